What follows belongs to an exercise in optimizing a design on an open flow for small area; a production flow would make more cautious choices.
Function was checked by simulation only, so behaviour that the tests miss may differ from the original.
Order is by start time. A run may have started before the one above it ended, and the first run may already hold edits.
The series may have gaps, and a smaller design here may also do less where the tests do not look.
No activity file was given, so power comes from the tool's default toggle rates.

===== run.sh =====
#!/bin/bash
# synth_recipe.tcl (not shown) runs the flow's synth.tcl, then flattens the netlist and writes it again
# the make line also repeats each setting of config.mk as NAME=value (left out here)
make -C /OpenROAD-flow-scripts/flow DESIGN_CONFIG=/design/flow/config.mk WORK_HOME=/design/flow/orfs CLKGATE_MAP_FILE= SYNTH_SCRIPT=/design/flow/synth_recipe.tcl finish

===== config.mk =====
export PLATFORM = sky130hd
export DESIGN_NAME = data_memory_pipelined
export DESIGN_NICKNAME = data_memory_pipelined
export VERILOG_FILES = /design/flow/design.v
export SDC_FILE = /design/flow/constraint.sdc
export NUM_CORES = 4
export LEC_CHECK = 0
export CAP_MARGIN = 20
export CORE_MARGIN = 2
export CORE_UTILIZATION = 40
export SLEW_MARGIN = 20

===== constraint.sdc =====
create_clock -name core_clock -period 5.0 [get_ports {clock}]
set_input_delay 1.0000 -clock core_clock [delete_from_list [all_inputs] [get_ports {clock}]]
set_output_delay 1.0000 -clock core_clock [all_outputs]
set_load 0.01 [all_outputs]

===== design.v =====
package dmem_pkg;
    typedef enum logic {
        ST_CLEAR = 1'b0,
        ST_READY = 1'b1
    } state_t;
    typedef enum logic [1:0] {
        ERR_OK      = 2'd0,
        ERR_RANGE   = 2'd1,
        ERR_BOTH    = 2'd2,
        ERR_NONE_OP = 2'd3
    } err_t;
    function automatic integer bytes_of(input integer data_width);
        bytes_of = data_width / 8;
    endfunction
    function automatic integer index_width(input integer depth);
        index_width = (depth > 1) ? $clog2(depth) : 1;
    endfunction
endpackage
module dmem_read_pipe #(
    parameter int DATA_WIDTH = 16,
    parameter int LATENCY    = 1
) (
    input  logic                  clock,
    input  logic                  reset_n,
    input  logic                  in_vld,
    input  logic                  in_err,
    input  logic [DATA_WIDTH-1:0] in_dat,
    output logic                  out_vld,
    output logic                  out_err,
    output logic [DATA_WIDTH-1:0] out_dat
);
    logic [LATENCY-1:0]    vld_q;
    logic [LATENCY-1:0]    err_q;
    logic [DATA_WIDTH-1:0] dat_q [LATENCY];
    always_ff @(posedge clock or negedge reset_n) begin
        if (!reset_n) begin
            vld_q <= '0;
            err_q <= '0;
            for (int i = 0; i < LATENCY; i++) begin
                dat_q[i] <= '0;
            end
        end else begin
            vld_q[0] <= in_vld;
            err_q[0] <= in_err;
            if (in_vld) begin
                dat_q[0] <= in_dat;
            end
            for (int i = 1; i < LATENCY; i++) begin
                vld_q[i] <= vld_q[i-1];
                err_q[i] <= err_q[i-1];
                if (vld_q[i-1]) begin
                    dat_q[i] <= dat_q[i-1];
                end
            end
        end
    end
    assign out_vld = vld_q[LATENCY-1];
    assign out_err = err_q[LATENCY-1];
    assign out_dat = dat_q[LATENCY-1];
endmodule
module data_memory_pipelined #(
    parameter int DATA_WIDTH   = 16,
    parameter int ADDR_WIDTH   = 16,
    parameter int DEPTH        = 256,
    parameter int READ_LATENCY = 1
) (
    input  logic                      clock,
    input  logic                      reset_n,
    input  logic                      ReqValid,
    output logic                      ReqReady,
    input  logic                      MemWrite,
    input  logic                      MemRead,
    input  logic [ADDR_WIDTH-1:0]     Address,
    input  logic [DATA_WIDTH-1:0]     WriteData,
    input  logic [DATA_WIDTH/8-1:0]   ByteEnable,
    output logic [DATA_WIDTH-1:0]     ReadData,
    output logic                      ReadValid,
    output logic                      AccessError
);
    localparam int BYTES     = dmem_pkg::bytes_of(DATA_WIDTH);
    localparam int LANE_BITS = (BYTES > 1) ? $clog2(BYTES) : 0;
    localparam int IDX_W     = dmem_pkg::index_width(DEPTH);
    dmem_pkg::state_t                state;
    dmem_pkg::state_t                state_nxt;
    logic                  clr_we;
    logic [IDX_W-1:0]      clr_cnt;
    logic [DATA_WIDTH-1:0] mem [DEPTH];
    logic [ADDR_WIDTH-1:0] word_addr;
    logic [IDX_W-1:0]      word_idx;
    dmem_pkg::err_t                  err_cause;
    logic                  acc;
    logic                  req_err;
    logic                  wr_acc;
    logic                  pipe_vld;
    logic                  pipe_err;
    logic [DATA_WIDTH-1:0] pipe_dat;
    assign word_addr = Address >> LANE_BITS;
    assign word_idx  = word_addr[IDX_W-1:0];
    always_ff @(posedge clock or negedge reset_n) begin
        if (!reset_n) begin
            state   <= dmem_pkg::ST_CLEAR;
            clr_cnt <= '0;
        end else begin
            state <= state_nxt;
            if (clr_we) begin
                clr_cnt <= clr_cnt + 1'b1;
            end
        end
    end
    always_comb begin
        state_nxt = state;
        ReqReady  = 1'b0;
        clr_we    = 1'b0;
        case (state)
            dmem_pkg::ST_CLEAR: begin
                clr_we = 1'b1;
                if (clr_cnt == IDX_W'(DEPTH - 1)) begin
                    state_nxt = dmem_pkg::ST_READY;
                end
            end
            dmem_pkg::ST_READY: begin
                ReqReady = 1'b1;
            end
            default: state_nxt = dmem_pkg::ST_CLEAR;
        endcase
    end
    always_comb begin
        err_cause = dmem_pkg::ERR_OK;
        if (MemWrite && MemRead) begin
            err_cause = dmem_pkg::ERR_BOTH;
        end else if (!MemWrite && !MemRead) begin
            err_cause = dmem_pkg::ERR_NONE_OP;
        end else if (64'(word_addr) >= 64'(DEPTH)) begin
            err_cause = dmem_pkg::ERR_RANGE;
        end
    end
    assign acc     = ReqValid && ReqReady;
    assign req_err = (err_cause != dmem_pkg::ERR_OK);
    assign wr_acc  = acc && MemWrite && !req_err;
    assign pipe_vld = acc && MemRead;
    assign pipe_err = acc && req_err;
    assign pipe_dat = req_err ? '0 : mem[word_idx];
    always_ff @(posedge clock) begin
        if (clr_we) begin
            mem[clr_cnt] <= '0;
        end else if (wr_acc) begin
            for (int b = 0; b < BYTES; b++) begin
                if (ByteEnable[b]) begin
                    mem[word_idx][8*b +: 8] <= WriteData[8*b +: 8];
                end
            end
        end
    end
    dmem_read_pipe #(
        .DATA_WIDTH (DATA_WIDTH),
        .LATENCY    (READ_LATENCY)
    ) u_read_pipe (
        .clock   (clock),
        .reset_n (reset_n),
        .in_vld  (pipe_vld),
        .in_err  (pipe_err),
        .in_dat  (pipe_dat),
        .out_vld (ReadValid),
        .out_err (AccessError),
        .out_dat (ReadData)
    );
endmodule

==> impl_metrics.csv, run 1 <==
group,metric,value,unit
status,status,"timing/DRC/antenna clean",
synth,synth_seq_area_share,75.9,%
synth,synth_top_area_share,75.4,%
synth,netlist_top_cells_count,"4096 x edfxtp_1, 828 x mux2i_1, 616 x nor2_1, 614 x mux4_2, 234 x clkbuf_1",
power,ir_drop,0.337,mV
critical_path,crit_fanout,8,
sta,fin_hold_ws,0.207,ns
global_routing,grt-ovfl-total,0,
die,dieWidth,642,um
route,vias_per_cell,5.85,
clocking,clk_pin_slew,0.07,ns
clocking,clockBufferDepth,4,
clocking,ctsResizeCount,0,
synth,synthArstFlopShare,0.655,%
global_routing,grt_usage,22.8,%
placement,pre_cts_ws,0.186,ns
die,row_count,234,
min_path,hold_class,"input port to async pin",
finish,drive_above_1_share,26.0,%
sta,fin_crit_sh,79.2,%
critical_path,path_class,"input port to flop",
global_routing,grt_pass1_wl,673000,um
sta,rsz0062_at_grt,"no",
die,core,0.406,sq mm
placement,gp_congestion,0.876,
synth,synthFlopType,"edfxtp_1",
sta,hold_viol,0,
placement,place_area,0.178,sq mm
synth,synth_area_leaders,"edfxtp_1 75%, mux4_2 8.5%, mux2i_1 5.1%",
placement,io_buffers,56,
critical_path,cp.required,5.66,ns
clocking,htreeDepth,5,
synth,ys_ff_latch,4123,
sta,max_freq,253,MHz
route,drc,0,
clocking,cts_buffers,406,
finish,regArea,0.124,sq mm
finish,fin_area,0.192,sq mm
flow_run,drv_cap,0,
synth,postSynthAreaPerCell,19.6,sq um
route,dr_total_vias,88424,
clocking,cts.hold.buffers_added,0,
clocking,cts_tree,"built",
sta,max-slew-margin-rel,28.8,%
synth,synth_warnings,3,
global_routing,grt_max_degree,104,
finish,areaGrowthSynthToFinish,17.5,%
critical_path,rr_worst_depth,10,
synth,syn_inst,8302,
route,drt_iter0_drc,11245,
synth,synth_edf_count,4096,
sta,report.final.setup_viol,0,
critical_path,worst_ep_arrival_time,4.62,ns
finish,multi_input_area,0.0355,sq mm
power,p_per_area,368,mW/mm^2
sta,period_needed,3.96,ns
die,chipHeight,642,um
power,p_leak,53.5,nW
finish,n_fill_cell,33721,
die,initial_core_util,40.1,%
clocking,cts_num_sinks,4123,
route,routed_wirelength,481000,um
die,dieArea,0.413,sq mm
sta,tightest_slew,1.07,ns
sta,skew,0.0630,ns
sta,setup_tns,0,ns
critical_path,worstSetupEndpointType,"flop",
clocking,post_cts_buffers,0,
global_routing,grt_pass1_vias,87734,
placement,post-dp-hpwl,320000,um
die,io-pin-count,58,
route,ant_nets,0,
synth,syn_area,0.163,sq mm
clocking,cts_root_buf,"clkbuf_16",
critical_path,start_kind,"input port",
finish,fin_util,47.2,%
route,dr.pass1.iters,6,
sta,timing.final.max_slew_violations,0,
sta,finalWorstSetupSlack,1.04,ns
finish,fin_nets,9371,
route,wire_per_inst,31.8,um
synth,yosysMostFrequentCell,"edfxtp_1",
synth,synth_top_area_cell,"edfxtp_1",
clocking,clk_latency,0.99,ns
global_routing,antenna_found_initial,29,
synth,yosysUniqueCellTypes,89,
-- power by group --
group	internal (mW)	total, mW	switching (mW)
combinational	0.751	2.33	1.57
clock	17.6	30.8	13.2
sequential	37.4	37.4	0
total	55.8	70.5	14.7
-- per-layer routing --
metal,up-vias,GRT usage [%],part of all wire [%]
met4,14,7.12,3.4
met2,4542,37.1,48
met1,46759,31.2,39
li1,36345,-,-
met3,764,4.48,9.4
met5,-,0,0.020
-- worst max-delay path: stages --
cell and delay (ns):
clkdlybuf4s50_1 0.54, inv_1 0.06, ha_1 0.19, nor4_1 0.18, a21oi_1 0.18, nor3_4 0.24, buf_12 0.17, mux2_2 0.37
or2_2 0.34, nand2b_2 0.21, buf_12 0.16, buf_4 0.19, nor2_1 0.49, buf_4 0.26
-- state kept, by name, summed over array words and instances, names as in the netlist --
register           flops
u_read_pipe.err_q      1
u_read_pipe.vld_q      1
clr_cnt                8
u_read_pipe.dat_q     16
mem                 4096
state                  1
-- path summary, 6_finish.rpt --
check / from / to / slack (ns)
worst max-delay path: MemWrite / mem[47][14] / 1.04
worst min-delay path: reset_n / u_read_pipe.dat_q[0][9] / 0.21
worst max register to register: state / mem[47][14] / 1.73
worst min register to register: clr_cnt[7] / clr_cnt[7] / 0.57
max in group asynchronous: reset_n / u_read_pipe.err_q / 4.17
min in group core_clock: clr_cnt[7] / clr_cnt[7] / 0.57
-- per-stage QoR --
step / power (mW) / cells
floorplan: 39.5 / 8302
global placement: 40.4 / 14349
finish: 70.5 / 15113
CTS: 70.8 / 15101
detailed placement: 40.4 / 14349
global route: 72.2 / 15104
-- placed cells by master, fill, tap and decap left out, types with 40 or more instances in the layout --
master           instances
a221oi_1               223
a22oi_1                117
mux2i_1                828
nand2_1                 99
a21oi_1                121
nor3_1                  82
a221o_1                 90
a211oi_1                45
mux4_2                 614
o21ai_0                135
edfxtp_1              4096
clkbuf_1                62
clkdlybuf4s50_1         47
clkinv_2                74
clkinv_1               104
nand2b_1                40
clkbuf_16              411
nor2_1                 613
bufinv_16               47
nand3_1                 49
buf_12                 220
buf_4                  947
-- layout make-up --
cell class / count / share of cell area [%]
antenna: 12 / 0.0157
clock buffer: 479 / 5.53
clock inverter: 273 / 1.46
inverter: 12 / 0.0314
multi-input combinational: 3565 / 18.5
sequential: 4123 / 64.6
tap: 5428 / 3.55
timing repair buffer: 1221 / 6.30
-- kinds of logic after synthesis --
kind of cell	Yosys count	synth area share, %
DFF	4123	75.9
muxes	1487	14.0
and+or+nand+nor	1047	2.84
AOI/OAI and AO/OA	1021	4.73
buffers and inverters	614	2.48
xor gates and xnor gates	7	0.0376
adders and majority gates	3	0.0230
==> inputs of run 2 (changes only) <==
==> design.v (replaced) <==
package dmem_pkg;
    typedef enum logic {
        ST_CLEAR = 1'b0,
        ST_READY = 1'b1
    } state_t;
    typedef enum logic [1:0] {
        ERR_OK      = 2'd0,
        ERR_RANGE   = 2'd1,
        ERR_BOTH    = 2'd2,
        ERR_NONE_OP = 2'd3
    } err_t;
    function automatic integer bytes_of(input integer data_width);
        bytes_of = data_width / 8;
    endfunction
    function automatic integer index_width(input integer depth);
        index_width = (depth > 1) ? $clog2(depth) : 1;
    endfunction
endpackage
module dmem_read_pipe (
    input  logic [2:0] sel,
    input  logic [2:0] bits,
    output logic       y_n
);
    assign y_n = !(|(sel & bits));
endmodule
module data_memory_pipelined #(
    parameter int DATA_WIDTH   = 16,
    parameter int ADDR_WIDTH   = 16,
    parameter int DEPTH        = 256,
    parameter int READ_LATENCY = 1
) (
    input  logic                      clock,
    input  logic                      reset_n,
    input  logic                      ReqValid,
    output logic                      ReqReady,
    input  logic                      MemWrite,
    input  logic                      MemRead,
    input  logic [ADDR_WIDTH-1:0]     Address,
    input  logic [DATA_WIDTH-1:0]     WriteData,
    input  logic [DATA_WIDTH/8-1:0]   ByteEnable,
    output logic [DATA_WIDTH-1:0]     ReadData,
    output logic                      ReadValid,
    output logic                      AccessError
);
    localparam int BYTES     = dmem_pkg::bytes_of(DATA_WIDTH);
    localparam int LANE_BITS = (BYTES > 1) ? $clog2(BYTES) : 0;
    localparam int IDX_W     = dmem_pkg::index_width(DEPTH);
    localparam int LO_W      = IDX_W / 2;
    localparam int HI_W      = IDX_W - LO_W;
    logic                        ready_q;
    logic                        clr;
    logic [ADDR_WIDTH-1:0]       word_addr;
    logic [IDX_W-1:0]            word_idx;
    logic                        in_range;
    logic                        op_ok;
    logic                        acc;
    logic                        req_err;
    logic [(1<<HI_W)-1:0]        hi_sel;
    logic [(1<<LO_W)-1:0]        lo_sel;
    logic [DEPTH-1:0]            word_sel;
    logic [BYTES-1:0]            lane_we;
    logic [DATA_WIDTH-1:0]       wdata;
    logic [DEPTH*DATA_WIDTH-1:0] mem_q;
    logic [DATA_WIDTH-1:0]       rd_word;
    always_ff @(posedge clock or negedge reset_n) begin
        if (!reset_n) begin
            ready_q <= 1'b0;
        end else begin
            ready_q <= 1'b1;
        end
    end
    assign ReqReady = ready_q;
    assign clr      = !ready_q;
    assign word_addr = Address >> LANE_BITS;
    assign word_idx  = word_addr[IDX_W-1:0];
    assign in_range  = (64'(word_addr) < 64'(DEPTH));
    assign op_ok     = MemWrite ^ MemRead;
    assign acc       = ReqValid && ready_q;
    assign req_err   = !op_ok || !in_range;
    always_comb begin
        for (int i = 0; i < (1 << HI_W); i++) begin
            hi_sel[i] = clr || ((word_idx[IDX_W-1:LO_W] == HI_W'(i)) && in_range && !(MemWrite && MemRead));
        end
        for (int j = 0; j < (1 << LO_W); j++) begin
            lo_sel[j] = clr || (word_idx[LO_W-1:0] == LO_W'(j));
        end
        for (int w = 0; w < DEPTH; w++) begin
            word_sel[w] = hi_sel[w >> LO_W] && lo_sel[w % (1 << LO_W)];
        end
    end
    assign lane_we = clr ? '1 : ({BYTES{acc && MemWrite}} & ByteEnable);
    assign wdata   = clr ? '0 : WriteData;
    always_ff @(posedge clock) begin
        for (int w = 0; w < DEPTH; w++) begin
            for (int b = 0; b < BYTES; b++) begin
                if (word_sel[w] && lane_we[b]) begin
                    mem_q[w*DATA_WIDTH + 8*b +: 8] <= wdata[8*b +: 8];
                end
            end
        end
    end
    logic [DEPTH-1:0] col [DATA_WIDTH];
    logic             rsp_vld_q;
    logic             rsp_err_q;
    always_comb begin
        for (int i = 0; i < DATA_WIDTH; i++) begin
            for (int w = 0; w < DEPTH; w++) begin
                col[i][w] = mem_q[w*DATA_WIDTH + i];
            end
        end
    end
    localparam int NGRP = (DEPTH + 2) / 3;
    logic [3*NGRP-1:0] sel_pad;
    logic [NGRP-1:0]   grp_n [DATA_WIDTH];
    assign sel_pad = (3*NGRP)'(word_sel);
    for (genvar i = 0; i < DATA_WIDTH; i++) begin : g_rd
        logic [3*NGRP-1:0] bits_pad;
        assign bits_pad = (3*NGRP)'(col[i]);
        for (genvar g = 0; g < NGRP; g++) begin : g_grp
            dmem_read_pipe u_aoi (.sel(sel_pad[3*g +: 3]), .bits(bits_pad[3*g +: 3]), .y_n(grp_n[i][g]));
        end
        assign rd_word[i] = !(&grp_n[i]);
    end
    always_ff @(posedge clock or negedge reset_n) begin
        if (!reset_n) begin
            rsp_vld_q <= 1'b0;
            rsp_err_q <= 1'b0;
        end else begin
            rsp_vld_q <= acc && MemRead;
            rsp_err_q <= acc && req_err;
        end
    end
    always_ff @(posedge clock) begin
        ReadData <= rd_word;
    end
    assign ReadValid   = rsp_vld_q;
    assign AccessError = rsp_err_q;
endmodule
--- a/config.mk
+++ b/config.mk
@@ -11 +11,2 @@
 export SLEW_MARGIN = 20
+export SYNTH_HIERARCHICAL = 1
==> run 2 against run 1 <==
  * Now fails the layout checks on negative setup slack
  * Synthesized area down 11%
  * Core utilization up 1.9 points
  * Global-route usage up 0.40 points
  * Critical endpoint is now ReadData[5]
==> impl_metrics.csv, run 2 <==
group,metric,value,unit
sta,tightest_slew,1.20,ns
clocking,cts_buffers,400,
die,dieArea,0.366,sq mm
route,route.met2.wl,202000,um
placement,post-place-cells,13090,
synth,syn_area,0.144,sq mm
finish,top_register,"mem_q",
synth,synth_edf_count,4096,
power,intPower,59.2,mW
power,seqPwrFrac,53.4,%
sta,max_freq,199,MHz
route,top_layer,"met5",
finish,fin_nets,8761,
die,initial_core_util,40.2,%
clocking,cts_tree,"built",
critical_path,worstSetupEndpointType,"flop",
route,drc,0,
route,wire_per_inst,31.5,um
clocking,clk_latency,0.96,ns
synth,netlist_top_cells_count,"4096 x edfxtp_1, 1376 x a222oi_1, 769 x nor2_1, 353 x nand4_1, 87 x clkbuf_1",
global_routing,grt_pass1_wl,609000,um
route,ant_nets,0,
finish,n_fill_cell,28920,
sta,skew,0.0496,ns
route,dr_total_vias,86156,
sta,hold_viol,0,
status,so_faults,"negative setup slack",
critical_path,cp.required,5.82,ns
sta,report.final.setup_viol,1,
power,net-switching-power,17.3,mW
synth,synth_top_area_share,85.2,%
finish,instances_no_fill,13837,
global_routing,grt_pass1_vias,83511,
power,clock_power_share,38.6,%
die,io-pin-count,58,
min_path,hold_class,"input port to async pin",
synth,syn_inst,6999,
sta,timing.final.max_slew_violations,0,
sta,fin_crit_sh,101,%
route,drt_iter0_drc,17263,
route,dr.pass1.iters,9,
flow_run,drv_cap,0,
route,vias_per_cell,6.23,
clocking,clk_pin_slew,0.06,ns
synth,synthArstFlopShare,0.0729,%
synth,synth_warnings,10,
sta,max-slew-margin-rel,19.9,%
status,status,"failed layout checks",
sta,rsz0062_at_grt,"no",
placement,gp_congestion,0.890,
die,core,0.359,sq mm
finish,top_regs,"mem_q x4096, ReadData x16",
power,switching_share,22.7,%
power,power.total,76.6,mW
die,chipHeight,605,um
global_routing,grt-ovfl-total,0,
synth,yosysMostFrequentCell,"edfxtp_1",
finish,final_common_cell,"edfxtp_1",
synth,synthFlopType,"edfxtp_1",
finish,areaGrowthSynthToFinish,21.9,%
placement,post-dp-hpwl,287000,um
synth,synth_top_area_cell,"edfxtp_1",
route,routed_wirelength,437000,um
placement,io_buffers,56,
critical_path,crit_fanout,21,
sta,period_needed,5.04,ns
clocking,post_cts_buffers,0,
power,p_leak,54.0,nW
synth,postSynthAreaPerCell,20.6,sq um
power,p_comb_share,8.0,%
critical_path,path_class,"input port to flop",
die,row_count,220,
sta,finalWorstSetupSlack,-0.0370,ns
synth,synth_seq_area_share,85.5,%
critical_path,start_kind,"input port",
clocking,cts_root_buf,"clkbuf_16",
clocking,cts_num_sinks,4115,
clocking,htreeDepth,5,
route,wl_met1,164000,um
synth,yosysUniqueCellTypes,32,
power,ir_drop,0.320,mV
route,route.met3.wl,50400,um
finish,largest_reg_flops,4096,
critical_path,worst_ep_arrival_time,5.85,ns
synth,ys_ff_latch,4115,
clocking,clockBufferDepth,4,
die,dieWidth,605,um
finish,drive_above_1_share,22.6,%
global_routing,antenna_found_initial,24,
global_routing,grt_max_degree,178,
synth,synth_area_leaders,"edfxtp_1 85%, a222oi_1 9.5%, nor2_1 2.0%",
power,p_per_area,435,mW/mm^2
finish,most-common-layout-cells,"4096 x edfxtp_1, 1376 x a222oi_1, 1175 x buf_4",
global_routing,grt_usage,23.2,%
==> run 2: changes by cell type after synthesis, moves of 90 or more <==
cell,delta
mux2i_1,-828
a221oi_1,-223
clkbuf_1,-147
a22oi_1,-117
nand4_1,+341
o21ai_0,-126
a222oi_1,+1374
a221o_1,-90
a21oi_1,-121
mux4_2,-614
nor2_1,+153
==> run 2: layer usage <==
layer / global-route usage (%) / vias up
met5: 0 / -
met4: 9.76 / 8
met3: 4.49 / 770
met2: 36.6 / 5592
met1: 31.7 / 44356
li1: - / 35430
==> run 2: logic make-up after synthesis <==
family	synth area share [%]
and+or+nand+nor	4.29
DFF	85.5
buffers and inverters	0.485
other	0.00520
adders and majority gates	0.00866
AOI/OAI and AO/OA	9.76
==> run 2: layout make-up <==
cell class              instances  area (sq um)  share of cell area (%)
flip-flops and latches       4115        123000                    70.1
multi-input cells            2789         20800                    11.8
repair buffers               1415         13000                    7.41
clock buffers                 480         10400                    5.91
well taps                    4773          5970                    3.39
clock inverters               249          2420                    1.37
diodes                         16          40.0                  0.0227
==> run 2: metrics by stage <==
step	setup TNS (ns)	hold slack (ns)	util, %	worst slack [ns]	cell area (sq um)
floorplan	-268.60	0.507	-	-0.192	145000
global placement	-9.98	0.542	45.4	-1.39	163000
detailed placement	-9.51	0.540	45.4	-1.03	163000
CTS	0	0.189	49.0	0.0944	176000
global route	0	0.229	49.0	0.0508	176000
finish	-0.0370	0.252	49.0	-0.0370	176000
==> run 2: path summary, 6_finish.rpt <==
check | start | endpoint | slack (ns) | depth (start not counted)
worst max-delay path | MemWrite | ReadData[5] | -0.04 | 15
worst min-delay path | reset_n | rsp_vld_q | 0.25 | 1
worst max register to register | ready_q | ReadData[5] | 0.11 | 13
worst min register to register | mem_q[937] | ReadData[9] | 0.55 | 3
max in group asynchronous | reset_n | ready_q | 4.59 | 1
min in group core_clock | mem_q[937] | ReadData[9] | 0.55 | 3
==> run 2: power by group through the flow <==
stage          logic [mW]  clock network (mW)  registers [mW]
6_report             6.11                29.6            40.9
5_1_grt              6.35                31.2            41.0
4_1_cts              6.03                29.9            40.9
3_5_place_dp         6.01                   0            41.6
3_3_place_gp         5.90                   0            41.4
2_1_floorplan        2.48                   0            41.4
==> run 2: critical path, stage by stage <==
cell	delay, ns
clkdlybuf4s50_1	0.51
ha_1	0.25
nand3b_1	0.18
buf_12	0.13
o31a_2	0.35
buf_12	0.24
nor2_1	0.13
buf_4	0.20
a222oi_1	0.53
nand4_1	0.29
nor4_4	0.60
buf_4	0.22
nand4_1	0.34
buf_4	0.29
or4_1	0.51
==> run 2: modules after synthesis (local to each module, per instance) <==
module,cell area [sq um],copies in the design,cells
data_memory_pipelined,131000,1,5623
dmem_read_pipe,10.0,1376,1
==> run 2: repair_timing <==
| item | in CTS | in global routing |
|---|---|---|
| gates resized for setup | 1 | 2 |
| hold endpoints to repair | 0 | 0 |
| hold buffers | 0 | 0 |
| setup endpoints to repair | 1 | 2 |
==> inputs of run 3 (changes only) <==
--- a/config.mk
+++ b/config.mk
@@ -9,3 +9,3 @@
 export CORE_MARGIN = 2
-export CORE_UTILIZATION = 40
+export CORE_UTILIZATION = 60
 export SLEW_MARGIN = 20
==> run 3 against run 2 <==
  * Via count rose by 1.8%
  * Global-route usage rose by 13 points
  * Wire length rose by 1.7%
  * Cell area rose by 0.12%
  * Clock skew rose by 0.00078 ns
  * Count of clock-buffer cells in the layout rose by 14
  * Core utilization rose by 24 points
  * The layout still fails its checks (negative setup slack)
  * Flip-flop and latch count did not move
  * Total power rose by 0.22%
==> impl_metrics.csv, run 3 <==
group,metric,value,unit
synth,synth_warnings,10,
status,so_faults,"negative setup slack",
route,drc,0,
route,top_layer,"met5",
route,wire_per_inst,35.4,um
clocking,cts_buffers,413,
sta,report.final.setup_viol,1,
route,ant_nets,0,
sta,rsz0062_at_grt,"no",
clocking,clk_latency,1.00,ns
synth,yosysMostFrequentCell,"edfxtp_1",
placement,pre_cts_ws,-1.02,ns
clocking,clk_pin_slew,0.06,ns
critical_path,slowest_delay,0.74,ns
sta,max_freq,199,MHz
finish,drive_above_1_share,24.9,%
die,dieWidth,495,um
critical_path,path_class,"input port to flop",
route,dr_total_vias,87693,
synth,synth_top_area_cell,"edfxtp_1",
global_routing,grt_pass1_wl,618000,um
finish,fin_nets,9064,
synth,syn_inst,6999,
finish,final_common_cell,"edfxtp_1",
critical_path,timing.rr.end,"ReadData[6]",
synth,synth_edf_count,4096,
sta,fin_crit_sh,100,%
synth,synth_area_leaders,"edfxtp_1 85%, a222oi_1 9.5%, nor2_1 2.0%",
global_routing,antenna_found_initial,43,
clocking,clockBufferDepth,4,
power,p_leak,55.5,nW
critical_path,cp.required,5.84,ns
global_routing,grt_pass1_vias,83898,
synth,yosysUniqueCellTypes,32,
route,routed_wirelength,444000,um
status,status,"failed layout checks",
placement,io_buffers,56,
sta,max-slew-margin-rel,19.7,%
synth,synthFlopType,"edfxtp_1",
route,wl_met1,163000,um
synth,synth_seq_area_share,85.5,%
min_path,hold_class,"input port to async pin",
flow_run,drv_cap,0,
power,ir_drop,0.356,mV
route,vias_per_cell,6.98,
synth,postSynthAreaPerCell,20.6,sq um
synth,syn_area,0.144,sq mm
sta,timing.final.max_slew_violations,0,
finish,top_register,"mem_q",
route,route.met3.wl,56000,um
route,dr.pass1.iters,10,
finish,instances_no_fill,12555,
finish,largest_reg_flops,4096,
die,row_count,180,
finish,most-common-layout-cells,"4096 x edfxtp_1, 1479 x buf_4, 1376 x a222oi_1",
die,initial_core_util,60.2,%
critical_path,r2r_setup_slack,0.09,ns
clocking,cts_root_buf,"clkbuf_16",
critical_path,cpMaxStageDelayCell,"nor4_1",
route,route.met2.wl,207000,um
die,chipHeight,495,um
finish,fin_util,73.5,%
critical_path,worst_ep_arrival_time,5.85,ns
synth,ys_ff_latch,4115,
synth,synth_top_area_share,85.2,%
placement,post-place-cells,11793,
sta,skew,0.0504,ns
critical_path,crit_fanout,7,
synth,netlist_top_cells_count,"4096 x edfxtp_1, 1376 x a222oi_1, 769 x nor2_1, 353 x nand4_1, 87 x clkbuf_1",
sta,finalWorstSetupSlack,-0.0190,ns
global_routing,grt_max_degree,179,
critical_path,path_buf_inv,7,
global_routing,grt_usage,36.1,%
sta,period_needed,5.02,ns
critical_path,cp_common_cell,"buf_4",
route,drt_iter0_drc,17931,
global_routing,grt-ovfl-total,0,
clocking,post_cts_buffers,0,
die,core,0.240,sq mm
clocking,cts_num_sinks,4115,
critical_path,r2r-start,"ready_q",
die,dieArea,0.245,sq mm
power,p_per_area,435,mW/mm^2
critical_path,critPathTopFamily,"simple AND/OR/NAND/NOR gates",
critical_path,start_kind,"input port",
synth,synthArstFlopShare,0.0729,%
sta,setup_tns,-0.0190,ns
placement,gp_congestion,0.918,
finish,areaGrowthSynthToFinish,22.1,%
clocking,htreeDepth,5,
sta,hold_viol,0,
clocking,cts_tree,"built",
placement,post-dp-hpwl,297000,um
finish,n_fill_cell,14413,
die,io-pin-count,58,
critical_path,rr_worst_depth,13,
critical_path,cp_cell_sequence,"clkdlybuf4s50_1 > buf_4 > nand2_1 > buf_4 > o21a_2 > buf_12 > buf_4 > nor2_1 > buf_4 > a222oi_1 > nand4_1 > nor4_1 > nand4_1 > buf_4 > or4_1",
critical_path,worstSetupEndpointType,"flop",
finish,top_regs,"mem_q x4096, ReadData x16",
sta,tightest_slew,1.20,ns
-- run 3: changes by cell type in the layout (fill, tap and decap cells not counted), sizes merged, moves of 3 or more --
cell	change
inv	-4
buf	+290
bufinv	-3
diode	+9
clkbuf	+14
-- run 3: worst max path at each step --
stage | startpoint | endpoint | slack, ns | cells after the start
floorplan | ready_q | mem_q[1004] | -0.19 | 4
global placement | Address[12] | ReadData[13] | -1.0 | 17
detailed placement | Address[15] | ReadData[13] | -1.02 | 16
CTS | Address[15] | ReadData[13] | 0.002 | 16
global route | ready_q | ReadData[6] | 0.03 | 13
finish | Address[3] | ReadData[4] | -0.02 | 15
-- run 3: cell type report --
type / instances / area (sq um) / area share [%]
multi-input combinational: 2789 / 20900 / 11.9
sequential: 4115 / 123000 / 70.0
timing repair buffer: 1705 / 15100 / 8.55
clock inverter: 242 / 2100 / 1.19
antenna: 25 / 62.6 / 0.0355
tap: 3185 / 3990 / 2.26
clock buffer: 494 / 10700 / 6.09
-- run 3: repair_timing --
action | in CTS | in global routing
hold buffers | 0 | 0
endpoints found under the hold margin | 0 | 0
gates resized for setup | 1 | 5
setup endpoints to repair | 1 | 5
-- run 3: Yosys stat by module (local to each module, per instance) --
module	flip-flops and latches	cells inside
data_memory_pipelined	4115	5623
dmem_read_pipe	0	1
-- run 3: worst reg2reg max path, delay by kind of cell (launching register included) --
kind,cells,cell delay (ns)
AO/OA/AOI/OAI,2,0.69
AND/OR/NAND/NOR,5,1.95
buffers and inverters,6,1.36
flip-flops,1,0.75
-- run 3: cells by family (layout without fill, tap and decap cells) --
group	Yosys count	after routing	share of synthesized area, %
other	2	90	0.00520
flip-flops	4115	4115	85.5
buffers and inverters	158	2441	0.485
AND/OR/NAND/NOR	1305	1305	4.29
adder cells (fa/ha/maj)	1	1	0.00866
AO/OA/AOI/OAI	1418	1418	9.76
-- run 3: routing by layer --
layer	up-vias	GRT usage, %
li1	36041	-
met1	44700	51.3
met2	6162	55.2
met3	770	8.42
met4	20	13.9
met5	-	0
-- run 3: report_power, final --
part           total, mW  internal (mW)  switching, mW
combinational       6.22           2.13           4.09
sequential          40.9           40.3          0.564
clock               29.6           17.0           12.6
total               76.7           59.5           17.3
-- run 3: metrics by stage --
step / power, mW / hold WS [ns] / instance area, sq um
2_1_floorplan: 43.9 / 0.507 / 145000
4_1_cts: 76.8 / 0.138 / 176000
6_report: 76.7 / 0.189 / 176000
3_5_place_dp: 47.7 / 0.555 / 163000
3_3_place_gp: 47.5 / 0.541 / 163000
5_1_grt: 78.6 / 0.157 / 176000
==> inputs of run 4 (changes only) <==
--- a/design.v
+++ b/design.v
@@ -25,2 +25,16 @@
 endmodule
+module dmem_sel_nor2 (
+    input  logic a_n,
+    input  logic b_n,
+    output logic y
+);
+    assign y = !(a_n || b_n);
+endmodule
+module dmem_wsel_nand2 (
+    input  logic a,
+    input  logic b,
+    output logic y_n
+);
+    assign y_n = !(a && b);
+endmodule
 module data_memory_pipelined #(
@@ -49,2 +63,4 @@
     localparam int HI_W      = IDX_W - LO_W;
+    localparam int NGRP      = DEPTH / 3;
+    localparam int NREST     = DEPTH - 3 * NGRP;
     logic                        ready_q;
@@ -54,5 +70,5 @@
     logic                        in_range;
-    logic                        op_ok;
     logic                        acc;
     logic                        req_err;
+    logic                        rd_ok;
     logic [(1<<HI_W)-1:0]        hi_sel;
@@ -60,2 +76,5 @@
     logic [DEPTH-1:0]            word_sel;
+    logic [(1<<HI_W)-1:0]        hi_wr;
+    logic [(1<<LO_W)-1:0]        lo_wr;
+    logic [BYTES-1:0]            word_we [DEPTH];
     logic [BYTES-1:0]            lane_we;
@@ -63,3 +82,10 @@
     logic [DEPTH*DATA_WIDTH-1:0] mem_q;
-    logic [DATA_WIDTH-1:0]       rd_word;
+    logic [DEPTH-1:0]            col [DATA_WIDTH];
+    logic [DATA_WIDTH-1:0]       rd_lo;
+    logic [DATA_WIDTH-1:0]       rd_hi;
+    logic [DATA_WIDTH-1:0]       rd_lo_q;
+    logic [DATA_WIDTH-1:0]       rd_hi_q;
+    logic                        rd_ok_q;
+    logic                        rsp_vld_q;
+    logic                        rsp_err_q;
     always_ff @(posedge clock or negedge reset_n) begin
@@ -76,17 +102,24 @@
     assign in_range  = (64'(word_addr) < 64'(DEPTH));
-    assign op_ok     = MemWrite ^ MemRead;
     assign acc       = ReqValid && ready_q;
-    assign req_err   = !op_ok || !in_range;
+    assign req_err   = (MemWrite == MemRead) || !in_range;
+    assign rd_ok     = in_range && !MemWrite;
     always_comb begin
         for (int i = 0; i < (1 << HI_W); i++) begin
-            hi_sel[i] = clr || ((word_idx[IDX_W-1:LO_W] == HI_W'(i)) && in_range && !(MemWrite && MemRead));
+            hi_sel[i] = (word_idx[IDX_W-1:LO_W] == HI_W'(i));
+            hi_wr[i]  = clr || hi_sel[i];
         end
         for (int j = 0; j < (1 << LO_W); j++) begin
-            lo_sel[j] = clr || (word_idx[LO_W-1:0] == LO_W'(j));
-        end
-        for (int w = 0; w < DEPTH; w++) begin
-            word_sel[w] = hi_sel[w >> LO_W] && lo_sel[w % (1 << LO_W)];
+            lo_sel[j] = (word_idx[LO_W-1:0] == LO_W'(j));
+            lo_wr[j]  = clr || lo_sel[j];
         end
     end
-    assign lane_we = clr ? '1 : ({BYTES{acc && MemWrite}} & ByteEnable);
+    for (genvar w = 0; w < DEPTH; w++) begin : g_dec
+        dmem_sel_nor2 u_sel (.a_n(!hi_sel[w >> LO_W]), .b_n(!lo_sel[w % (1 << LO_W)]), .y(word_sel[w]));
+        logic wsel_n;
+        dmem_wsel_nand2 u_wsel (.a(hi_wr[w >> LO_W]), .b(lo_wr[w % (1 << LO_W)]), .y_n(wsel_n));
+        for (genvar b = 0; b < BYTES; b++) begin : g_lane
+            dmem_sel_nor2 u_we (.a_n(wsel_n), .b_n(!lane_we[b]), .y(word_we[w][b]));
+        end
+    end
+    assign lane_we = clr ? '1 : ({BYTES{acc && MemWrite && !MemRead && in_range}} & ByteEnable);
     assign wdata   = clr ? '0 : WriteData;
@@ -95,3 +128,3 @@
             for (int b = 0; b < BYTES; b++) begin
-                if (word_sel[w] && lane_we[b]) begin
+                if (word_we[w][b]) begin
                     mem_q[w*DATA_WIDTH + 8*b +: 8] <= wdata[8*b +: 8];
@@ -101,5 +134,2 @@
     end
-    logic [DEPTH-1:0] col [DATA_WIDTH];
-    logic             rsp_vld_q;
-    logic             rsp_err_q;
     always_comb begin
@@ -111,13 +141,13 @@
     end
-    localparam int NGRP = (DEPTH + 2) / 3;
-    logic [3*NGRP-1:0] sel_pad;
-    logic [NGRP-1:0]   grp_n [DATA_WIDTH];
-    assign sel_pad = (3*NGRP)'(word_sel);
     for (genvar i = 0; i < DATA_WIDTH; i++) begin : g_rd
-        logic [3*NGRP-1:0] bits_pad;
-        assign bits_pad = (3*NGRP)'(col[i]);
+        logic [NGRP-1:0] grp_n;
         for (genvar g = 0; g < NGRP; g++) begin : g_grp
-            dmem_read_pipe u_aoi (.sel(sel_pad[3*g +: 3]), .bits(bits_pad[3*g +: 3]), .y_n(grp_n[i][g]));
+            dmem_read_pipe u_aoi (.sel(word_sel[3*g +: 3]), .bits(col[i][3*g +: 3]), .y_n(grp_n[g]));
         end
-        assign rd_word[i] = !(&grp_n[i]);
+        assign rd_lo[i] = !(&grp_n[NGRP/2-1:0]);
+        if (NREST > 0) begin : g_rest
+            assign rd_hi[i] = !(&grp_n[NGRP-1:NGRP/2]) || |(word_sel[DEPTH-1 -: NREST] & col[i][DEPTH-1 -: NREST]);
+        end else begin : g_norest
+            assign rd_hi[i] = !(&grp_n[NGRP-1:NGRP/2]);
+        end
     end
@@ -133,4 +163,7 @@
     always_ff @(posedge clock) begin
-        ReadData <= rd_word;
+        rd_lo_q <= rd_lo;
+        rd_hi_q <= rd_hi;
+        rd_ok_q <= rd_ok;
     end
+    assign ReadData    = (rd_lo_q | rd_hi_q) & {DATA_WIDTH{rd_ok_q}};
     assign ReadValid   = rsp_vld_q;
--- a/config.mk
+++ b/config.mk
@@ -10,2 +10,7 @@
 export CORE_UTILIZATION = 60
+export CTS_BUF_LIST = sky130_fd_sc_hd__clkbuf_8
+export CTS_CLUSTER_DIAMETER = 60
+export CTS_CLUSTER_SIZE = 16
+export GPL_TIMING_DRIVEN = 1
+export SETUP_SLACK_MARGIN = 0.3
 export SLEW_MARGIN = 20
==> run 4 against run 3 <==
  * Now clean on timing, DRC and antenna
  * Synthesized area grew 0.26%
  * Wire length fell by 6.2%
  * Global-route usage decreased by 2.4 points
  * Register-to-register slack better by 1.7 ns
  * Total power decreased by 22%
  * Largest cell class unchanged
==> impl_metrics.csv, run 4 <==
group,metric,value,unit
flow_run,drv_cap,0,
global_routing,grt_pass1_vias,79126,
clocking,cts_tree,"built",
min_path,hold_class,"input port to flop",
die,core,0.240,sq mm
sta,fin_hold_ws,0.511,ns
power,p_leak,48.7,nW
global_routing,grt_usage,33.7,%
finish,areaGrowthSynthToFinish,11.8,%
placement,post-dp-hpwl,271000,um
power,p_comb_share,4.9,%
die,row_count,180,
die,dieArea,0.245,sq mm
finish,final_common_cell,"edfxtp_1",
placement,post-place-cells,11239,
route,ant_nets,0,
die,chipHeight,495,um
power,seqPwrFrac,68.3,%
placement,pre_cts_ws,-0.316,ns
critical_path,cp.required,5.98,ns
route,dr.pass1.iters,10,
route,routed_wirelength,417000,um
power,clock_power_share,26.7,%
global_routing,grt-ovfl-total,0,
route,wire_per_inst,35.8,um
synth,syn_inst,7124,
sta,hold_viol,0,
route,drc,0,
route,dr_total_vias,83509,
status,status,"timing/DRC/antenna clean",
sta,skew,0.0429,ns
clocking,clk_pin_slew,0.10,ns
critical_path,path_buf_inv,4,
critical_path,critPathTopFamily,"simple AND/OR/NAND/NOR gates",
clocking,cts_num_sinks,4132,
synth,synth_top_area_cell,"edfxtp_1",
die,io-pin-count,58,
critical_path,start_kind,"input port",
die,initial_core_util,60.2,%
sta,fin_crit_sh,84.4,%
sta,finalWorstSetupSlack,0.779,ns
finish,drive_above_1_share,15.9,%
synth,netlist_top_cells_count,"4096 x edfxtp_1, 1360 x a222oi_1, 772 x nor2_1, 323 x nand2_1, 322 x nand4_1",
power,switching_share,21.8,%
finish,largest_reg_flops,4096,
global_routing,antenna_found_initial,25,
clocking,htreeDepth,5,
sta,report.final.setup_viol,0,
synth,synth_edf_count,4096,
synth,synthFlopType,"edfxtp_1",
critical_path,slowest_delay,0.88,ns
synth,synth_seq_area_share,85.5,%
clocking,ctsResizeCount,0,
finish,instances_no_fill,11630,
clocking,post_cts_buffers,0,
synth,syn_area,0.145,sq mm
sta,rsz0062_at_grt,"no",
finish,most-common-layout-cells,"4096 x edfxtp_1, 1360 x a222oi_1, 820 x buf_4",
route,vias_per_cell,7.18,
critical_path,path_class,"input port to flop",
synth,synth_top_area_share,85.0,%
global_routing,grt_max_degree,119,
synth,postSynthAreaPerCell,20.3,sq um
route,drt_iter0_drc,16640,
placement,io_buffers,56,
power,p_per_area,370,mW/mm^2
synth,ys_ff_latch,4132,
power,intPower,46.8,mW
finish,top_regs,"mem_q x4096, rd_hi_q x16, rd_lo_q x16",
synth,synthArstFlopShare,0.0726,%
clocking,cts_buffers,310,
critical_path,cpMaxStageDelayCell,"nor3_1",
synth,yosysUniqueCellTypes,23,
power,net-switching-power,13.1,mW
finish,fin_nets,8409,
global_routing,grt_pass1_wl,579000,um
power,power.total,59.8,mW
sta,max-slew-margin-rel,23.6,%
sta,tightest_slew,1.14,ns
clocking,cts_root_buf,"clkbuf_8",
critical_path,worstSetupEndpointType,"flop",
critical_path,crit_fanout,9,
sta,period_needed,4.22,ns
sta,timing.final.max_slew_violations,0,
synth,synth_area_leaders,"edfxtp_1 85%, a222oi_1 9.4%, nor2_1 2.0%",
sta,max_freq,237,MHz
synth,synth_warnings,10,
finish,top_register,"mem_q",
placement,gp_congestion,0.917,
power,ir_drop,0.289,mV
critical_path,cp_cell_sequence,"clkdlybuf4s50_1 > nor2_1 > nand2_2 > buf_12 > nor2_1 > buf_4 > a222oi_1 > nand4_1 > nor3_1 > buf_4 > nand3_1",
die,dieWidth,495,um
synth,yosysMostFrequentCell,"edfxtp_1",
clocking,clockBufferDepth,4,
clocking,clk_latency,1.14,ns
critical_path,worst_ep_arrival_time,5.20,ns
==> run 4: cell types whose count changed after synthesis, moves of 12 or more <==
cell and delta:
nor3_1 +17, a222oi_1 -16, dfxtp_1 +17, a2111oi_0 +16, buf_2 -65, nand2b_1 -20
o31a_1 -12, clkbuf_1 -78, nand4_1 -31, or4_1 -32, nand3_1 +57, nand2_1 +283
==> run 4: worst reg2reg max path: cells and delay by family, from the launching register on <==
family / cells / cell delay (ns)
buffers and inverters: 3 / 1.23
AO/OA/AOI/OAI: 1 / 0.88
flip-flops: 1 / 0.70
AND/OR/NAND/NOR: 1 / 0.15
==> run 4: area by class of cell <==
type	instances	area (sq um)
clock buffers	319	4390
repair buffers	943	8020
well taps	3185	3990
clock inverters	54	238
flip-flops and latches	4132	124000
multi-input cells	2983	21400
diodes	14	35.0
fillers	15834	78500
==> run 4: final timing paths <==
path                                to  depth (start not counted)  slack, ns        start
max                        rd_lo_q[10]                         11       0.78   Address[4]
min                          rsp_err_q                          2       0.51     ReqValid
max reg2reg                 mem_q[670]                          5       1.83      ready_q
min reg2reg                rd_lo_q[14]                          4       0.61  mem_q[1950]
max in group asynchronous      ready_q                          2       4.23      reset_n
min in group asynchronous      ready_q                          2       0.61      reset_n
==> run 4: routing by layer <==
metal | part of all wire, % | vias up | wire length, um | GRT usage (%)
met5 | 0.0065 | - | 27 | 0
met4 | 3.9 | 4 | 16400 | 12.5
met3 | 11 | 631 | 44700 | 6.21
met2 | 48 | 5006 | 198000 | 52.7
met1 | 38 | 43335 | 158000 | 48.1
li1 | - | 34533 | - | -
==> run 4: modules after synthesis (local to each module, per instance) <==
module | flip-flops and latches | area, sq um | copies in the design | cells
dmem_wsel_nand2 | 0 | 3.75 | 256 | 1
data_memory_pipelined | 4132 | 127000 | 1 | 4740
dmem_read_pipe | 0 | 10.0 | 1360 | 1
dmem_sel_nor2 | 0 | 3.75 | 768 | 1
==> run 4: metrics by stage <==
| step | area [sq um] | util, % | setup TNS (ns) |
|---|---|---|---|
| after floorplan | 145000 | - | -2196.82 |
| after CTS | 162000 | 67.3 | 0 |
| after global placement | 157000 | 65.3 | -1.34 |
| after global routing | 162000 | 67.3 | 0 |
| final | 162000 | 67.3 | 0 |
| after detailed placement | 157000 | 65.3 | -3.42 |
==> run 4: logic make-up after synthesis <==
logic type	share of synthesized area, %
DFF	85.5
and+or+nand+nor	4.90
AOI/OAI and AO/OA	9.60
buffers and inverters	0.0233
xor gates and xnor gates	0.00605
other	0.00259
==> run 4: power by group through the flow <==
stage	Clock (mW)	Sequential [mW]	Combinational, mW
after floorplan	0	41.6	1.14
after detailed placement	0	41.7	2.92
after global placement	0	41.6	2.85
after global routing	17.4	41.0	3.08
after CTS	16.2	40.9	2.92
final	16.0	40.9	2.95
==> run 4: what timing repair did <==
| action | in CTS | in global routing |
|---|---|---|
| endpoints found under the setup margin | 0 | 0 |
| hold buffers | 1 | 0 |
| hold endpoints to repair | 3 | 0 |
==> inputs of run 5 (changes only) <==
--- a/config.mk
+++ b/config.mk
@@ -13,3 +13,3 @@
 export CTS_CLUSTER_SIZE = 16
-export GPL_TIMING_DRIVEN = 1
+export GPL_TIMING_DRIVEN = 0
 export SETUP_SLACK_MARGIN = 0.3
==> run 5 against run 4 <==
  * Die area did not move
  * Maximum frequency fell by 8.1%
  * Largest power group unchanged
  * Synthesized area is the same
  * Core utilization is 1.4 points lower
  * Total power decreased by 0.37%
  * Cell area shrank 2.0%
  * First-iteration DRC count shrank 5.4%
  * Clock skew is 0.012 ns higher
  * Critical path depth is 2 lower
  * Count of clock-buffer cells in the layout is 1 higher
  * Global-route usage decreased by 1.4 points
  * Critical path type unchanged
==> impl_metrics.csv, run 5 <==
group,metric,value,unit
sta,hold_viol,0,
sta,fin_hold_ws,0.529,ns
critical_path,crit_fanout,16,
synth,synth_area_leaders,"edfxtp_1 85%, a222oi_1 9.4%, nor2_1 2.0%",
critical_path,slowest_delay,1.09,ns
sta,max-slew-margin-rel,16.5,%
synth,synthFlopType,"edfxtp_1",
flow_run,drv_cap,0,
global_routing,grt_pass1_wl,555000,um
synth,synth_top_area_share,85.0,%
critical_path,cp_cell_sequence,"clkdlybuf4s50_1 > nor2b_1 > nand2_4 > buf_12 > nor2_2 > a222oi_1 > nand4_1 > nor4_1 > nand3_1",
die,dieWidth,495,um
sta,tightest_slew,1.24,ns
min_path,hold_class,"input port to flop",
sta,fin_crit_sh,91.9,%
critical_path,cpMaxStageDelayCell,"nor4_1",
synth,synth_warnings,10,
placement,post-place-cells,10502,
power,ir_drop,0.315,mV
power,p_per_area,376,mW/mm^2
die,dieArea,0.245,sq mm
synth,synth_seq_area_share,85.5,%
clocking,cts_tree,"built",
route,ant_nets,0,
die,row_count,180,
critical_path,worst_ep_arrival_time,5.47,ns
route,routed_wirelength,401000,um
critical_path,r2r-start,"ready_q",
power,p_leak,45.6,nW
global_routing,antenna_found_initial,21,
sta,report.final.setup_viol,0,
critical_path,startpoint,"Address[4]",
finish,drive_above_1_share,10.7,%
critical_path,worstSetupEndpointType,"flop",
global_routing,grt_util_met3,7.05,%
finish,most-common-layout-cells,"4096 x edfxtp_1, 1360 x a222oi_1, 522 x nor2_1",
sta,max_freq,218,MHz
sta,timing.final.max_slew_violations,0,
finish,top_regs,"mem_q x4096, rd_hi_q x16, rd_lo_q x16",
synth,yosysUniqueCellTypes,23,
die,chipHeight,495,um
clocking,clk_pin_slew,0.10,ns
clocking,post_cts_buffers,0,
synth,syn_inst,7124,
critical_path,start_kind,"input port",
route,dr.pass1.iters,9,
route,dr_total_vias,80222,
sta,skew,0.0548,ns
finish,instances_no_fill,10921,
finish,fin_nets,7672,
synth,synthArstFlopShare,0.0726,%
placement,io_buffers,56,
placement,gp_congestion,0.897,
sta,period_needed,4.59,ns
finish,top_register,"mem_q",
clocking,cts_root_buf,"clkbuf_8",
clocking,clk_latency,1.12,ns
synth,yosysMostFrequentCell,"edfxtp_1",
synth,synth_edf_count,4096,
placement,place_area,0.154,sq mm
finish,fin_area,0.159,sq mm
finish,areaGrowthSynthToFinish,9.50,%
route,drc,0,
finish,final_common_cell,"edfxtp_1",
global_routing,grt.met2_usage,48.4,%
min_path,min_from,"ReqValid",
route,vias_per_cell,7.35,
critical_path,cp.required,5.88,ns
synth,syn_area,0.145,sq mm
die,core,0.240,sq mm
global_routing,grt_max_degree,76,
synth,netlist_top_cells_count,"4096 x edfxtp_1, 1360 x a222oi_1, 772 x nor2_1, 323 x nand2_1, 322 x nand4_1",
sta,rsz0062_at_grt,"no",
synth,postSynthAreaPerCell,20.3,sq um
synth,synth_top_area_cell,"edfxtp_1",
clocking,clockBufferDepth,4,
critical_path,path_class,"input port to flop",
clocking,htreeDepth,5,
global_routing,use_met1,47.3,%
clocking,cts_buffers,310,
status,status,"timing/DRC/antenna clean",
finish,largest_reg_flops,4096,
synth,ys_ff_latch,4132,
global_routing,grt_usage,32.3,%
die,io-pin-count,58,
route,wire_per_inst,36.7,um
global_routing,gr-max-usage-layer,"met2",
die,initial_core_util,60.2,%
sta,setup_tns,0,ns
placement,post-dp-hpwl,265000,um
global_routing,grt-ovfl-total,0,
clocking,cts_num_sinks,4132,
route,drt_iter0_drc,15742,
global_routing,grt_pass1_vias,75592,
## run 5: cell counts after synthesis
No cell type changed its count.
## run 5: per-module statistics from Yosys, one instance, submodules excluded
module | cells | copies in the design | flops+latches | area (sq um)
dmem_read_pipe | 1 | 1360 | 0 | 10.0
data_memory_pipelined | 4740 | 1 | 4132 | 127000
dmem_wsel_nand2 | 1 | 256 | 0 | 3.75
dmem_sel_nor2 | 1 | 768 | 0 | 3.75
## run 5: worst paths after layout
| kind | to | slack (ns) | cells after the start |
|---|---|---|---|
| max in group asynchronous | rsp_vld_q | 4.20 | 2 |
| min | rsp_err_q | 0.53 | 2 |
| max | rd_hi_q[9] | 0.41 | 9 |
| min in group asynchronous | ready_q | 0.66 | 2 |
| max reg2reg | mem_q[729] | 1.31 | 6 |
| min reg2reg | rd_hi_q[13] | 0.63 | 2 |
## run 5: metrics by stage
stage | utilization, % | worst slack [ns] | power (mW)
2_1_floorplan | - | -0.442 | 42.7
3_3_place_gp | 62.2 | -6.07 | 44.3
3_5_place_dp | 63.9 | -0.739 | 44.4
4_1_cts | 65.9 | 0.461 | 59.8
5_1_grt | 65.9 | 0.451 | 61.3
6_report | 66.0 | 0.407 | 59.6
## run 5: critical path, delay by kind of cell
| kind | cells | cell delay (ns) |
|---|---|---|
| AOI/OAI and AO/OA | 1 | 0.52 |
| buffers and inverters | 2 | 1.16 |
| and+or+nand+nor | 6 | 2.76 |
## run 5: area by class of cell
cell class | count | area [sq um]
multi-input combinational | 2983 | 22300
antenna | 30 | 75.1
tap | 3185 | 3990
buffer | 9 | 37.5
clock inverter | 65 | 302
fill | 15920 | 81800
sequential | 4132 | 124000
timing repair buffer | 197 | 3730
clock buffer | 320 | 4400
## run 5: logic make-up (layout without fill, tap and decap cells)
| kind of cell | after synthesis | in the layout | share of synthesized area, % |
|---|---|---|---|
| flip-flops | 4132 | 4132 | 85.5 |
| AND/OR/NAND/NOR | 1586 | 1586 | 4.90 |
| AO/OA/AOI/OAI | 1395 | 1395 | 9.60 |
| buffers and inverters | 9 | 591 | 0.0233 |
| other | 1 | 31 | 0.00259 |
| XOR/XNOR | 1 | 1 | 0.00605 |
## run 5: layer usage
metal	part of all wire [%]	wire (um)
met2	46	185000
met4	3.7	14900
met1	39	155000
met5	0.036	143
met3	11	45600
## run 5: where the power goes
group | switching, mW | internal (mW)
clock network | 10.1 | 5.88
logic | 2.27 | 0.528
registers | 0.567 | 40.3
total | 12.9 | 46.7
## run 5: repair_timing
| item | CTS | global route |
|---|---|---|
| hold buffers | 1 | 0 |
| endpoints found under the hold margin | 3 | 0 |
| resized for setup | 0 | 0 |
==> inputs of run 6 (changes only) <==
--- a/design.v
+++ b/design.v
@@ -31,9 +31,2 @@
     assign y = !(a_n || b_n);
-endmodule
-module dmem_wsel_nand2 (
-    input  logic a,
-    input  logic b,
-    output logic y_n
-);
-    assign y_n = !(a && b);
 endmodule
@@ -76,3 +69,3 @@
     logic [DEPTH-1:0]            word_sel;
-    logic [(1<<HI_W)-1:0]        hi_wr;
+    logic [BYTES-1:0]            hi_wr [1<<HI_W];
     logic [(1<<LO_W)-1:0]        lo_wr;
@@ -108,3 +101,5 @@
             hi_sel[i] = (word_idx[IDX_W-1:LO_W] == HI_W'(i));
-            hi_wr[i]  = clr || hi_sel[i];
+            for (int b = 0; b < BYTES; b++) begin
+                hi_wr[i][b] = (clr || hi_sel[i]) && lane_we[b];
+            end
         end
@@ -117,6 +112,4 @@
         dmem_sel_nor2 u_sel (.a_n(!hi_sel[w >> LO_W]), .b_n(!lo_sel[w % (1 << LO_W)]), .y(word_sel[w]));
-        logic wsel_n;
-        dmem_wsel_nand2 u_wsel (.a(hi_wr[w >> LO_W]), .b(lo_wr[w % (1 << LO_W)]), .y_n(wsel_n));
         for (genvar b = 0; b < BYTES; b++) begin : g_lane
-            dmem_sel_nor2 u_we (.a_n(wsel_n), .b_n(!lane_we[b]), .y(word_we[w][b]));
+            dmem_sel_nor2 u_we (.a_n(!hi_wr[w >> LO_W][b]), .b_n(!lo_wr[w % (1 << LO_W)]), .y(word_we[w][b]));
         end
--- a/config.mk
+++ b/config.mk
@@ -12,3 +12,3 @@
 export CTS_CLUSTER_DIAMETER = 60
-export CTS_CLUSTER_SIZE = 16
+export CTS_CLUSTER_SIZE = 18
 export GPL_TIMING_DRIVEN = 0
==> run 6 against run 5 <==
  * Combinational power about the same
  * Die area down 0.46%
  * Worst hold slack worse by 0.43 ns
  * Count of clock-buffer cells in the layout fell by 28
  * Clock skew is 0.020 ns lower
  * Critical path type unchanged
  * Setup slack got worse by 0.20 ns
  * Cell count fell by 2.1%
  * First-iteration DRC count rose by 4.9%
==> impl_metrics.csv, run 6 <==
group,metric,value,unit
status,status,"timing/DRC/antenna clean",
critical_path,worst_ep_arrival_time,5.64,ns
clocking,cts_buffers,284,
synth,postSynthAreaPerCell,20.9,sq um
finish,top_regs,"mem_q x4096, rd_hi_q x16, rd_lo_q x16",
sta,max-slew-margin-rel,24.0,%
power,power.total,57.8,mW
finish,final_common_cell,"edfxtp_1",
route,dr.pass1.iters,10,
global_routing,grt_pass1_wl,577000,um
sta,timing.final.max_slew_violations,0,
placement,io_buffers,52,
synth,synth_warnings,12,
synth,syn_area,0.144,sq mm
critical_path,slowest_delay,0.77,ns
route,ant_nets,0,
min_path,hold_class,"input port to async pin",
finish,top_register,"mem_q",
route,routed_wirelength,419000,um
clocking,cts_num_sinks,4132,
sta,max_freq,208,MHz
sta,fin_crit_sh,95.9,%
route,drc,0,
critical_path,worstSetupEndpointType,"flop",
route,wire_per_inst,39.2,um
clocking,cts.hold.buffers_added,0,
synth,netlist_top_cells_count,"4096 x edfxtp_1, 1360 x a222oi_1, 773 x nor2_1, 322 x nand4_1, 64 x nor4_1",
synth,yosysMostFrequentCell,"edfxtp_1",
die,io-pin-count,58,
finish,drive_above_1_share,11.5,%
critical_path,startpoint,"Address[1]",
sta,finalWorstSetupSlack,0.203,ns
flow_run,drv_cap,0,
die,dieArea,0.244,sq mm
die,row_count,179,
synth,synth_top_area_share,85.4,%
route,drt_iter0_drc,16521,
placement,gp_congestion,0.832,
route,dr_total_vias,80771,
sta,hold_viol,0,
finish,largest_reg_flops,4096,
finish,fin_nets,7453,
finish,areaGrowthSynthToFinish,9.90,%
critical_path,path_class,"input port to flop",
sta,rsz0062_at_grt,"yes",
sta,skew,0.0347,ns
synth,ys_ff_latch,4132,
sta,tightest_slew,1.14,ns
critical_path,crit_fanout,16,
global_routing,grt_usage,33.9,%
sta,period_needed,4.80,ns
critical_path,start_kind,"input port",
global_routing,grt_max_degree,67,
die,initial_core_util,60.5,%
power,ir_drop,0.290,mV
synth,synth_area_leaders,"edfxtp_1 85%, a222oi_1 9.4%, nor2_1 2.0%",
route,vias_per_cell,7.55,
clocking,cts_root_buf,"clkbuf_8",
die,core,0.238,sq mm
die,chipHeight,494,um
synth,synth_seq_area_share,85.9,%
synth,synth_edf_count,4096,
clocking,cts_tree,"built",
clocking,clockBufferDepth,4,
synth,yosysUniqueCellTypes,26,
power,p_leak,53.1,nW
critical_path,cp.required,5.84,ns
finish,most-common-layout-cells,"4096 x edfxtp_1, 1360 x a222oi_1, 516 x nor2_1",
clocking,clk_pin_slew,0.11,ns
critical_path,r2r-start,"ready_q",
placement,post-dp-hpwl,276000,um
global_routing,grt_pass1_vias,75754,
critical_path,cp_cell_sequence,"clkdlybuf4s15_1 > nor2b_1 > clkbuf_1 > nand2_4 > buf_12 > nor2_2 > a222oi_1 > nand4_1 > nor4_1 > nand3_1",
synth,synthFlopType,"edfxtp_1",
sta,report.final.setup_viol,0,
clocking,htreeDepth,5,
placement,pre_cts_ws,-0.864,ns
synth,synth_top_area_cell,"edfxtp_1",
synth,syn_inst,6897,
global_routing,grt-ovfl-total,0,
clocking,clk_latency,1.09,ns
critical_path,cpMaxStageDelayCell,"nor4_1",
die,dieWidth,494,um
global_routing,antenna_found_initial,14,
synth,synthArstFlopShare,0.0726,%
power,p_per_area,365,mW/mm^2
==> run 6: metal layers <==
metal / wire length, um / global-route usage, %
met3: 47300 / 5.36
met1: 158000 / 50.3
met2: 196000 / 52.2
met4: 17900 / 11.6
met5: 26 / 0
==> run 6: stage by stage <==
step                      cells  cell area [sq um]  hold WS (ns)  util (%)  setup TNS [ns]
after CTS                 10680             158000        0.0175      66.4               0
after floorplan            6897             144000         0.461         -               0
after detailed placement  10295             154000         0.611      64.6          -18.15
after global placement    10116             149000         0.600      62.4               -
final                     10695             158000         0.101      66.5               0
after global routing      10690             158000        0.0502      66.5               0
==> run 6: kinds of logic after synthesis <==
family | after synthesis | share of synthesized area [%]
xor+xnor | 1 | 0.00608
simple gates | 1302 | 4.21
flops | 4132 | 85.9
other cells | 1 | 0.00260
buf+inv | 21 | 0.0651
compound gates | 1440 | 9.86
==> run 6: critical path, delay by kind of cell <==
kind | cells | cell delay, ns
AOI/OAI and AO/OA | 1 | 0.69
and+or+nand+nor | 6 | 2.59
buffers and inverters | 3 | 1.33
==> run 6: cell type report <==
type / count / area, sq um
Clock buffer: 292 / 4020
Timing Repair Buffer: 231 / 4460
Tap cell: 3167 / 3960
Clock inverter: 93 / 419
Multi-Input combinational cell: 2744 / 21600
Inverter: 1 / 3.75
Sequential cell: 4132 / 124000
Buffer: 20 / 98.8
Fill cell: 15759 / 79900
Antenna cell: 15 / 37.5
==> run 6: final timing paths <==
check                         endpoint  slack, ns  cells after the start
min in group core_clock      rsp_err_q       0.52                      3
hold / removal               rsp_err_q       0.10                      1
max in group asynchronous      ready_q       4.76                      1
setup reg to reg           mem_q[2975]       1.02                      8
hold reg to reg            rd_lo_q[13]       0.65                      4
setup / recovery           rd_lo_q[15]       0.20                     10
==> run 6: modules after synthesis (local to each module, per instance) <==
module,area (sq um),cells,flip-flops and latches,times used
data_memory_pipelined,128000,4769,4132,1
dmem_sel_nor2,3.75,1,0,768
dmem_read_pipe,10.0,1,0,1360
==> run 6: power by group <==
part           internal (mW)  leakage [nW]  switching [mW]
clock network           5.41          2.49            10.1
registers               39.2          43.2           0.239
logic                  0.502          7.39            2.26
total                   45.1          53.1            12.6
==> run 6: what timing repair did <==
item	in CTS	in global routing
gates resized for setup	1	5
cloned	0	0
setup buffers	0	0
endpoints found under the setup margin	1	3
==> inputs of run 7 (changes only) <==
==> flow/run.sh (new file) <==
#!/bin/bash
# The standard ORFS layout, with plain buffers instead of delay cells on the input and
# output ports. The whole make output goes to standard.log; ORFS keeps each step's log under orfs/logs.
set -euo pipefail
export BUFFER_PORTS_ARGS="-buffer_cell sky130_fd_sc_hd__buf_4"
bash standard.sh finish > standard.log 2>&1
==> standard.sh (new file) <==
#!/bin/bash
# synth_recipe.tcl (not shown) runs the flow's synth.tcl, then flattens the netlist and writes it again
# the make line also repeats each setting of config.mk as NAME=value (left out here)
make -C /OpenROAD-flow-scripts/flow DESIGN_CONFIG=/design/flow/config.mk WORK_HOME=/design/flow/orfs CLKGATE_MAP_FILE= SYNTH_SCRIPT=/design/flow/synth_recipe.tcl "${@:-finish}"
--- a/config.mk
+++ b/config.mk
@@ -7,3 +7,3 @@
 export LEC_CHECK = 0
-export CAP_MARGIN = 20
+export CAP_MARGIN = 10
 export CORE_MARGIN = 2
@@ -12,6 +12,6 @@
 export CTS_CLUSTER_DIAMETER = 60
-export CTS_CLUSTER_SIZE = 18
+export CTS_CLUSTER_SIZE = 17
 export GPL_TIMING_DRIVEN = 0
 export SETUP_SLACK_MARGIN = 0.3
-export SLEW_MARGIN = 20
+export SLEW_MARGIN = 10
 export SYNTH_HIERARCHICAL = 1
removed: run.sh
==> run 7 against run 6 <==
  * Sequential share of layout area increased by 0.16 points
  * Sequential power about the same
  * Non-clock buffer count increased by 1
  * Total power is 0.37% higher
  * Count of clock-buffer cells in the layout grew 12
  * Critical path type unchanged
  * Critical endpoint is now rd_lo_q[2]
  * Largest power group unchanged
==> impl_metrics.csv, run 7 <==
group,metric,value,unit
sta,skew,0.0485,ns
synth,synth_seq_area_share,85.9,%
finish,most-common-layout-cells,"4096 x edfxtp_1, 1360 x a222oi_1, 594 x nor2_1",
clocking,clk_latency,1.12,ns
synth,synth_warnings,12,
critical_path,r2r-start,"ready_q",
status,status,"timing/DRC/antenna clean",
flow_run,drv_cap,0,
global_routing,grt_pass1_wl,579000,um
global_routing,grt-ovfl-total,0,
power,ir_drop,0.272,mV
synth,synth_top_area_share,85.4,%
synth,synthArstFlopShare,0.0726,%
power,p_per_area,367,mW/mm^2
synth,syn_inst,6897,
synth,yosys.area_share.simple,4.21,%
finish,fin_nets,7465,
sta,tightest_slew,1.39,ns
clocking,cts_buffers,295,
sta,report.final.setup_viol,0,
critical_path,worstSetupEndpointType,"flop",
critical_path,crit_fanout,16,
sta,fin_crit_sh,96.6,%
critical_path,worst_ep_arrival_time,5.68,ns
clocking,cts_tree,"built",
finish,fin_util,66.3,%
finish,instances_no_fill,10668,
sta,timing.final.max_slew_violations,0,
global_routing,grt_max_degree,80,
synth,synth_top_area_cell,"edfxtp_1",
synth,synth_area_leaders,"edfxtp_1 85%, a222oi_1 9.4%, nor2_1 2.0%",
critical_path,path_class,"input port to flop",
route,drt_iter0_drc,16961,
critical_path,cp.required,5.85,ns
synth,synth_fa_ha_area_share,0,%
power,power.total,58.0,mW
placement,post-dp-hpwl,274000,um
finish,top_register,"mem_q",
synth,synth_edf_count,4096,
die,row_count,179,
route,routed_wirelength,422000,um
placement,io_buffers,52,
placement,post-place-cells,10278,
synth,syn_area,0.144,sq mm
synth,netlist_top_cells_count,"4096 x edfxtp_1, 1360 x a222oi_1, 773 x nor2_1, 322 x nand4_1, 64 x nor4_1",
min_path,hold_class,"input port to flop",
finish,areaGrowthSynthToFinish,9.68,%
clocking,clk_pin_slew,0.11,ns
critical_path,startpoint,"Address[1]",
route,ant_nets,0,
die,dieWidth,494,um
critical_path,rr_worst_depth,8,
route,dr_total_vias,80965,
synth,synth_comb_area_leader,"compound AO/OA/AOI/OAI gates",
clocking,clockBufferDepth,4,
synth,yosysUniqueCellTypes,26,
power,p_leak,53.1,nW
min_path,hold_depth,3,
placement,gp_congestion,0.842,
sta,max_freq,207,MHz
synth,postSynthAreaPerCell,20.9,sq um
sta,finalWorstSetupSlack,0.171,ns
finish,drive_above_1_share,11.2,%
critical_path,start_kind,"input port",
clocking,htreeDepth,5,
die,core,0.238,sq mm
synth,yosysMostFrequentCell,"edfxtp_1",
die,initial_core_util,60.5,%
die,io-pin-count,58,
sta,max-slew-margin-rel,7.07,%
global_routing,antenna_found_initial,10,
synth,ys_ff_latch,4132,
finish,largest_reg_flops,4096,
placement,pre_cts_ws,-1.33,ns
route,dr.pass1.iters,14,
sta,fin_hold_ws,0.163,ns
finish,top_regs,"mem_q x4096, rd_hi_q x16, rd_lo_q x16",
min_path,min_from,"ReqValid",
route,wire_per_inst,39.6,um
die,dieArea,0.244,sq mm
synth,synthMuxAreaShare,0,%
sta,rsz0062_at_grt,"yes",
sta,hold_viol,0,
die,chipHeight,494,um
global_routing,grt_usage,34.1,%
synth,synthFlopType,"edfxtp_1",
global_routing,grt_pass1_vias,75893,
clocking,cts_num_sinks,4132,
synth,synth_compound_area_share,9.86,%
route,vias_per_cell,7.59,
sta,period_needed,4.83,ns
finish,final_common_cell,"edfxtp_1",
route,drc,0,
synth,synthXorXnorAreaFrac,0.00608,%
clocking,cts_root_buf,"clkbuf_8",
==> run 7: cell counts after synthesis <==
No cell type changed its count.
==> run 7: what timing repair did <==
action,CTS,global route
hold buffers,2,0
gates cloned,0,0
endpoints found under the hold margin,4,0
endpoints found under the setup margin,20,24
gates resized for setup,19,39
setup buffers,8,0
pin swaps,2,0
==> run 7: per-module statistics from Yosys (local to each module, per instance) <==
module | copies in the design | cell area [sq um]
dmem_sel_nor2 | 768 | 3.75
dmem_read_pipe | 1360 | 10.0
data_memory_pipelined | 1 | 128000
==> run 7: layer usage <==
metal / part of all wire (%) / routed length, um / GRT usage (%)
met4: 4.3 / 18000 / 12.8
met2: 47 / 197000 / 52.0
met1: 37 / 157000 / 49.5
met3: 12 / 50800 / 6.75
met5: 0.0066 / 28 / 0
==> run 7: final cells by class <==
| cell class | count | area, sq um |
|---|---|---|
| Clock inverter | 62 | 315 |
| Buffer | 20 | 97.6 |
| Fill cell | 15766 | 80300 |
| Timing Repair Buffer | 232 | 4170 |
| Clock buffer | 304 | 4180 |
| Antenna cell | 6 | 15.0 |
| Multi-Input combinational cell | 2744 | 21600 |
| Inverter | 1 | 3.75 |
| Sequential cell | 4132 | 124000 |
| Tap cell | 3167 | 3960 |
==> run 7: path summary, 6_finish.rpt <==
check | slack (ns) | to
max reg2reg | 0.57 | mem_q[548]
min reg2reg | 0.64 | rd_hi_q[0]
min | 0.16 | rsp_err_q
min in group asynchronous | 0.24 | ready_q
max in group asynchronous | 4.67 | rsp_vld_q
max | 0.17 | rd_lo_q[2]
==> run 7: logic make-up (layout without fill, tap and decap cells) <==
kind of cell           after synthesis  count (layout)
AO/OA/AOI/OAI                     1440            1440
XOR/XNOR                             1               1
buffers and inverters               21             619
flip-flops                        4132            4132
other                                1               7
AND/OR/NAND/NOR                   1302            1302
==> run 7: power by group <==
part           internal, mW  total [mW]  switching [mW]
logic                 0.476        2.76            2.28
registers              39.2        39.5           0.232
clock network          5.66        15.8            10.1
total                  45.4        58.0            12.6
==> run 7: worst max-delay path, cell delays in order <==
cell and delay, ns:
clkdlybuf4s15_1 0.55, nor2b_1 0.31, clkbuf_1 0.55, nand3_4 0.58
buf_12 0.31, nor2_2 0.23, a222oi_1 0.65, nand4_1 0.38
nor4_2 0.64, nand3_1 0.43
==> run 7: stage by stage <==
stage               instance area (sq um)  setup TNS, ns
finish                             158000              0
global route                       158000              0
CTS                                158000              0
global placement                   148000              -
detailed placement                 153000         -29.62
floorplan                          144000              0
==> inputs of run 8 (changes only) <==
==> run.sh (new file) <==
#!/bin/bash
# synth_recipe.tcl (not shown) runs the flow's synth.tcl, then flattens the netlist and writes it again
# the make line also repeats each setting of config.mk as NAME=value (left out here)
make -C /OpenROAD-flow-scripts/flow DESIGN_CONFIG=/design/flow/config.mk WORK_HOME=/design/flow/orfs CLKGATE_MAP_FILE= SYNTH_SCRIPT=/design/flow/synth_recipe.tcl finish
--- a/config.mk
+++ b/config.mk
@@ -9,6 +9,6 @@
 export CORE_MARGIN = 2
-export CORE_UTILIZATION = 60
+export CORE_UTILIZATION = 65
 export CTS_BUF_LIST = sky130_fd_sc_hd__clkbuf_8
 export CTS_CLUSTER_DIAMETER = 60
-export CTS_CLUSTER_SIZE = 17
+export CTS_CLUSTER_SIZE = 18
 export GPL_TIMING_DRIVEN = 0
removed: flow/run.sh
removed: standard.sh
==> run 8 against run 7 <==
  * Still clean
  * Cell count down 2.1%
  * Total power down 0.95%
  * Sequential share of layout area rose by 0.46 points
  * Die area is 7.6% lower
  * First-iteration DRC count increased by 6.2%
  * Worst hold slack worse by 0.070 ns
  * Synthesized area unchanged
  * Setup slack worse by 0.0033 ns
  * Wire length down 5.4%
==> impl_metrics.csv, run 8 <==
group,metric,value,unit
synth,synthArstFlopShare,0.0726,%
sta,report.final.setup_viol,0,
synth,synth_top_area_cell,"edfxtp_1",
critical_path,slowest_delay,0.82,ns
clocking,clockBufferDepth,4,
finish,largest_reg_flops,4096,
sta,hold_viol,0,
sta,timing.final.max_slew_violations,0,
critical_path,r2r-start,"ready_q",
power,p_leak,52.8,nW
clocking,cts_num_sinks,4132,
placement,post-dp-hpwl,259000,um
synth,synth_area_leaders,"edfxtp_1 85%, a222oi_1 9.4%, nor2_1 2.0%",
synth,yosys.area_share.simple,4.21,%
power,p_per_area,366,mW/mm^2
critical_path,rr_worst_depth,8,
sta,fin_hold_ws,0.0928,ns
critical_path,r2r_setup_slack,0.52,ns
sta,tightest_slew,1.39,ns
min_path,hold_class,"input port to async pin",
finish,top_regs,"mem_q x4096, rd_hi_q x16, rd_lo_q x16",
placement,io_buffers,52,
sta,max-slew-margin-rel,7.26,%
clocking,cts_tree,"built",
placement,gp_congestion,0.840,
critical_path,timing.rr.end,"mem_q[3893]",
flow_run,drv_cap,0,
critical_path,cp.required,5.80,ns
critical_path,startpoint,"Address[2]",
die,chipHeight,475,um
critical_path,cp_cell_sequence,"clkbuf_1 > nor2b_1 > clkbuf_1 > nand2_8 > nor2_1 > a222oi_1 > nand4_1 > nor4_1 > nand3_2",
finish,instances_no_fill,10449,
status,status,"timing/DRC/antenna clean",
route,wire_per_inst,38.2,um
global_routing,grt-ovfl-total,0,
die,dieWidth,475,um
route,dr.pass1.iters,10,
synth,synth_compound_area_share,9.86,%
clocking,cts.hold.buffers_added,0,
critical_path,start_kind,"input port",
sta,skew,0.0542,ns
synth,yosysMostFrequentCell,"edfxtp_1",
route,dr_total_vias,80581,
synth,synth_fa_ha_area_share,0,%
die,row_count,172,
synth,postSynthAreaPerCell,20.9,sq um
synth,synth_warnings,12,
critical_path,crit_path_end,"rd_hi_q[6]",
route,drt_iter0_drc,18009,
sta,rsz0062_at_grt,"no",
synth,syn_inst,6897,
sta,max_freq,207,MHz
global_routing,grt_pass1_vias,75761,
synth,syn_area,0.144,sq mm
route,vias_per_cell,7.71,
critical_path,worstSetupEndpointType,"flop",
finish,top_register,"mem_q",
placement,pre_cts_ws,-1.72,ns
finish,most-common-layout-cells,"4096 x edfxtp_1, 1360 x a222oi_1, 626 x nor2_1",
critical_path,path_class,"input port to flop",
die,dieArea,0.225,sq mm
route,ant_nets,0,
synth,synth_seq_area_share,85.9,%
clocking,clk_latency,1.11,ns
sta,period_needed,4.83,ns
global_routing,antenna_found_initial,33,
finish,areaGrowthSynthToFinish,9.03,%
route,drc,0,
die,initial_core_util,65.5,%
sta,fin_crit_sh,96.6,%
sta,finalWorstSetupSlack,0.168,ns
clocking,cts_buffers,282,
synth,synthXorXnorAreaFrac,0.00608,%
synth,synthMuxAreaShare,0,%
placement,post-place-cells,10027,
critical_path,cpMaxStageDelayCell,"nor4_1",
clocking,clk_pin_slew,0.11,ns
synth,netlist_top_cells_count,"4096 x edfxtp_1, 1360 x a222oi_1, 773 x nor2_1, 322 x nand4_1, 64 x nor4_1",
synth,yosysUniqueCellTypes,26,
route,routed_wirelength,399000,um
finish,fin_nets,7425,
global_routing,grt_max_degree,79,
synth,synthFlopType,"edfxtp_1",
critical_path,crit_fanout,16,
die,core,0.220,sq mm
die,io-pin-count,58,
power,ir_drop,0.390,mV
critical_path,worst_ep_arrival_time,5.64,ns
synth,synth_top_area_share,85.4,%
finish,drive_above_1_share,9.42,%
finish,final_common_cell,"edfxtp_1",
clocking,cts_root_buf,"clkbuf_8",
synth,synth_edf_count,4096,
global_routing,grt_pass1_wl,555000,um
synth,ys_ff_latch,4132,
synth,synth_comb_area_leader,"compound AO/OA/AOI/OAI gates",
global_routing,grt_usage,35.2,%
critical_path,cp_common_cell,"clkbuf_1",
clocking,htreeDepth,5,
-- run 8: kinds of logic (layout without fill, tap and decap cells) --
| family | Yosys count | in the layout |
|---|---|---|
| xor gates and xnor gates | 1 | 1 |
| AOI/OAI and AO/OA | 1440 | 1440 |
| buffers and inverters | 21 | 589 |
| and+or+nand+nor | 1302 | 1302 |
| other | 1 | 27 |
| DFF | 4132 | 4132 |
-- run 8: worst min path at each step --
| stage | start | end |
|---|---|---|
| after global routing | reset_n | ready_q |
| after global placement | mem_q[4082] | rd_hi_q[2] |
| after floorplan | mem_q[4080] | rd_hi_q[0] |
| final | reset_n | ready_q |
| after detailed placement | mem_q[4082] | rd_hi_q[2] |
| after CTS | reset_n | ready_q |
-- run 8: Yosys stat by module, one instance, submodules excluded --
module	flops+latches	copies in the design	area [sq um]
dmem_sel_nor2	0	768	3.75
dmem_read_pipe	0	1360	10.0
data_memory_pipelined	4132	1	128000
-- run 8: final cells by class --
class	count	area, sq um
multi-input cells	2744	21300
fillers	13499	62800
flip-flops and latches	4132	124000
clock inverters	73	333
well taps	2958	3700
plain buffers	20	95.1
diodes	26	65.1
inverters	1	3.75
clock buffers	290	3990
repair buffers	205	3860
-- run 8: worst max-delay path: cells and delay by family --
| family | cells | cell delay [ns] |
|---|---|---|
| compound gates | 1 | 0.66 |
| buf+inv | 2 | 1.16 |
| simple gates | 6 | 2.78 |
-- run 8: per-layer routing --
metal  global-route usage (%)  part of all wire [%]
met2                     51.9                    46
met1                     52.6                    37
met4                     13.2                   3.8
met5                        0                 0.036
met3                     7.58                    13
-- run 8: power breakdown --
part           leakage (nW)  total (mW)  switching (mW)  internal [mW]
clock network          2.43        15.3            9.92           5.39
logic                  7.09        2.66            2.21          0.448
registers              43.2        39.5           0.230           39.2
total                  52.8        57.4            12.4           45.1
-- run 8: timing repair --
action	4_1_cts	5_1_grt
endpoints found under the setup margin	27	21
resized for setup	51	20
pin swaps	1	0
setup buffers	18	6
-- run 8: stage by stage --
| stage | TNS, ns | cell area (sq um) | util [%] | power [mW] |
|---|---|---|---|---|
| floorplan | 0 | 144000 | - | 41.3 |
| global placement | - | 148000 | 67.4 | 42.6 |
| detailed placement | -39.06 | 152000 | 69.0 | 42.8 |
| CTS | 0 | 157000 | 71.2 | 57.5 |
| global route | 0 | 157000 | 71.4 | 58.9 |
| finish | 0 | 157000 | 71.4 | 57.4 |
==> inputs of run 9 (changes only) <==
--- a/config.mk
+++ b/config.mk
@@ -9,3 +9,3 @@
 export CORE_MARGIN = 2
-export CORE_UTILIZATION = 65
+export CORE_UTILIZATION = 70
 export CTS_BUF_LIST = sky130_fd_sc_hd__clkbuf_8
==> run 9 against run 8 <==
  * Now fails the layout checks on negative setup slack
  * Synthesized cell count is the same
  * Non-clock buffer count grew 10
  * Global-route usage grew 2.1 points
  * Total power is essentially flat
  * Core utilization grew 5.2 points
  * Clock power is essentially flat
  * Combinational power is essentially flat
  * Worst hold slack gained 0.014 ns
  * Count of clock-buffer cells in the layout grew 3
  * Via count grew 0.71%
  * Sequential share of layout area grew 0.18 points
  * Synthesized area is the same
==> impl_metrics.csv, run 9 <==
group,metric,value,unit
status,status,"failed layout checks",
status,so_faults,"negative setup slack",
die,dieWidth,458,um
global_routing,grt_pass1_wl,549000,um
placement,gp_congestion,0.857,
finish,fin_nets,7435,
critical_path,r2r-start,"ready_q",
finish,top_regs,"mem_q x4096, rd_hi_q x16, rd_lo_q x16",
synth,netlist_top_cells_count,"4096 x edfxtp_1, 1360 x a222oi_1, 773 x nor2_1, 322 x nand4_1, 64 x nor4_1",
critical_path,cpMaxStageDelayCell,"nor4_2",
die,core,0.205,sq mm
route,drt_iter0_drc,18417,
clocking,cts_buffers,282,
finish,drive_above_1_share,9.09,%
flow_run,drv_cap,0,
critical_path,crit_fanout,16,
sta,report.final.setup_viol,1,
sta,rsz0062_at_grt,"yes",
global_routing,grt_pass1_vias,76870,
synth,synth_area_leaders,"edfxtp_1 85%, a222oi_1 9.4%, nor2_1 2.0%",
critical_path,cp_cell_sequence,"clkdlybuf4s15_1 > nor2b_1 > clkbuf_1 > nand2_8 > nor2_2 > a222oi_1 > nand4_1 > nor4_2 > nand3_1",
synth,syn_inst,6897,
finish,regArea,0.124,sq mm
critical_path,path_class,"input port to flop",
placement,post-dp-hpwl,253000,um
power,p_leak,52.8,nW
global_routing,grt-ovfl-total,0,
sta,fin_hold_ws,0.107,ns
route,vias_per_cell,7.97,
synth,synth_top_area_cell,"edfxtp_1",
synth,yosysMostFrequentCell,"edfxtp_1",
synth,synth_warnings,12,
synth,postSynthAreaPerCell,20.9,sq um
finish,instances_no_fill,10180,
clocking,clockBufferDepth,4,
clocking,clk_pin_slew,0.11,ns
route,top_layer,"met5",
synth,synthArstFlopShare,0.0726,%
route,route.met3.wl,59200,um
route,ant_nets,0,
route,wl_met1,137000,um
route,route.met2.wl,179000,um
critical_path,startpoint,"Address[1]",
synth,yosysUniqueCellTypes,26,
synth,ys_ff_latch,4132,
finish,most-common-layout-cells,"4096 x edfxtp_1, 1360 x a222oi_1, 669 x nor2_1",
die,initial_core_util,70.4,%
clocking,cts_root_buf,"clkbuf_8",
sta,hold_viol,0,
finish,top_register,"mem_q",
sta,fin_crit_sh,100,%
synth,synth_top_area_share,85.4,%
sta,tightest_slew,1.38,ns
critical_path,worst_ep_arrival_time,5.87,ns
route,drc,0,
route,routed_wirelength,394000,um
finish,multi_input_area,0.0213,sq mm
synth,synthFlopType,"edfxtp_1",
global_routing,antenna_found_initial,16,
synth,synth_edf_count,4096,
critical_path,slowest_delay,0.87,ns
die,chipHeight,458,um
sta,finalWorstSetupSlack,-0.00985,ns
clocking,clk_latency,1.12,ns
min_path,hold_class,"input port to async pin",
sta,timing.final.max_slew_violations,0,
clocking,cts_num_sinks,4132,
placement,post-place-cells,9751,
synth,syn_area,0.144,sq mm
sta,max_freq,200,MHz
sta,max-slew-margin-rel,7.37,%
critical_path,cp.required,5.86,ns
route,dr_total_vias,81153,
finish,largest_reg_flops,4096,
finish,n_fill_cell,10917,
die,dieArea,0.210,sq mm
power,ir_drop,0.321,mV
placement,io_buffers,52,
critical_path,start_kind,"input port",
global_routing,grt_max_degree,85,
sta,period_needed,5.01,ns
sta,skew,0.0382,ns
finish,final_common_cell,"edfxtp_1",
power,p_per_area,366,mW/mm^2
die,row_count,166,
clocking,cts_tree,"built",
synth,synth_seq_area_share,85.9,%
global_routing,grt_usage,37.3,%
route,dr.pass1.iters,13,
finish,areaGrowthSynthToFinish,8.79,%
route,wire_per_inst,38.7,um
die,io-pin-count,58,
clocking,cts.hold.buffers_added,0,
critical_path,worstSetupEndpointType,"flop",
clocking,htreeDepth,5,
==> run 9: changes by cell type in the layout (fill, tap and decap cells not counted), moves of 4 or more <==
cell / previous run / this run
nor2_1: 626 / 669
a2111oi_0: 14 / 1
diode_2: 26 / 20
a2111oi_1: 2 / 8
a2111oi_2: 0 / 7
nor4_4: 2 / 8
inv_1: 58 / 53
nor4_1: 32 / 26
nor3_2: 5 / 1
buf_16: 81 / 76
nor3_1: 12 / 16
nor2_2: 147 / 104
buf_4: 17 / 27
==> run 9: per-module statistics from Yosys, one instance, submodules excluded <==
module,times used,cells inside,flip-flops and latches
dmem_read_pipe,1360,1,0
dmem_sel_nor2,768,1,0
data_memory_pipelined,1,4769,4132
==> run 9: kinds of logic (layout without fill, tap and decap cells) <==
logic type | Yosys count | count (layout) | share of synthesized area, %
buffers and inverters | 21 | 596 | 0.0651
AOI/OAI and AO/OA | 1440 | 1440 | 9.86
xor gates and xnor gates | 1 | 1 | 0.00608
and+or+nand+nor | 1302 | 1302 | 4.21
other | 1 | 21 | 0.00260
DFF | 4132 | 4132 | 85.9
==> run 9: what timing repair did <==
action / 4_1_cts / 5_1_grt
gates resized for setup: 48 / 39
pin swaps: 3 / 0
setup endpoints to repair: 22 / 31
setup buffers: 30 / 4
==> run 9: final timing paths <==
path	to	slack, ns	cells after the start
setup / recovery	rd_hi_q[5]	-0.01	9
hold / removal	rsp_err_q	0.11	1
setup reg to reg	mem_q[1586]	0.80	7
hold reg to reg	rd_hi_q[12]	0.65	2
max in group asynchronous	ready_q	4.73	1
min in group core_clock	rsp_err_q	0.50	3
==> run 9: cell type report <==
class / count / share of cell area (%)
inverter: 1 / 0.00239
sequential: 4132 / 78.9
tap: 2688 / 2.15
multi-input combinational: 2744 / 13.6
antenna: 20 / 0.0319
buffer: 20 / 0.0623
clock inverter: 67 / 0.200
timing repair buffer: 215 / 2.45
clock buffer: 293 / 2.57
==> run 9: routing by layer <==
layer	GRT usage [%]	up-vias
li1	-	32449
met1	53.7	41236
met2	54.5	6625
met3	10.2	831
met4	16.9	12
met5	0.0918	-
==> run 9: power by group <==
part	switching, mW	internal (mW)
combinational	2.19	0.440
sequential	0.242	39.2
clock	9.91	5.43
total	12.3	45.1
==> run 9: critical path, delay by kind of cell <==
family | cells | cell delay [ns]
and+or+nand+nor | 6 | 3.12
buffers and inverters | 2 | 1.11
AOI/OAI and AO/OA | 1 | 0.59
==> run 9: metrics by stage <==
stage               util [%]  power [mW]  setup WS (ns)  instance area (sq um)  setup TNS (ns)
detailed placement      73.9        42.8          -1.63                 151000          -59.11
finish                  76.6        57.5       -0.00985                 157000        -0.00985
CTS                     76.3        57.5          0.270                 156000               0
global route            76.6        58.8          0.235                 157000               0
floorplan                  -        41.3           1.43                 144000               0
global placement        72.3        42.6          -6.12                 148000               -

[re-timing with driven ports]
How much do the figures lean on ideal ports? The routed layouts below were timed once more, with nothing changed but the port constraints.
Step 1 (the two cells are an assumption about what drives the block):
set clk [get_ports {clock}]
set_driving_cell -lib_cell sky130_fd_sc_hd__clkbuf_16 $clk
set_driving_cell -lib_cell sky130_fd_sc_hd__buf_2 [delete_from_list [all_inputs] $clk]
Step 2 adds t to the input delays and takes it off the output delays; t is the mean of the earliest and latest rising clock arrival at the registers after step 1. Input paths then give back, and output paths get back, about the clock's delay inside the block.
a / b / c = no drivers / after step 1 / after step 2; a / b = the first two.
run	t, ns	setup WS [ns]	worst setup path after step 2	worst slew at a driven data input, ns
run 1	1.075	1.042 / 1.124 / 0.050	input to register	0.20
run 2	1.038	-0.037 / 0.028 / -1.011	input to register	0.14
run 3	1.068	-0.019 / 0.050 / -1.018	input to register	0.13
run 4	1.199	0.779 / 0.824 / -0.375	input to register	0.25
run 5	1.176	0.407 / 0.400 / -0.776	input to register	0.16
run 6	1.167	0.203 / 0.230 / -0.937	input to register	0.16
run 7	1.188	0.171 / 0.202 / -0.986	input to register	0.20
run 8	1.192	0.168 / 0.062 / -1.130	input to register	0.22
run 9	1.187	-0.010 / 0.022 / -1.164	input to register	0.16
Met with ideal ports but missed after step 2: setup timing in 5 of these runs. The setup slack of run 8, which loses most, moves by -0.106 ns with the drivers and by -1.298 ns with both steps.
